Context: an optimization exercise on an open-source flow, tuned for small area and a short achievable clock period. The choices shown serve that exercise and are no tape-out recipe. At most, simulation tests tie the RTL to the original design; equivalence was not proved. The runs stand in the order in which they began. Some may have run side by side, so a run need not build on the results above it, and the first need not be the original design. Some runs may be left out. An edit can pass the tests and still lose a function that they never use. Only the layout flow was run in run 1; the RTL was not checked for function there. No activity file was given, so power comes from the tool's default toggle rates.

## config.mk

```make
export PLATFORM = sky130hd
export DESIGN_NAME = ram_dp_be
export DESIGN_NICKNAME = ram_dp_be
export VERILOG_FILES = /design/flow/design.v
export SDC_FILE = /design/flow/constraint.sdc
export NUM_CORES = 4
export LEC_CHECK = 0
export CAP_MARGIN = 20
export CORE_MARGIN = 2
export CORE_UTILIZATION = 60
export SLEW_MARGIN = 20
```

## constraint.sdc

```tcl
create_clock -name core_clock -period 4.0 [get_ports {clk}]
set_input_delay 0.8000 -clock core_clock [delete_from_list [all_inputs] [get_ports {clk}]]
set_output_delay 0.8000 -clock core_clock [all_outputs]
set_load 0.01 [all_outputs]
```

## design.v

```verilog
package ram_pkg;
  typedef enum logic {
    IDLE,
    CLEAR
  } state_t;
  localparam int RDW_READ_FIRST  = 0;
  localparam int RDW_WRITE_FIRST = 1;
endpackage
module ram_clear_fsm #(
  parameter int addrWidth    = 8,
  parameter int clearOnReset = 1
) (
  input  logic clk,
  input  logic reset,
  output logic busy
);
  logic                 busy_q;
  logic [addrWidth-1:0] cnt_q;
  always_ff @(posedge clk) begin
    if (reset) begin
      busy_q <= (clearOnReset != 0);
      cnt_q  <= '0;
    end else if (busy_q) begin
      cnt_q <= cnt_q + 1'b1;
      if (&cnt_q) begin
        busy_q <= 1'b0;
      end
    end
  end
  assign busy = busy_q;
endmodule
module ram_dp_be #(
  parameter int    dataWidth    = 16,
  parameter int    addrWidth    = 8,
  parameter int    byteWidth    = 8,
  parameter int    rdwMode      = 0,
  parameter int    outReg       = 1,
  parameter int    clearOnReset = 1,
  parameter        filename     = "data.txt"
) (
  input  logic                           clk,
  input  logic                           reset,
  input  logic                           write,
  input  logic [addrWidth-1:0]           writeAddress,
  input  logic [dataWidth/byteWidth-1:0] byteEnable,
  input  logic [dataWidth-1:0]           in,
  input  logic                           read,
  input  logic [addrWidth-1:0]           readAddress,
  output logic [dataWidth-1:0]           out,
  output logic                           outValid,
  output logic                           busy
);
  localparam int Lanes = dataWidth / byteWidth;
  localparam int Depth = 1 << addrWidth;
  localparam int LoW   = addrWidth / 2;
  localparam int HiW   = addrWidth - LoW;
  localparam int NLo   = 1 << LoW;
  localparam int NHi   = 1 << HiW;
  ram_clear_fsm #(
    .addrWidth    (addrWidth),
    .clearOnReset (clearOnReset)
  ) u_clr (
    .clk   (clk),
    .reset (reset),
    .busy  (busy)
  );
  logic wrAcc, rdAcc;
  assign wrAcc = write & ~busy & ~reset;
  assign rdAcc = read & ~busy & ~reset;
  logic                 clr_q;    
  logic [Lanes-1:0]     wl_q;     
  logic [addrWidth-1:0] wa_q;
  logic [dataWidth-1:0] wd_q;     
  logic [NHi-1:0]       rhi_q;    
  logic [NLo-1:0]       rlo_q;    
  logic                 rv_q;
  always_ff @(posedge clk) begin
    clr_q <= reset;
    wa_q  <= writeAddress;
    for (int l = 0; l < Lanes; l++) begin
      wl_q[l] <= wrAcc & byteEnable[l];
      wd_q[l*byteWidth +: byteWidth] <=
        in[l*byteWidth +: byteWidth] & {byteWidth{wrAcc & byteEnable[l]}};
    end
    for (int h = 0; h < NHi; h++) begin
      rhi_q[h] <= rdAcc & (readAddress[addrWidth-1:LoW] == HiW'(h));
    end
    for (int i = 0; i < NLo; i++) begin
      rlo_q[i] <= (readAddress[LoW-1:0] == LoW'(i));
    end
    rv_q <= rdAcc;
  end
  logic [dataWidth-1:0] mem [Depth];
  for (genvar w = 0; w < Depth; w++) begin : g_word
    logic             wsel;
    logic [Lanes-1:0] keep;
    assign wsel = (wa_q == addrWidth'(w));
    for (genvar l = 0; l < Lanes; l++) begin : g_lane
      assign keep[l] = ~(wsel & wl_q[l]) & ~clr_q;
      always_ff @(posedge clk) begin
        mem[w][l*byteWidth +: byteWidth] <=
          (mem[w][l*byteWidth +: byteWidth] & {byteWidth{keep[l]}}) |
          (wd_q[l*byteWidth +: byteWidth] & {byteWidth{wsel}});
      end
    end
  end
  logic [dataWidth-1:0] rdWord;
  always_comb begin
    rdWord = '0;
    for (int w = 0; w < Depth; w++) begin
      rdWord = rdWord |
        (mem[w] & {dataWidth{rhi_q[w / NLo] & rlo_q[w % NLo]}});
    end
  end
  logic [dataWidth-1:0] out_q;
  logic                 ov_q;
  always_ff @(posedge clk) begin
    if (reset) begin
      out_q <= '0;
      ov_q  <= 1'b0;
    end else begin
      out_q <= rdWord | (out_q & {dataWidth{~rv_q}});
      ov_q  <= rv_q;
    end
  end
  assign out      = out_q;
  assign outValid = ov_q;
endmodule
```

## run.sh

```bash
#!/bin/bash
# synth_recipe.tcl (not shown) runs the flow's synth.tcl, then flattens the netlist and writes it again
# the make line also repeats each setting of config.mk as NAME=value (left out here)
make -C /OpenROAD-flow-scripts/flow DESIGN_CONFIG=/design/flow/config.mk WORK_HOME=/design/flow/orfs CLKGATE_MAP_FILE= SYNTH_SCRIPT=/design/flow/synth_recipe.tcl finish
```

==> flow_summary.yaml, run 1 <==
yosys:
  synthFlopType: "sky130_fd_sc_hd__dfxtp_1"
  yosysUniqueCellTypes: 60
  synth.most_common_cell: "sky130_fd_sc_hd__a22o_1"
  yosys_register_bits: 4182
  synth_fp_nets: 14040
  synth_top_area_cell: "sky130_fd_sc_hd__dfxtp_1"
  netlist_instances: 14010
  ys_top_cells_by_area: "sky130_fd_sc_hd__dfxtp_1 (54%), sky130_fd_sc_hd__a22o_1 (25%), sky130_fd_sc_hd__a22oi_1 (4.2%)"
  top_post_synthesis_cells_by_count: "sky130_fd_sc_hd__a22o_1 (4,344), sky130_fd_sc_hd__dfxtp_1 (4,182), sky130_fd_sc_hd__clkbuf_1 (1,293), sky130_fd_sc_hd__a22oi_1 (853), sky130_fd_sc_hd__a21oi_1 (557)"
  post_synth_instance_area_sq_um: 153900
  yosysWarningCount: 3
  synth_edf_count: 0
  sequential_element_share_of_the_synthesized_area_pct: 54.39
  synth_area_per_cell_sq_um: 10.99
  synthDominantCellAreaShare_pct: 54.39
  share_of_synthesized_registers_carrying_an_async_set_or_reset_pct: 0
global_routing:
  grt_usage_pct: 100.0
  number_of_global_route_vias_before_repair: 184500
  grt_start_max_net_pins: 113
  overflow: 12740
  first_pass_grt_wire_length_mm: 1802
floorplanning:
  die_height_microns: 510.5
  start_util_pct: 60.46
  boundaryPins: 56
  rows: 185
  die-width_microns: 510.5
clock_network:
  clk_root_buffer_cell: "sky130_fd_sc_hd__clkbuf_16"
  cts-root-to-sink-buffers: 4
  cts-htree-levels: 5
  cts_made_buffers: 415
  postCtsSetupRepairBufs: 0
  clock_sinks: 4182
  ctsResizeCount: 0
  post_cts_hold_buffer_count: 0
status:
  outcome: "did not finish"
  run_stopping_error: "[ERROR GRT-0116] Global routing finished with congestion. Check the congestion regions in the DRC Viewer."
  last-stage-reached: "5_1_grt"
placement:
  gp_congestion: 1.629
  portBuffers: 55
  dpl.cell_count: 17450
  dpl.hpwl_mm: 901.8
  preCtsSetupSlack_ps: 210.2
## logic make-up after synthesis
kind of cell             share of synthesized area, %
AO/OA/AOI/OAI                                   36.60
XOR/XNOR                                      0.02276
adder cells (fa/ha/maj)                      0.008127
buffers and inverters                           3.716
flip-flops                                      54.39
multiplexers                                 0.006503
AND/OR/NAND/NOR                                 5.256
## how the worst min path moves through the flow
stage | slack (ps) | to | startpoint
after floorplan | 430 | mem[0][6]$_DFF_P_ | mem[0][6]$_DFF_P_
after global placement | 450 | mem[117][4]$_DFF_P_ | mem[117][4]$_DFF_P_
after detailed placement | 450 | mem[111][1]$_DFF_P_ | mem[111][1]$_DFF_P_
after CTS | 300 | wa_q[1]$_DFF_P_ | writeAddress[1]
## layer usage
metal	GRT overflow	track usage, %
met5	298	88.60
met4	1953	97.54
met3	2967	98.06
met2	4024	103.8
met1	3496	100.1
## power by group through the flow
stage / logic, uW / registers, uW / clock network (uW)
floorplan: 825 / 42600 / 0
global placement: 2280 / 42600 / 0
detailed placement: 2340 / 42600 / 0
CTS: 2340 / 41700 / 39900
## metrics by stage
step,TNS (ps),total power (uW),instance area [sq um]
floorplan,0,43410,153900
global placement,-365.6,44910,166900
detailed placement,0,44970,167300
CTS,0,83910,181200
==> inputs of run 2 (changes only) <==
--- a/design.v
+++ b/design.v
@@ -52,10 +52,10 @@
 );
   localparam int Lanes = dataWidth / byteWidth;
   localparam int Depth = 1 << addrWidth;
-  localparam int LoW   = addrWidth / 2;
-  localparam int HiW   = addrWidth - LoW;
-  localparam int NLo   = 1 << LoW;
-  localparam int NHi   = 1 << HiW;
+  localparam int QW    = 3;                     
+  localparam int NQ    = 1 << QW;
+  localparam int SW    = addrWidth - QW;        
+  localparam int NS    = 1 << SW;
   ram_clear_fsm #(
     .addrWidth    (addrWidth),
     .clearOnReset (clearOnReset)
@@ -67,49 +67,67 @@
   logic wrAcc, rdAcc;
   assign wrAcc = write & ~busy & ~reset;
   assign rdAcc = read & ~busy & ~reset;
-  logic                 clr_q;    
-  logic [Lanes-1:0]     wl_q;     
-  logic [addrWidth-1:0] wa_q;
-  logic [dataWidth-1:0] wd_q;     
-  logic [NHi-1:0]       rhi_q;    
-  logic [NLo-1:0]       rlo_q;    
-  logic                 rv_q;
+  logic clr_q;    
   always_ff @(posedge clk) begin
     clr_q <= reset;
-    wa_q  <= writeAddress;
-    for (int l = 0; l < Lanes; l++) begin
-      wl_q[l] <= wrAcc & byteEnable[l];
-      wd_q[l*byteWidth +: byteWidth] <=
-        in[l*byteWidth +: byteWidth] & {byteWidth{wrAcc & byteEnable[l]}};
+  end
+  logic [Depth-1:0]       wsel;
+  logic [Depth*Lanes-1:0] keep;
+  logic [dataWidth-1:0]   wdat;
+  ram_wr_dec #(
+    .dataWidth (dataWidth),
+    .addrWidth (addrWidth),
+    .byteWidth (byteWidth)
+  ) u_wdec (
+    .wrAcc        (wrAcc),
+    .clear        (clr_q),
+    .writeAddress (writeAddress),
+    .byteEnable   (byteEnable),
+    .in           (in),
+    .wsel         (wsel),
+    .keep         (keep),
+    .wdat         (wdat)
+  );
+  logic [dataWidth-1:0] mem [Depth];
+  for (genvar w = 0; w < Depth; w++) begin : g_word
+    for (genvar l = 0; l < Lanes; l++) begin : g_lane
+      always_ff @(posedge clk) begin
+        mem[w][l*byteWidth +: byteWidth] <=
+          (mem[w][l*byteWidth +: byteWidth] & {byteWidth{keep[w*Lanes + l]}}) |
+          (wdat[l*byteWidth +: byteWidth] & {byteWidth{wsel[w]}});
+      end
     end
-    for (int h = 0; h < NHi; h++) begin
-      rhi_q[h] <= rdAcc & (readAddress[addrWidth-1:LoW] == HiW'(h));
+  end
+  logic [NS-1:0] rsel;
+  ram_rd_dec #(.selWidth (SW)) u_rdec (
+    .addr (readAddress[SW-1:0]),
+    .sel  (rsel)
+  );
+  logic [dataWidth-1:0] part_q [NQ];    
+  logic [NQ-1:0]        rq_q;           
+  logic                 rv_q;
+  for (genvar q = 0; q < NQ; q++) begin : g_q
+    for (genvar c = 0; c < dataWidth; c++) begin : g_c
+      logic [NS-1:0] t;
+      for (genvar j = 0; j < NS; j++) begin : g_t
+        assign t[j] = mem[q*NS + j][c] & rsel[j];
+      end
+      always_ff @(posedge clk) begin
+        part_q[q][c] <= |t;
+      end
     end
-    for (int i = 0; i < NLo; i++) begin
-      rlo_q[i] <= (readAddress[LoW-1:0] == LoW'(i));
+  end
+  always_ff @(posedge clk) begin
+    for (int q = 0; q < NQ; q++) begin
+      rq_q[q] <= rdAcc & (readAddress[addrWidth-1:SW] == QW'(q));
     end
     rv_q <= rdAcc;
-  end
-  logic [dataWidth-1:0] mem [Depth];
-  for (genvar w = 0; w < Depth; w++) begin : g_word
-    logic             wsel;
-    logic [Lanes-1:0] keep;
-    assign wsel = (wa_q == addrWidth'(w));
-    for (genvar l = 0; l < Lanes; l++) begin : g_lane
-      assign keep[l] = ~(wsel & wl_q[l]) & ~clr_q;
-      always_ff @(posedge clk) begin
-        mem[w][l*byteWidth +: byteWidth] <=
-          (mem[w][l*byteWidth +: byteWidth] & {byteWidth{keep[l]}}) |
-          (wd_q[l*byteWidth +: byteWidth] & {byteWidth{wsel}});
-      end
-    end
   end
   logic [dataWidth-1:0] rdWord;
   always_comb begin
     rdWord = '0;
-    for (int w = 0; w < Depth; w++) begin
-      rdWord = rdWord |
-        (mem[w] & {dataWidth{rhi_q[w / NLo] & rlo_q[w % NLo]}});
+    for (int q = 0; q < NQ; q++) begin
+      rdWord = rdWord | (part_q[q] & {dataWidth{rq_q[q]}});
     end
   end
   logic [dataWidth-1:0] out_q;
@@ -126,3 +144,42 @@
   assign out      = out_q;
   assign outValid = ov_q;
 endmodule
+module ram_wr_dec #(
+  parameter int dataWidth = 16,
+  parameter int addrWidth = 8,
+  parameter int byteWidth = 8
+) (
+  input  logic                                         wrAcc,
+  input  logic                                         clear,
+  input  logic [addrWidth-1:0]                         writeAddress,
+  input  logic [dataWidth/byteWidth-1:0]               byteEnable,
+  input  logic [dataWidth-1:0]                         in,
+  output logic [(1<<addrWidth)-1:0]                    wsel,
+  output logic [(1<<addrWidth)*(dataWidth/byteWidth)-1:0] keep,
+  output logic [dataWidth-1:0]                         wdat
+);
+  localparam int Lanes = dataWidth / byteWidth;
+  localparam int Depth = 1 << addrWidth;
+  logic [Lanes-1:0] laneWr;
+  for (genvar l = 0; l < Lanes; l++) begin : g_lane
+    assign laneWr[l] = wrAcc & byteEnable[l];
+    assign wdat[l*byteWidth +: byteWidth] =
+      in[l*byteWidth +: byteWidth] & {byteWidth{laneWr[l]}};
+  end
+  for (genvar w = 0; w < Depth; w++) begin : g_word
+    assign wsel[w] = (writeAddress == addrWidth'(w));
+    for (genvar l = 0; l < Lanes; l++) begin : g_keep
+      assign keep[w*Lanes + l] = ~(wsel[w] & laneWr[l]) & ~clear;
+    end
+  end
+endmodule
+module ram_rd_dec #(
+  parameter int selWidth = 4
+) (
+  input  logic [selWidth-1:0]      addr,
+  output logic [(1<<selWidth)-1:0] sel
+);
+  for (genvar j = 0; j < (1 << selWidth); j++) begin : g_sel
+    assign sel[j] = (addr == selWidth'(j));
+  end
+endmodule
--- a/config.mk
+++ b/config.mk
@@ -7,5 +7,9 @@
 export LEC_CHECK = 0
 export CAP_MARGIN = 20
 export CORE_MARGIN = 2
-export CORE_UTILIZATION = 60
+export CORE_UTILIZATION = 45
+export CTS_CLUSTER_DIAMETER = 100
+export CTS_CLUSTER_SIZE = 25
+export SETUP_SLACK_MARGIN = 1.5
 export SLEW_MARGIN = 20
+export SYNTH_HIERARCHICAL = 1
==> run 2 against run 1 <==
Now clean on timing, DRC and antenna. Area after synthesis is 1.9% higher. Synthesized cell count up 2.2%.
==> flow_summary.yaml, run 2 <==
status:
  outcome: "no timing/DRC/antenna violations"
timing:
  report.final.setup_viol: 0
  worst_slew_pin_slew_ps: 1319
  timing_hold_violations_final: 0
  post-route-period-util_pct: 64.78
  grt_setup_unrepaired: "yes"
  fmax_mhz: 385.9
  finClkSkew_ps: 42.69
  post-route-min-period_ps: 2591
  drv_slew: 0
  final_critical_path_setup_slack_ps: 1409
  max_slew_margin_pct: 12.07
floorplanning:
  die_height_microns: 594.5
  die-width_microns: 594.5
  design.core.area_sq_um: 346500
  boundaryPins: 56
  rows: 216
  start_util_pct: 45.28
  die-area_sq_um: 353400
clock_network:
  clock_insertion_delay_worst_skew_ps: 950
  clock_sinks: 4260
  cts_made_buffers: 193
  cts-root-to-sink-buffers: 4
  path_clk_slew_ps: 100
  cts_tree: "done"
  cts-htree-levels: 4
  clk_root_buffer_cell: "sky130_fd_sc_hd__clkbuf_16"
worst_setup_path:
  setup.worst_path.class: "input port to flop"
  reg2reg_slack_ps: 1550
  crit_slowest_cell: "sky130_fd_sc_hd__and4b_2"
  r2r.worst_path.cells: 5
  critical_path.endpoint_type: "flop"
  setup.worst_path.start_class: "input port"
  timing.critical_path.fanout_max: 19
  worst_path_largest_cell_delay_ps: 840
  worstReg2RegStart: "u_clr.busy_q$_SDFF_PP1_"
  timing.critical_path.buf_inv: 2
  critPathTopFamily: "buffers and inverters"
  timing.critical_path.cells: "buf_2 > and4b_2 > buf_4 > a31oi_1 > a22o_1"
  r2r_end: "mem[165][15]$_DFF_P_"
  worst-endpoint-required_ps: 4840
  worstPathArrival_ps: 3440
hold_path:
  holdCritPathClass: "flop to flop"
  timing.hold.worst.start: "mem[37][15]$_DFF_P_"
  hold_depth: 1
  terminating_pin_of_the_worst_hold_path: "mem[37][15]$_DFF_P_"
route:
  remaining_drc_errors: 0
  route.vias.total: 130400
  drt_pass1_iterations: 7
  route.antenna.remaining_nets: 0
  first_iter_violations: 17830
  route.detailed.wl_per_inst_microns: 35.57
  drt_via_density: 7.347
  wl_mm: 631.2
yosys:
  synth_fp_nets: 14360
  synth_edf_count: 0
  synthDominantCellAreaShare_pct: 54.36
  synth_top_area_cell: "sky130_fd_sc_hd__dfxtp_1"
  synth.most_common_cell: "sky130_fd_sc_hd__dfxtp_1"
  top_post_synthesis_cells_by_count: "sky130_fd_sc_hd__dfxtp_1 (4,260), sky130_fd_sc_hd__a22o_1 (4,112), sky130_fd_sc_hd__a22oi_1 (2,064), sky130_fd_sc_hd__clkbuf_1 (1,248), sky130_fd_sc_hd__buf_1 (552)"
  post_synth_instance_area_sq_um: 156900
  yosysUniqueCellTypes: 46
  synthFlopType: "sky130_fd_sc_hd__dfxtp_1"
  netlist_instances: 14320
  yosys_register_bits: 4260
  ys_top_cells_by_area: "sky130_fd_sc_hd__dfxtp_1 (54%), sky130_fd_sc_hd__a22o_1 (23%), sky130_fd_sc_hd__a22oi_1 (9.9%)"
  sequential_element_share_of_the_synthesized_area_pct: 54.36
  synth_area_per_cell_sq_um: 10.96
  share_of_synthesized_registers_carrying_an_async_set_or_reset_pct: 0
  yosysWarningCount: 10
global_routing:
  grt_usage_pct: 33.75
  number_of_global_route_vias_before_repair: 123700
  overflow: 0
  first_pass_grt_wire_length_mm: 897.3
  number_of_antenna_violations_at_the_first_check_in_global_routing: 62
  grt_start_max_net_pins: 104
placement:
  placement.cell_area_sq_um: 161500
  dpl.cell_count: 17420
  preCtsSetupSlack_ps: -102.9
  dpl.hpwl_mm: 400.2
  portBuffers: 55
  gp_congestion: 0.9594
power:
  static-leakage-power_uw: 0.06047
  power.density_cell_area_nw_per_um2: 401.4
  worst_ir_drop_on_vdd_uv: 321.1
final_layout:
  final_common_cell: "sky130_fd_sc_hd__dfxtp_1"
  layout.cells.most_common_list: "sky130_fd_sc_hd__dfxtp_1 (4,242), sky130_fd_sc_hd__a22o_1 (4,112), sky130_fd_sc_hd__a22oi_1 (2,047)"
  final_core_util_pct: 48.45
  sequential_standard_cell_area_sq_um: 85340
  largest_registers: "mem x4096, part_q x128, out_q x16"
  area.growth.synth_to_final_pct: 7.007
  max_ffs_per_register: 4096
  fin_nets: 13150
  final_cell_area_sq_um: 167900
  post_route_cells_drive_above_1_share_pct: 9.367
  final_cells: 17740
  largest_register: "mem"
  fillerInstances: 30690
  multi_input_comb_area_sq_um: 62580
flow_run:
  drv_cap: 0
-- run 2: timing repair --
| item | 4_1_cts | 5_1_grt |
|---|---|---|
| gates cloned | 9 | 3 |
| hold buffers | 0 | 0 |
| setup endpoints to repair | 994 | 385 |
| pin swaps | 31 | 14 |
| resized for setup | 91 | 34 |
| setup buffers | 35 | 13 |
-- run 2: worst max-delay path by stage --
stage	cells after the start	start	to	slack, ps
3_3_place_gp	7	readAddress[1]	part_q[6][13]$_DFF_P_	-180
4_1_cts	8	readAddress[2]	part_q[1][11]$_DFF_P_	1500
5_1_grt	6	reset	mem[165][15]$_DFF_P_	1460
2_1_floorplan	7	reset	mem[206][12]$_DFF_P_	1490
6_report	5	writeAddress[6]	mem[238][14]$_DFF_P_	1410
3_5_place_dp	9	readAddress[1]	part_q[6][9]$_DFF_P_	-100
-- run 2: power breakdown --
group	internal [uW]	switching, uW	leakage, uW	total (uW)
Combinational	422	1850	0.0237	2270
Clock	8980	13800	0.00250	22700
Sequential	42400	15.7	0.0343	42400
-- run 2: cells by family after synthesis --
kind of cell / share of synthesized area [%]
XOR/XNOR: 0.02233
buffers and inverters: 6.286
multiplexers: 0.006380
flip-flops: 54.36
AND/OR/NAND/NOR: 4.167
adder cells (fa/ha/maj): 0.007974
AO/OA/AOI/OAI: 35.15
-- run 2: worst reg2reg max path: stages (launching register included) --
cell,delay [ps]
sky130_fd_sc_hd__dfxtp_4,380
sky130_fd_sc_hd__nor3b_2,260
sky130_fd_sc_hd__buf_4,260
sky130_fd_sc_hd__and3_4,640
sky130_fd_sc_hd__buf_4,600
sky130_fd_sc_hd__a22o_1,250
-- run 2: routing by layer --
metal  vias up  part of all wire, %  track usage [%]
met5         -                0.031          0.04057
met4        26                  6.9            21.04
met3      1734                   11            8.188
met2      9006                   42            49.54
met1     65860                   39            44.52
li1      53740                    -                -
-- run 2: through the flow --
stage                     TNS (ps)  hold slack, ps  power, uW
after detailed placement    -282.7           452.6      45460
final                            0           478.5      67390
after floorplan                  0           439.7      44560
after global routing             0           489.0      68940
after global placement      -781.1           451.8      45430
after CTS                        0           480.6      67420
-- run 2: final cells by class --
cell class,instances,area share (%)
Multi-Input combinational cell,7809,37.27
Inverter,1,0.002236
Antenna cell,44,0.06559
Sequential cell,4260,50.83
Clock buffer,202,2.979
Tap cell,4578,3.412
Clock inverter,7,0.04248
Timing Repair Buffer,842,5.391
==> inputs of run 3 (changes only) <==
--- a/design.v
+++ b/design.v
@@ -160,17 +160,42 @@
 );
   localparam int Lanes = dataWidth / byteWidth;
   localparam int Depth = 1 << addrWidth;
-  logic [Lanes-1:0] laneWr;
+  localparam int LoW   = addrWidth / 2;
+  localparam int HiW   = addrWidth - LoW;
+  logic [(1<<HiW)-1:0] hiSel;
+  logic [(1<<LoW)-1:0] loSel;
+  ram_wr_pre #(.addrWidth (addrWidth)) u_pre (
+    .wrAcc        (wrAcc),
+    .writeAddress (writeAddress),
+    .hiSel        (hiSel),
+    .loSel        (loSel)
+  );
   for (genvar l = 0; l < Lanes; l++) begin : g_lane
-    assign laneWr[l] = wrAcc & byteEnable[l];
     assign wdat[l*byteWidth +: byteWidth] =
-      in[l*byteWidth +: byteWidth] & {byteWidth{laneWr[l]}};
+      in[l*byteWidth +: byteWidth] & {byteWidth{byteEnable[l]}};
   end
   for (genvar w = 0; w < Depth; w++) begin : g_word
-    assign wsel[w] = (writeAddress == addrWidth'(w));
+    assign wsel[w] = hiSel[w >> LoW] & loSel[w % (1 << LoW)];
     for (genvar l = 0; l < Lanes; l++) begin : g_keep
-      assign keep[w*Lanes + l] = ~(wsel[w] & laneWr[l]) & ~clear;
-    end
+      assign keep[w*Lanes + l] = ~(wsel[w] & byteEnable[l]) & ~clear;
+    end
+  end
+endmodule
+module ram_wr_pre #(
+  parameter int addrWidth = 8
+) (
+  input  logic                                wrAcc,
+  input  logic [addrWidth-1:0]                writeAddress,
+  output logic [(1<<(addrWidth-addrWidth/2))-1:0] hiSel,
+  output logic [(1<<(addrWidth/2))-1:0]       loSel
+);
+  localparam int LoW = addrWidth / 2;
+  localparam int HiW = addrWidth - LoW;
+  for (genvar h = 0; h < (1 << HiW); h++) begin : g_hi
+    assign hiSel[h] = wrAcc & (writeAddress[addrWidth-1:LoW] == HiW'(h));
+  end
+  for (genvar i = 0; i < (1 << LoW); i++) begin : g_lo
+    assign loSel[i] = (writeAddress[LoW-1:0] == LoW'(i));
   end
 endmodule
 module ram_rd_dec #(
==> flow/run.sh (new file) <==
#!/bin/bash
# Layout flow: the standard flow (standard.sh, unchanged synthesis and
# steps), except that the port buffers inserted before placement are plain
# sky130_fd_sc_hd__buf_4 cells instead of the delay cells buffer_ports picks
# by default. Every input and output port still gets its own buffer.
# make's full output goes to flow_make.log in the work folder; each ORFS
# step also keeps its own log under orfs/logs/.
set -euo pipefail
cd "$(dirname "${BASH_SOURCE[0]}")/.."
bash standard.sh finish \
  "BUFFER_PORTS_ARGS=-buffer_cell sky130_fd_sc_hd__buf_4" \
  > flow_make.log 2>&1
==> standard.sh (new file) <==
#!/bin/bash
# synth_recipe.tcl (not shown) runs the flow's synth.tcl, then flattens the netlist and writes it again
# the make line also repeats each setting of config.mk as NAME=value (left out here)
make -C /OpenROAD-flow-scripts/flow DESIGN_CONFIG=/design/flow/config.mk WORK_HOME=/design/flow/orfs CLKGATE_MAP_FILE= SYNTH_SCRIPT=/design/flow/synth_recipe.tcl "${@:-finish}"
--- a/config.mk
+++ b/config.mk
@@ -10,6 +10,6 @@
 export CORE_UTILIZATION = 45
 export CTS_CLUSTER_DIAMETER = 100
 export CTS_CLUSTER_SIZE = 25
-export SETUP_SLACK_MARGIN = 1.5
+export SETUP_SLACK_MARGIN = 1.6
 export SLEW_MARGIN = 20
 export SYNTH_HIERARCHICAL = 1
removed: run.sh
==> run 3 against run 2 <==
Via count is 2.3% lower. Area after synthesis hardly changed. Global-route usage is 1.8 points lower. First-iteration DRC count is 1.3% higher. Still clean. Critical path type is now flop to output pin. Largest cell class unchanged. Critical endpoint is now busy. Die area hardly changed. Critical path depth is 3 lower.
==> flow_summary.yaml, run 3 <==
worst_setup_path:
  critical_path.endpoint_type: "output pin"
  timing.critical_path.cells: "buf_8 > buf_4"
  crit_slowest_cell: "sky130_fd_sc_hd__dfxtp_4"
  setup.worst_path.start_class: "flop"
  setup.worst_path.class: "flop to output pin"
  worstPathArrival_ps: 1760
  worst_path_largest_cell_delay_ps: 460
  worst-endpoint-required_ps: 3200
  timing.critical_path.fanout_max: 9
clock_network:
  clk_root_buffer_cell: "sky130_fd_sc_hd__clkbuf_16"
  cts-htree-levels: 4
  post_cts_hold_buffer_count: 0
  cts_made_buffers: 192
  clock_insertion_delay_worst_skew_ps: 950
  path_clk_slew_ps: 100
  cts_tree: "done"
  clock_sinks: 4260
  cts-root-to-sink-buffers: 4
final_layout:
  post_route_cells_drive_above_1_share_pct: 10.52
  layout.cells.most_common_list: "sky130_fd_sc_hd__dfxtp_1 (4,242), sky130_fd_sc_hd__a22o_1 (4,112), sky130_fd_sc_hd__a22oi_1 (2,060)"
  fillerInstances: 30500
  final_common_cell: "sky130_fd_sc_hd__dfxtp_1"
  fin_nets: 12820
  final_cells: 17410
  final_cell_area_sq_um: 168300
  largest_registers: "mem x4096, part_q x128, out_q x16"
  largest_register: "mem"
  max_ffs_per_register: 4096
  area.growth.synth_to_final_pct: 7.303
floorplanning:
  rows: 216
  die-width_microns: 594.3
  die-area_sq_um: 353200
  design.core.area_sq_um: 346500
  die_height_microns: 594.3
  boundaryPins: 56
  start_util_pct: 45.26
global_routing:
  number_of_antenna_violations_at_the_first_check_in_global_routing: 50
  number_of_global_route_vias_before_repair: 119700
  grt_start_max_net_pins: 121
  grt_usage_pct: 31.90
  first_pass_grt_wire_length_mm: 855.6
  overflow: 0
placement:
  preCtsSetupSlack_ps: 130.5
  dpl.hpwl_mm: 373.1
  placement.cell_area_sq_um: 158500
  portBuffers: 55
  dpl.cell_count: 17060
  gp_congestion: 0.9160
power:
  pwr-share-clk_pct: 33.1
  power_frac_comb_pct: 4.9
  power.switching_fraction_pct: 24.07
  part_of_the_power_in_registers_pct: 62.0
  total_switching_power_uw: 16450
  worst_ir_drop_on_vdd_uv: 418.3
  static-leakage-power_uw: 0.06005
  power.density_cell_area_nw_per_um2: 406.2
  internal_power_uw: 51900
timing:
  report.final.setup_viol: 0
  grt_setup_unrepaired: "yes"
  worst_slew_pin_slew_ps: 1174
  post-route-min-period_ps: 2559
  fmax_mhz: 390.8
  setup_tns_ps: 0
  finClkSkew_ps: 44.83
  max_slew_margin_pct: 21.71
  final_critical_path_setup_slack_ps: 1441
  timing_hold_violations_final: 0
  drv_slew: 0
  post-route-period-util_pct: 63.97
  fin_worst_hold_slack_ps: 129.7
yosys:
  top_post_synthesis_cells_by_count: "sky130_fd_sc_hd__dfxtp_1 (4,260), sky130_fd_sc_hd__a22o_1 (4,112), sky130_fd_sc_hd__a22oi_1 (2,064), sky130_fd_sc_hd__clkbuf_1 (1,186), sky130_fd_sc_hd__buf_1 (549)"
  synthDominantCellAreaShare_pct: 54.38
  synth_top_area_cell: "sky130_fd_sc_hd__dfxtp_1"
  post_synth_instance_area_sq_um: 156800
  yosysWarningCount: 10
  synth.most_common_cell: "sky130_fd_sc_hd__dfxtp_1"
  synth_edf_count: 0
  yosys_register_bits: 4260
  share_of_synthesized_registers_carrying_an_async_set_or_reset_pct: 0
  sequential_element_share_of_the_synthesized_area_pct: 54.38
  yosysUniqueCellTypes: 35
  synthFlopType: "sky130_fd_sc_hd__dfxtp_1"
  synth_fp_nets: 14300
  netlist_instances: 14260
  synth_area_per_cell_sq_um: 11.00
  ys_top_cells_by_area: "sky130_fd_sc_hd__dfxtp_1 (54%), sky130_fd_sc_hd__a22o_1 (23%), sky130_fd_sc_hd__a22oi_1 (9.9%)"
route:
  wl_mm: 602.9
  route.detailed.wl_per_inst_microns: 34.63
  first_iter_violations: 18060
  drt_via_density: 7.315
  route.vias.total: 127300
  drt_pass1_iterations: 7
  route.antenna.remaining_nets: 0
  remaining_drc_errors: 0
status:
  outcome: "no timing/DRC/antenna violations"
flow_run:
  drv_cap: 0
hold_path:
  holdCritPathClass: "input port to flop"
-- run 3: cell type report --
| type | instances | area (sq um) | share of cell area (%) |
|---|---|---|---|
| clock buffer | 203 | 4952 | 2.943 |
| timing repair buffer | 529 | 6780 | 4.029 |
| tap | 4578 | 5728 | 3.404 |
| sequential | 4260 | 85330 | 50.71 |
| clock inverter | 6 | 73.82 | 0.04387 |
| inverter | 1 | 3.754 | 0.002231 |
| multi-input combinational | 7799 | 65340 | 38.83 |
| antenna | 31 | 77.57 | 0.04610 |
-- run 3: path summary, 6_finish.rpt --
path	startpoint	endpoint	slack [ps]	cells past startpoint
worst max register to register	u_clr.busy_q$_SDFF_PP1_	mem[134][10]$_DFF_P_	1500	11
worst max-delay path	u_clr.busy_q$_SDFF_PP1_	busy	1440	2
worst min-delay path	readAddress[6]	rq_q[0]$_DFF_P_	130	2
worst min register to register	mem[68][15]$_DFF_P_	mem[68][15]$_DFF_P_	480	1
-- run 3: routing by layer --
metal / up-vias / wire [microns] / GRT usage [%]
li1: 53010 / - / -
met1: 64530 / 241800 / 42.95
met2: 8393 / 261300 / 47.55
met3: 1378 / 65830 / 7.154
met4: 32 / 33670 / 17.07
met5: - / 254 / 0
-- run 3: worst max-delay path: cells and delay by family, from the launching register on --
family	cells	cell delay [ps]
flops	1	460
buf+inv	2	360
-- run 3: kinds of logic after synthesis --
logic type | after synthesis | synth area share [%]
AND/OR/NAND/NOR | 1034 | 4.122
multiplexers | 1 | 0.006383
flip-flops | 4260 | 54.38
XOR/XNOR | 4 | 0.02234
AO/OA/AOI/OAI | 6743 | 35.17
adder cells (fa/ha/maj) | 1 | 0.007977
buffers and inverters | 2219 | 6.296
-- run 3: repair_timing --
item                       4_1_cts  5_1_grt
cloned                          11       28
resized for setup              352      440
pin swaps                       28       78
setup endpoints to repair     3925     2187
setup buffers                   32       37
-- run 3: per-stage QoR --
stage / total power, uW / utilization [%]
2_1_floorplan: 45120 / -
3_3_place_gp: 46280 / 45.72
3_5_place_dp: 46340 / 45.74
4_1_cts: 68220 / 47.69
5_1_grt: 69940 / 48.56
6_report: 68360 / 48.57
-- run 3: power by group through the flow --
stage                     combinational [uW]  sequential, uW  clock [uW]
after global routing                    3360           42400       24200
after detailed placement                2960           43400           0
final                                   3330           42400       22600
after floorplan                         1750           43400           0
after global placement                  2900           43400           0
after CTS                               3040           42400       22800
==> inputs of run 4 (changes only) <==
--- a/design.v
+++ b/design.v
@@ -12,22 +12,30 @@
 ) (
   input  logic clk,
   input  logic reset,
+  output logic busyInt,
   output logic busy
 );
-  logic                 busy_q;
+  logic                 busy_q, busyOut_q;
   logic [addrWidth-1:0] cnt_q;
   always_ff @(posedge clk) begin
     if (reset) begin
-      busy_q <= (clearOnReset != 0);
-      cnt_q  <= '0;
-    end else if (busy_q) begin
-      cnt_q <= cnt_q + 1'b1;
-      if (&cnt_q) begin
-        busy_q <= 1'b0;
-      end
-    end
-  end
-  assign busy = busy_q;
+      busy_q    <= (clearOnReset != 0);
+      busyOut_q <= (clearOnReset != 0);
+      cnt_q     <= '0;
+    end else begin
+      if (busy_q) begin
+        cnt_q <= cnt_q + 1'b1;
+        if (&cnt_q) begin
+          busy_q <= 1'b0;
+        end
+      end
+      if (busyOut_q && (&cnt_q)) begin
+        busyOut_q <= 1'b0;
+      end
+    end
+  end
+  assign busyInt = busy_q;
+  assign busy    = busyOut_q;
 endmodule
 module ram_dp_be #(
   parameter int    dataWidth    = 16,
@@ -56,17 +64,19 @@
   localparam int NQ    = 1 << QW;
   localparam int SW    = addrWidth - QW;        
   localparam int NS    = 1 << SW;
+  logic busyInt;
   ram_clear_fsm #(
     .addrWidth    (addrWidth),
     .clearOnReset (clearOnReset)
   ) u_clr (
-    .clk   (clk),
-    .reset (reset),
-    .busy  (busy)
+    .clk     (clk),
+    .reset   (reset),
+    .busyInt (busyInt),
+    .busy    (busy)
   );
   logic wrAcc, rdAcc;
-  assign wrAcc = write & ~busy & ~reset;
-  assign rdAcc = read & ~busy & ~reset;
+  assign wrAcc = write & ~busyInt & ~reset;
+  assign rdAcc = read & ~busyInt & ~reset;
   logic clr_q;    
   always_ff @(posedge clk) begin
     clr_q <= reset;
--- a/config.mk
+++ b/config.mk
@@ -7,7 +7,7 @@
 export LEC_CHECK = 0
 export CAP_MARGIN = 20
 export CORE_MARGIN = 2
-export CORE_UTILIZATION = 45
+export CORE_UTILIZATION = 50
 export CTS_CLUSTER_DIAMETER = 100
 export CTS_CLUSTER_SIZE = 25
 export SETUP_SLACK_MARGIN = 1.6
==> run 4 against run 3 <==
Still clean. Critical path depth increased by 6. Combinational power decreased by 1%. Sequential power is essentially flat. Die area is 9.9% lower. Routed wire length decreased by 0.98%. Count of clock-buffer cells in the layout decreased by 4. First-iteration DRC count rose by 1.5%. Clock skew grew 29 ps. Worst setup slack worse by 33 ps. Synthesized cell count about the same. Critical path type is now input port to flop. Critical endpoint is now part_q[1][13]$_DFF_P_. Highest routed layer unchanged.
==> flow_summary.yaml, run 4 <==
hold_path:
  timing.hold.worst.start: "readAddress[6]"
  hold_depth: 2
  holdCritPathClass: "input port to flop"
  terminating_pin_of_the_worst_hold_path: "rq_q[4]$_DFF_P_"
placement:
  placement.cell_area_sq_um: 158000
  portBuffers: 55
  gp_congestion: 0.9683
  dpl.hpwl_mm: 376.6
worst_setup_path:
  timing.critical_path.fanout_max: 64
  worstPathArrival_ps: 3400
  setup.worst_path.start_class: "input port"
  r2r.worst_path.cells: 8
  reg2reg_slack_ps: 1540
  r2r_end: "mem[28][15]$_DFF_P_"
  worst-endpoint-required_ps: 4800
  critical_path.endpoint_type: "flop"
  worstReg2RegStart: "u_clr.busy_q$_SDFF_PP1_"
  setup.worst_path.class: "input port to flop"
yosys:
  post_synth_mux_area_share_pct: 0.006381
  yosysUniqueCellTypes: 37
  share_of_synthesized_registers_carrying_an_async_set_or_reset_pct: 0
  synth_compound_area_share_pct: 35.16
  post_synth_instance_area_sq_um: 156900
  synth.most_common_cell: "sky130_fd_sc_hd__dfxtp_1"
  sequential_element_share_of_the_synthesized_area_pct: 54.38
  yosysWarningCount: 10
  synthAdderAreaFrac_pct: 0.007977
  synth_area_per_cell_sq_um: 11.00
  ys_top_cells_by_area: "sky130_fd_sc_hd__dfxtp_1 (54%), sky130_fd_sc_hd__a22o_1 (23%), sky130_fd_sc_hd__a22oi_1 (9.9%)"
  main_combinational_cell_family_by_area_after_synthesis: "compound AO/OA/AOI/OAI gates"
  synth_top_area_cell: "sky130_fd_sc_hd__dfxtp_1"
  netlist_instances: 14270
  synthFlopType: "sky130_fd_sc_hd__dfxtp_1"
  post_synth_xor_area_fraction_pct: 0.02233
  synth_fp_nets: 14300
  synthDominantCellAreaShare_pct: 54.38
  top_post_synthesis_cells_by_count: "sky130_fd_sc_hd__dfxtp_1 (4,261), sky130_fd_sc_hd__a22o_1 (4,112), sky130_fd_sc_hd__a22oi_1 (2,064), sky130_fd_sc_hd__clkbuf_1 (1,186), sky130_fd_sc_hd__buf_1 (549)"
  yosys_register_bits: 4261
  synth_edf_count: 0
  yosys.area_share.simple_pct: 4.122
route:
  first_iter_violations: 18330
  route.detailed.wl_per_inst_microns: 35.20
  wl_mm: 597.0
  route.antenna.remaining_nets: 0
  route.vias.total: 126800
  drt_pass1_iterations: 8
  remaining_drc_errors: 0
  drt_via_density: 7.479
clock_network:
  cts_tree: "done"
  path_clk_slew_ps: 100
  cts-root-to-sink-buffers: 4
  post_cts_hold_buffer_count: 0
  cts_made_buffers: 193
  clock_sinks: 4261
  cts-htree-levels: 4
  clk_root_buffer_cell: "sky130_fd_sc_hd__clkbuf_16"
  clock_insertion_delay_worst_skew_ps: 960
global_routing:
  overflow: 0
  number_of_antenna_violations_at_the_first_check_in_global_routing: 53
  number_of_global_route_vias_before_repair: 119300
  grt_usage_pct: 35.57
  grt_start_max_net_pins: 109
  first_pass_grt_wire_length_mm: 853.7
floorplanning:
  design.core.area_sq_um: 311900
  boundaryPins: 56
  die_height_microns: 564.1
  die-width_microns: 564.1
  die-area_sq_um: 318200
  start_util_pct: 50.29
  rows: 205
timing:
  drv_slew: 0
  post-route-period-util_pct: 64.81
  max_slew_margin_pct: 8.434
  finClkSkew_ps: 73.63
  post-route-min-period_ps: 2592
  fmax_mhz: 385.8
  report.final.setup_viol: 0
  timing_hold_violations_final: 0
  setup_tns_ps: 0
  grt_setup_unrepaired: "yes"
  worst_slew_pin_slew_ps: 1373
final_layout:
  final_common_cell: "sky130_fd_sc_hd__dfxtp_1"
  largest_register: "mem"
  post_route_cells_drive_above_1_share_pct: 10.59
  max_ffs_per_register: 4096
  largest_registers: "mem x4096, part_q x128, out_q x16"
  fin_nets: 12830
  fillerInstances: 26540
  layout.cells.most_common_list: "sky130_fd_sc_hd__dfxtp_1 (4,243), sky130_fd_sc_hd__a22o_1 (4,112), sky130_fd_sc_hd__a22oi_1 (2,058)"
  final_cell_area_sq_um: 167400
  area.growth.synth_to_final_pct: 6.727
power:
  static-leakage-power_uw: 0.05996
  worst_ir_drop_on_vdd_uv: 339.7
  power.density_cell_area_nw_per_um2: 407.9
status:
  outcome: "no timing/DRC/antenna violations"
flow_run:
  drv_cap: 0
## run 4: cell count changes in the layout (fill, tap and decap cells not counted), moves of 7 or more
cell and delta:
sky130_fd_sc_hd__a31oi_1 +7, sky130_fd_sc_hd__dfxtp_2 -8, sky130_fd_sc_hd__and2_2 +22, sky130_fd_sc_hd__diode_2 -11, sky130_fd_sc_hd__and2_4 -11, sky130_fd_sc_hd__buf_6 -10, sky130_fd_sc_hd__dfxtp_4 +8, sky130_fd_sc_hd__and2_1 -7
sky130_fd_sc_hd__buf_4 +14, sky130_fd_sc_hd__a31oi_4 -11
## run 4: layout make-up
type / instances / area [sq um] / share of cell area [%]
clock inverter: 6 / 85.08 / 0.05082
tap: 4140 / 5180 / 3.094
clock buffer: 199 / 4959 / 2.962
sequential: 4261 / 85370 / 50.99
timing repair buffer: 527 / 6507 / 3.887
antenna: 20 / 50.05 / 0.02990
inverter: 2 / 7.507 / 0.004484
multi-input combinational: 7805 / 65260 / 38.98
## run 4: critical path, stage by stage
cell and delay [ps]:
sky130_fd_sc_hd__buf_4 150, sky130_fd_sc_hd__nand2_2 200, sky130_fd_sc_hd__buf_8 210, sky130_fd_sc_hd__nor2_4 170
sky130_fd_sc_hd__buf_12 220, sky130_fd_sc_hd__a22oi_1 320, sky130_fd_sc_hd__nand4_1 470, sky130_fd_sc_hd__or4_1 660
## run 4: power breakdown
group / total [uW] / switching [uW] / internal [uW]
Sequential: 42400 / 14.2 / 42400
Combinational: 3290 / 2710 / 579
Clock: 22600 / 13700 / 8920
## run 4: through the flow
step / total power (uW) / hold slack (ps) / worst slack [ps] / instances / utilization (%)
3_5_place_dp: 46340 / 452.6 / 353.2 / 16630 / 50.67
6_report: 68290 / 118.5 / 1408 / 16960 / 53.68
2_1_floorplan: 45130 / 439.6 / 1430 / 14270 / -
4_1_cts: 68210 / 69.78 / 1546 / 16890 / 53.04
5_1_grt: 69890 / 106.5 / 1465 / 16950 / 53.66
3_3_place_gp: 46290 / 451.9 / 354.8 / 16630 / 50.66
## run 4: cells by family after synthesis
family,Yosys count
AO/OA/AOI/OAI,6744
XOR/XNOR,4
adder cells (fa/ha/maj),1
buffers and inverters,2220
flip-flops,4261
multiplexers,1
AND/OR/NAND/NOR,1034
## run 4: layer usage
layer	vias to the layer above	wire (microns)	share of wire (%)	global-route usage (%)
met3	1346	63820	11	6.835
li1	53050	-	-	-
met2	8308	256100	43	52.72
met4	26	34200	5.7	18.66
met5	-	176	0.029	0
met1	64110	242700	41	49.04
## run 4: worst max-delay path by stage
stage	from	to	slack [ps]	cells after the start
2_1_floorplan	reset	mem[32][10]$_DFF_P_	1430	9
5_1_grt	readAddress[3]	part_q[1][13]$_DFF_P_	1460	7
3_3_place_gp	writeAddress[0]	mem[82][0]$_DFF_P_	350	6
3_5_place_dp	reset	mem[70][0]$_DFF_P_	350	7
6_report	readAddress[2]	part_q[1][13]$_DFF_P_	1410	8
4_1_cts	u_clr.busy_q$_SDFF_PP1_	mem[23][6]$_DFF_P_	1550	7
## run 4: what timing repair did
| action | in CTS | in global routing |
|---|---|---|
| pin swaps | 13 | 30 |
| endpoints found under the setup margin | 4223 | 2069 |
| setup buffers | 35 | 27 |
| gates resized for setup | 488 | 271 |
| cloned | 15 | 22 |
==> inputs of run 5 (changes only) <==
--- a/design.v
+++ b/design.v
@@ -74,8 +74,8 @@
     .busyInt (busyInt),
     .busy    (busy)
   );
-  logic wrAcc, rdAcc;
-  assign wrAcc = write & ~busyInt & ~reset;
+  logic wrReq, rdAcc;
+  assign wrReq = write & ~reset;    
   assign rdAcc = read & ~busyInt & ~reset;
   logic clr_q;    
   always_ff @(posedge clk) begin
@@ -89,7 +89,8 @@
     .addrWidth (addrWidth),
     .byteWidth (byteWidth)
   ) u_wdec (
-    .wrAcc        (wrAcc),
+    .wrReq        (wrReq),
+    .busy         (busyInt),
     .clear        (clr_q),
     .writeAddress (writeAddress),
     .byteEnable   (byteEnable),
@@ -159,7 +160,8 @@
   parameter int addrWidth = 8,
   parameter int byteWidth = 8
 ) (
-  input  logic                                         wrAcc,
+  input  logic                                         wrReq,
+  input  logic                                         busy,
   input  logic                                         clear,
   input  logic [addrWidth-1:0]                         writeAddress,
   input  logic [dataWidth/byteWidth-1:0]               byteEnable,
@@ -172,14 +174,15 @@
   localparam int Depth = 1 << addrWidth;
   localparam int LoW   = addrWidth / 2;
   localparam int HiW   = addrWidth - LoW;
-  logic [(1<<HiW)-1:0] hiSel;
+  logic [(1<<HiW)-1:0] hiDec, hiSel;
   logic [(1<<LoW)-1:0] loSel;
   ram_wr_pre #(.addrWidth (addrWidth)) u_pre (
-    .wrAcc        (wrAcc),
+    .wrReq        (wrReq),
     .writeAddress (writeAddress),
-    .hiSel        (hiSel),
+    .hiSel        (hiDec),
     .loSel        (loSel)
   );
+  assign hiSel = hiDec & {(1<<HiW){~busy}};
   for (genvar l = 0; l < Lanes; l++) begin : g_lane
     assign wdat[l*byteWidth +: byteWidth] =
       in[l*byteWidth +: byteWidth] & {byteWidth{byteEnable[l]}};
@@ -194,7 +197,7 @@
 module ram_wr_pre #(
   parameter int addrWidth = 8
 ) (
-  input  logic                                wrAcc,
+  input  logic                                wrReq,
   input  logic [addrWidth-1:0]                writeAddress,
   output logic [(1<<(addrWidth-addrWidth/2))-1:0] hiSel,
   output logic [(1<<(addrWidth/2))-1:0]       loSel
@@ -202,7 +205,7 @@
   localparam int LoW = addrWidth / 2;
   localparam int HiW = addrWidth - LoW;
   for (genvar h = 0; h < (1 << HiW); h++) begin : g_hi
-    assign hiSel[h] = wrAcc & (writeAddress[addrWidth-1:LoW] == HiW'(h));
+    assign hiSel[h] = wrReq & (writeAddress[addrWidth-1:LoW] == HiW'(h));
   end
   for (genvar i = 0; i < (1 << LoW); i++) begin : g_lo
     assign loSel[i] = (writeAddress[LoW-1:0] == LoW'(i));
--- a/config.mk
+++ b/config.mk
@@ -7,7 +7,7 @@
 export LEC_CHECK = 0
 export CAP_MARGIN = 20
 export CORE_MARGIN = 2
-export CORE_UTILIZATION = 50
+export CORE_UTILIZATION = 55
 export CTS_CLUSTER_DIAMETER = 100
 export CTS_CLUSTER_SIZE = 25
 export SETUP_SLACK_MARGIN = 1.6
==> run 5 against run 4 <==
Critical endpoint is now part_q[6][1]$_DFF_P_. Sequential share of layout area grew 1.3 points. Worst setup slack gained 80 ps. Sequential power is essentially flat. Largest cell class unchanged. Combinational power shrank 14%.
==> flow_summary.yaml, run 5 <==
status:
  outcome: "no timing/DRC/antenna violations"
yosys:
  synth_area_per_cell_sq_um: 10.94
  yosysWarningCount: 10
  synthFlopType: "sky130_fd_sc_hd__dfxtp_1"
  yosys_register_bits: 4261
  yosysUniqueCellTypes: 42
  post_synth_mux_area_share_pct: 0.006416
  main_combinational_cell_family_by_area_after_synthesis: "compound AO/OA/AOI/OAI gates"
  netlist_instances: 14260
  synth_top_area_cell: "sky130_fd_sc_hd__dfxtp_1"
  synth_compound_area_share_pct: 34.95
  synth.most_common_cell: "sky130_fd_sc_hd__dfxtp_1"
  sequential_element_share_of_the_synthesized_area_pct: 54.68
  synthAdderAreaFrac_pct: 0.008020
  post_synth_instance_area_sq_um: 156000
  yosys.area_share.simple_pct: 4.409
  synth_edf_count: 0
  synth_fp_nets: 14300
  synthDominantCellAreaShare_pct: 54.68
  ys_top_cells_by_area: "sky130_fd_sc_hd__dfxtp_1 (55%), sky130_fd_sc_hd__a22o_1 (23%), sky130_fd_sc_hd__a22oi_1 (9.9%)"
  post_synth_xor_area_fraction_pct: 0.02246
  share_of_synthesized_registers_carrying_an_async_set_or_reset_pct: 0
  top_post_synthesis_cells_by_count: "sky130_fd_sc_hd__dfxtp_1 (4,261), sky130_fd_sc_hd__a22o_1 (4,112), sky130_fd_sc_hd__a22oi_1 (2,064), sky130_fd_sc_hd__clkbuf_1 (1,253), sky130_fd_sc_hd__buf_1 (560)"
power:
  part_of_the_power_in_registers_pct: 62.6
  power.switching_fraction_pct: 23.79
  pwr-share-clk_pct: 33.3
  static-leakage-power_uw: 0.05951
  worst_ir_drop_on_vdd_uv: 394.8
  power.density_cell_area_nw_per_um2: 414.9
  power_frac_comb_pct: 4.2
  total_switching_power_uw: 16120
  internal_power_uw: 51640
clock_network:
  clock_insertion_delay_worst_skew_ps: 960
  clock_sinks: 4261
  post_cts_hold_buffer_count: 0
  cts_tree: "done"
  clk_root_buffer_cell: "sky130_fd_sc_hd__clkbuf_16"
  path_clk_slew_ps: 100
  cts-root-to-sink-buffers: 4
  cts_made_buffers: 192
  cts-htree-levels: 4
route:
  drt_pass1_iterations: 7
  route.antenna.remaining_nets: 0
  dr.max_layer_used: "met5"
  route.vias.total: 127900
  met3WireLength_mm: 76.79
  first_iter_violations: 19780
  drt_via_density: 7.696
  routedLengthMet1_mm: 250.6
  route.detailed.wl_per_inst_microns: 38.06
  wl_met2_mm: 261.4
  remaining_drc_errors: 0
  wl_mm: 632.7
global_routing:
  number_of_global_route_vias_before_repair: 118400
  grt_start_max_net_pins: 117
  number_of_antenna_violations_at_the_first_check_in_global_routing: 101
  overflow: 0
  grt_usage_pct: 42.00
  first_pass_grt_wire_length_mm: 890.7
floorplanning:
  rows: 195
  start_util_pct: 55.27
  die-area_sq_um: 287900
  boundaryPins: 56
  design.core.area_sq_um: 282300
  die-width_microns: 536.6
  die_height_microns: 536.6
final_layout:
  post_route_cells_drive_above_1_share_pct: 7.609
  largest_register: "mem"
  final_common_cell: "sky130_fd_sc_hd__dfxtp_1"
  layout.cells.most_common_list: "sky130_fd_sc_hd__dfxtp_1 (4,243), sky130_fd_sc_hd__a22o_1 (4,112), sky130_fd_sc_hd__a22oi_1 (2,063)"
  area.growth.synth_to_final_pct: 4.686
  max_ffs_per_register: 4096
  fin_nets: 12830
  largest_registers: "mem x4096, part_q x128, out_q x16"
placement:
  dpl.hpwl_mm: 410.9
  preCtsSetupSlack_ps: 341.4
  gp_congestion: 1.013
  portBuffers: 55
worst_setup_path:
  worst-endpoint-required_ps: 4830
  critical_path.endpoint_type: "flop"
  setup.worst_path.start_class: "input port"
  setup.worst_path.class: "input port to flop"
  timing.critical_path.fanout_max: 83
  worstPathArrival_ps: 3340
timing:
  report.final.setup_viol: 0
  final_critical_path_setup_slack_ps: 1487
  max_slew_margin_pct: 23.03
  fmax_mhz: 398.0
  worst_slew_pin_slew_ps: 1154
  post-route-period-util_pct: 62.82
  timing_hold_violations_final: 0
  post-route-min-period_ps: 2513
  setup_tns_ps: 0
  grt_setup_unrepaired: "yes"
  drv_slew: 0
  fin_worst_hold_slack_ps: 46.59
  finClkSkew_ps: 26.73
hold_path:
  holdCritPathClass: "input port to flop"
flow_run:
  drv_cap: 0
run 5: layout make-up:
cell class	count	area (sq um)
Clock inverter	2	21.27
Inverter	2	7.507
Multi-Input combinational cell	7838	62430
Timing Repair Buffer	499	5692
Sequential cell	4261	85360
Fill cell	23270	119000
Tap cell	3743	4683
Clock buffer	198	4933
Antenna cell	80	200.2
run 5: power by group through the flow:
stage,combinational [uW],sequential [uW],clock (uW)
6_report,2830,42400,22500
5_1_grt,2850,42400,23900
4_1_cts,2680,42400,22600
3_5_place_dp,2660,43400,0
3_3_place_gp,2630,43400,0
2_1_floorplan,1570,43400,0
run 5: cell families after synthesis:
family,count (synthesis)
DFF,4261
AOI/OAI and AO/OA,6744
adders and majority gates,1
buffers and inverters,2170
xor gates and xnor gates,4
and+or+nand+nor,1083
muxes,1
run 5: timing repair:
item                                    in CTS  in global routing
gates cloned                                 4                  1
setup buffers                               12                 11
endpoints found under the setup margin    4216                605
resized for setup                           98                 77
pin swaps                                    8                  7
run 5: metal layers:
layer  track usage, %  vias up
met5                0        -
met4            25.99       46
met3            11.05     1648
met2            59.40     9112
met1            57.00    64600
li1                 -    52520
run 5: path summary, 6_finish.rpt:
check | from | end | slack (ps) | cells past startpoint
max | readAddress[0] | part_q[6][1]$_DFF_P_ | 1490 | 8
min | readAddress[6] | rq_q[0]$_DFF_P_ | 50 | 2
max reg2reg | u_clr.busy_q$_SDFF_PP1_ | mem[102][14]$_DFF_P_ | 1510 | 4
min reg2reg | mem[49][9]$_DFF_P_ | mem[49][9]$_DFF_P_ | 480 | 1
run 5: worst max-delay path, cell delays in order:
cell and delay (ps):
sky130_fd_sc_hd__buf_4 150, sky130_fd_sc_hd__or3b_4 320, sky130_fd_sc_hd__nor2_4 70, sky130_fd_sc_hd__buf_12 170, sky130_fd_sc_hd__buf_6 340, sky130_fd_sc_hd__a22oi_1 320
sky130_fd_sc_hd__nand4_1 340, sky130_fd_sc_hd__or4_1 590
run 5: metrics by stage:
step           util, %  total power (uW)  instances  area (sq um)
2_1_floorplan        -             44950      14260        156900
3_3_place_gp     55.71             46020      16300        157300
3_5_place_dp     55.73             46040      16310        157300
4_1_cts          57.64             67660      16520        162700
5_1_grt          57.81             69210      16570        163200
6_report         57.86             67770      16620        163300
==> inputs of run 6 (changes only) <==
--- a/config.mk
+++ b/config.mk
@@ -10,6 +10,6 @@
 export CORE_UTILIZATION = 55
 export CTS_CLUSTER_DIAMETER = 100
 export CTS_CLUSTER_SIZE = 25
-export SETUP_SLACK_MARGIN = 1.6
+export SETUP_SLACK_MARGIN = 1.75
 export SLEW_MARGIN = 20
 export SYNTH_HIERARCHICAL = 1
==> run 6 against run 5 <==
Via count grew 0.87%. Design area grew 2.8%. Still clean. Flip-flop and latch count is the same.
==> flow_summary.yaml, run 6 <==
worst_setup_path:
  setup.worst_path.class: "input port to flop"
  worstPathArrival_ps: 3280
  r2r_end: "mem[103][5]$_DFF_P_"
  timing.critical_path.fanout_max: 16
  worstReg2RegStart: "u_clr.busy_q$_SDFF_PP1_"
  critPathTopFamily: "simple AND/OR/NAND/NOR gates"
  r2r.worst_path.cells: 7
  timing.critical_path.cells: "buf_4 > nand3b_1 > buf_4 > nor2_4 > clkbuf_16 > a22oi_2 > nand4_1 > or4_1"
  worst_path_most_repeated_cell: "sky130_fd_sc_hd__buf_4"
  reg2reg_slack_ps: 1700
  timing.critical_path.buf_inv: 3
  worst-endpoint-required_ps: 4810
  worst_path_largest_cell_delay_ps: 720
  setup.worst_path.start_class: "input port"
  timing.critical_path.from: "readAddress[1]"
  critical_path.endpoint_type: "flop"
  crit_slowest_cell: "sky130_fd_sc_hd__or4_1"
timing:
  report.final.setup_viol: 0
  fmax_mhz: 405.9
  post-route-min-period_ps: 2464
  post-route-period-util_pct: 61.59
  grt_setup_unrepaired: "yes"
  timing_hold_violations_final: 0
  drv_slew: 0
  max_slew_margin_pct: 23.21
  worst_slew_pin_slew_ps: 1150
  finClkSkew_ps: 45.89
  setup_tns_ps: 0
route:
  drt_pass1_iterations: 10
  route.detailed.wl_per_inst_microns: 38.31
  remaining_drc_errors: 0
  first_iter_violations: 19150
  drt_via_density: 7.675
  wl_mm: 644.1
  route.antenna.remaining_nets: 0
  route.vias.total: 129000
power:
  static-leakage-power_uw: 0.06076
  worst_ir_drop_on_vdd_uv: 416.2
  report.power.total_uw: 67960
  power.density_cell_area_nw_per_um2: 404.9
clock_network:
  cts_made_buffers: 192
  cts-root-to-sink-buffers: 4
  cts-htree-levels: 4
  clock_insertion_delay_worst_skew_ps: 950
  post_cts_hold_buffer_count: 0
  cts_tree: "done"
  clock_sinks: 4261
  path_clk_slew_ps: 100
  clk_root_buffer_cell: "sky130_fd_sc_hd__clkbuf_16"
hold_path:
  terminating_pin_of_the_worst_hold_path: "rq_q[0]$_DFF_P_"
  timing.hold.worst.start: "readAddress[5]"
  holdCritPathClass: "input port to flop"
  hold_depth: 2
floorplanning:
  die-width_microns: 536.6
  design.core.area_sq_um: 282300
  die-area_sq_um: 287900
  rows: 195
  start_util_pct: 55.27
  boundaryPins: 56
  die_height_microns: 536.6
yosys:
  synth_top_area_cell: "sky130_fd_sc_hd__dfxtp_1"
  netlist_instances: 14260
  synth_edf_count: 0
  post_synth_instance_area_sq_um: 156000
  share_of_synthesized_registers_carrying_an_async_set_or_reset_pct: 0
  sequential_element_share_of_the_synthesized_area_pct: 54.68
  yosysUniqueCellTypes: 42
  synth.most_common_cell: "sky130_fd_sc_hd__dfxtp_1"
  yosysWarningCount: 10
  synthDominantCellAreaShare_pct: 54.68
  yosys_register_bits: 4261
  top_post_synthesis_cells_by_count: "sky130_fd_sc_hd__dfxtp_1 (4,261), sky130_fd_sc_hd__a22o_1 (4,112), sky130_fd_sc_hd__a22oi_1 (2,064), sky130_fd_sc_hd__clkbuf_1 (1,253), sky130_fd_sc_hd__buf_1 (560)"
  synthFlopType: "sky130_fd_sc_hd__dfxtp_1"
  synth_fp_nets: 14300
  ys_top_cells_by_area: "sky130_fd_sc_hd__dfxtp_1 (55%), sky130_fd_sc_hd__a22o_1 (23%), sky130_fd_sc_hd__a22oi_1 (9.9%)"
  synth_area_per_cell_sq_um: 10.94
global_routing:
  first_pass_grt_wire_length_mm: 896.3
  overflow: 0
  number_of_global_route_vias_before_repair: 118800
  grt_start_max_net_pins: 92
  number_of_antenna_violations_at_the_first_check_in_global_routing: 64
  grt_usage_pct: 42.26
final_layout:
  max_ffs_per_register: 4096
  fillerInstances: 22790
  largest_register: "mem"
  area.growth.synth_to_final_pct: 7.579
  final_core_util_pct: 59.46
  layout.cells.most_common_list: "sky130_fd_sc_hd__dfxtp_1 (4,242), sky130_fd_sc_hd__a22o_1 (4,112), sky130_fd_sc_hd__a22oi_1 (1,780)"
  post_route_cells_drive_above_1_share_pct: 12.44
  largest_registers: "mem x4096, part_q x128, out_q x16"
  fin_nets: 13010
  final_cell_area_sq_um: 167800
  final_common_cell: "sky130_fd_sc_hd__dfxtp_1"
  final_cells: 16810
placement:
  dpl.cell_count: 16410
  dpl.hpwl_mm: 414.9
  gp_congestion: 0.9690
  portBuffers: 55
  placement.cell_area_sq_um: 160200
flow_run:
  drv_cap: 0
status:
  outcome: "no timing/DRC/antenna violations"
==> run 6: repair_timing <==
action,CTS,global route
setup endpoints to repair,4068,1406
setup buffers,46,39
gates cloned,2,15
pin swaps,23,20
gates resized for setup,183,185
==> run 6: logic make-up after synthesis <==
family	count (synthesis)	synth area share, %
flip-flops	4261	54.68
XOR/XNOR	4	0.02246
adder cells (fa/ha/maj)	1	0.008018
AND/OR/NAND/NOR	1083	4.409
buffers and inverters	2170	5.931
multiplexers	1	0.006416
AO/OA/AOI/OAI	6744	34.95
==> run 6: area by class of cell <==
| class | count | area, sq um | share of cell area (%) |
|---|---|---|---|
| Multi-Input combinational cell | 7835 | 64580 | 38.48 |
| Timing Repair Buffer | 674 | 8029 | 4.784 |
| Tap cell | 3743 | 4683 | 2.790 |
| Inverter | 2 | 7.507 | 0.004473 |
| Antenna cell | 99 | 247.7 | 0.1476 |
| Sequential cell | 4261 | 85360 | 50.86 |
| Clock buffer | 196 | 4883 | 2.910 |
| Clock inverter | 4 | 42.54 | 0.02535 |
==> run 6: power by group <==
group | total [uW] | internal (uW) | switching [uW]
Sequential | 42400 | 42400 | 12.1
Combinational | 3030 | 530 | 2500
Clock | 22500 | 8780 | 13800
==> run 6: metal layers <==
| layer | wire (microns) | GRT usage (%) |
|---|---|---|
| met3 | 77330 | 10.05 |
| met4 | 49420 | 27.74 |
| met1 | 246400 | 56.41 |
| met5 | 176 | 0 |
| met2 | 270800 | 60.98 |
==> run 6: worst max path at each step <==
| stage | to | slack [ps] | cells past startpoint |
|---|---|---|---|
| after floorplan | mem[2][10]$_DFF_P_ | 1350 | 10 |
| after global placement | part_q[0][14]$_DFF_P_ | 410 | 8 |
| after detailed placement | mem[73][10]$_DFF_P_ | 370 | 8 |
| after CTS | out[2] | 1630 | 1 |
| after global routing | out[1] | 1620 | 1 |
| final | part_q[1][13]$_DFF_P_ | 1540 | 8 |
==> run 6: per-stage QoR <==
stage	setup WS [ps]	hold WS (ps)
2_1_floorplan	1351	439.6
3_3_place_gp	409.5	451.9
3_5_place_dp	366.8	452.7
4_1_cts	1632	11.32
5_1_grt	1616	58.26
6_report	1536	39.88
==> inputs of run 7 (changes only) <==
--- a/config.mk
+++ b/config.mk
@@ -7,7 +7,7 @@
 export LEC_CHECK = 0
 export CAP_MARGIN = 20
 export CORE_MARGIN = 2
-export CORE_UTILIZATION = 55
+export CORE_UTILIZATION = 62
 export CTS_CLUSTER_DIAMETER = 100
 export CTS_CLUSTER_SIZE = 25
 export SETUP_SLACK_MARGIN = 1.75
==> run 7 against run 6 <==
Still clean on timing, DRC and antenna. Count of clock-buffer cells in the layout is 1 lower. Critical path depth is 1 lower. Area after synthesis stayed put. Routed wire length is 4.5% lower. Clock power hardly changed. Global-route usage is 3.4 points higher. Maximum frequency is 0.84% lower. Total power is 0.38% lower. Sequential power hardly changed.
==> flow_summary.yaml, run 7 <==
route:
  route.detailed.wl_per_inst_microns: 37.73
  drt_pass1_iterations: 10
  first_iter_violations: 20750
  remaining_drc_errors: 0
  route.vias.total: 129600
  route.antenna.remaining_nets: 0
  drt_via_density: 7.947
  wl_mm: 615.2
clock_network:
  cts_tree: "done"
  clock_sinks: 4261
  cts-htree-levels: 4
  cts_made_buffers: 188
  post_cts_hold_buffer_count: 0
  clk_root_buffer_cell: "sky130_fd_sc_hd__clkbuf_16"
  clock_insertion_delay_worst_skew_ps: 910
  cts-root-to-sink-buffers: 3
  path_clk_slew_ps: 110
global_routing:
  overflow: 0
  number_of_antenna_violations_at_the_first_check_in_global_routing: 67
  first_pass_grt_wire_length_mm: 871.6
  number_of_global_route_vias_before_repair: 120900
  grt_start_max_net_pins: 129
  grt_usage_pct: 45.68
floorplanning:
  boundaryPins: 56
  die-width_microns: 505.6
  die-area_sq_um: 255700
  die_height_microns: 505.6
  design.core.area_sq_um: 250700
  start_util_pct: 62.23
  rows: 184
yosys:
  sequential_element_share_of_the_synthesized_area_pct: 54.68
  post_synth_instance_area_sq_um: 156000
  synth_area_per_cell_sq_um: 10.94
  ys_top_cells_by_area: "sky130_fd_sc_hd__dfxtp_1 (55%), sky130_fd_sc_hd__a22o_1 (23%), sky130_fd_sc_hd__a22oi_1 (9.9%)"
  yosysWarningCount: 10
  post_synth_mux_area_share_pct: 0.006416
  synthDominantCellAreaShare_pct: 54.68
  share_of_synthesized_registers_carrying_an_async_set_or_reset_pct: 0
  main_combinational_cell_family_by_area_after_synthesis: "compound AO/OA/AOI/OAI gates"
  synthFlopType: "sky130_fd_sc_hd__dfxtp_1"
  yosysUniqueCellTypes: 42
  synthAdderAreaFrac_pct: 0.008020
  top_post_synthesis_cells_by_count: "sky130_fd_sc_hd__dfxtp_1 (4,261), sky130_fd_sc_hd__a22o_1 (4,112), sky130_fd_sc_hd__a22oi_1 (2,064), sky130_fd_sc_hd__clkbuf_1 (1,253), sky130_fd_sc_hd__buf_1 (560)"
  yosys.area_share.simple_pct: 4.409
  yosys_register_bits: 4261
  synth_edf_count: 0
  post_synth_xor_area_fraction_pct: 0.02246
  synth.most_common_cell: "sky130_fd_sc_hd__dfxtp_1"
  netlist_instances: 14260
  synth_top_area_cell: "sky130_fd_sc_hd__dfxtp_1"
  synth_fp_nets: 14300
  synth_compound_area_share_pct: 34.95
status:
  outcome: "no timing/DRC/antenna violations"
timing:
  grt_setup_unrepaired: "yes"
  max_slew_margin_pct: 14.68
  post-route-min-period_ps: 2485
  timing_hold_violations_final: 0
  fmax_mhz: 402.5
  drv_slew: 0
  report.final.setup_viol: 0
  fin_worst_hold_slack_ps: 165.9
  finClkSkew_ps: 32.36
  worst_slew_pin_slew_ps: 1280
  post-route-period-util_pct: 62.12
  setup_tns_ps: 0
power:
  total_switching_power_uw: 16080
  worst_ir_drop_on_vdd_uv: 494.5
  part_of_the_power_in_registers_pct: 62.6
  power.density_cell_area_nw_per_um2: 405.0
  internal_power_uw: 51620
  static-leakage-power_uw: 0.06026
  power.switching_fraction_pct: 23.75
  pwr-share-clk_pct: 33.0
  report.power.total_uw: 67700
  power_frac_comb_pct: 4.4
worst_setup_path:
  timing.critical_path.fanout_max: 80
  reg2reg_slack_ps: 1630
  worstReg2RegStart: "u_clr.busy_q$_SDFF_PP1_"
  setup.worst_path.end: "part_q[7][14]$_DFF_P_"
  worst-endpoint-required_ps: 4780
  worstPathArrival_ps: 3260
  setup.worst_path.class: "input port to flop"
  r2r.worst_path.cells: 4
  setup.worst_path.start_class: "input port"
  timing.critical_path.from: "readAddress[1]"
  critical_path.endpoint_type: "flop"
  r2r_end: "mem[223][7]$_DFF_P_"
final_layout:
  final_core_util_pct: 66.67
  max_ffs_per_register: 4096
  largest_register: "mem"
  post_route_cells_drive_above_1_share_pct: 13.21
  area.growth.synth_to_final_pct: 7.143
  fillerInstances: 18790
  layout.cells.most_common_list: "sky130_fd_sc_hd__dfxtp_1 (4,242), sky130_fd_sc_hd__a22o_1 (4,112), sky130_fd_sc_hd__a22oi_1 (1,771)"
  fin_nets: 12890
  final_common_cell: "sky130_fd_sc_hd__dfxtp_1"
  final_cells: 16300
  largest_registers: "mem x4096, part_q x128, out_q x16"
placement:
  dpl.hpwl_mm: 394.0
  gp_congestion: 0.9997
  dpl.cell_count: 15940
  portBuffers: 55
hold_path:
  holdCritPathClass: "input port to flop"
flow_run:
  drv_cap: 0
## run 7: cell types whose count changed in the layout (fill, tap and decap cells not counted), sizes merged
cell      change
buf         -103
bufbuf        +2
clkbuf       -12
clkinv        +2
clkinvlp      +1
diode        -11
inv           +5
nor2          +1
## run 7: area by class of cell
type	instances	area (sq um)	share of cell area, %
antenna	88	220.2	0.1317
clock buffer	195	4837	2.894
clock inverter	12	177.7	0.1063
inverter	2	7.507	0.004491
multi-input combinational	7836	65380	39.11
sequential	4261	85370	51.07
tap	3348	4189	2.506
timing repair buffer	562	6974	4.172
## run 7: worst min-delay path by stage
stage	start	end	slack (ps)	cells past startpoint
after CTS	readAddress[6]	rq_q[4]$_DFF_P_	130	2
after global placement	u_clr.busyOut_q$_SDFFE_PP1P_	u_clr.busyOut_q$_SDFFE_PP1P_	440	1
final	readAddress[5]	rq_q[4]$_DFF_P_	170	2
after global routing	readAddress[5]	rq_q[0]$_DFF_P_	150	2
after floorplan	mem[10][10]$_DFF_P_	mem[10][10]$_DFF_P_	440	1
after detailed placement	u_clr.busyOut_q$_SDFFE_PP1P_	u_clr.busyOut_q$_SDFFE_PP1P_	450	1
## run 7: timing repair
action,CTS,global route
resized for setup,403,184
cloned,4,6
endpoints found under the setup margin,4091,1686
pin swaps,15,25
setup buffers,44,16
## run 7: worst max-delay path, stage by stage
cell	delay, ps
sky130_fd_sc_hd__buf_4	140
sky130_fd_sc_hd__or3b_4	360
sky130_fd_sc_hd__nor2_4	90
sky130_fd_sc_hd__buf_12	190
sky130_fd_sc_hd__a22oi_2	350
sky130_fd_sc_hd__nand4_1	430
sky130_fd_sc_hd__or4_1	650
## run 7: kinds of logic after synthesis
group	Yosys count
adders and majority gates	1
AOI/OAI and AO/OA	6744
DFF	4261
xor gates and xnor gates	4
and+or+nand+nor	1083
buffers and inverters	2170
muxes	1
## run 7: metrics by stage
step           setup slack (ps)  instance area [sq um]
3_3_place_gp              500.4                 159000
5_1_grt                    1669                 167000
6_report                   1515                 167200
3_5_place_dp              493.8                 159000
4_1_cts                    1606                 166100
2_1_floorplan              1351                 161200
## run 7: power by group through the flow
stage / registers, uW / logic (uW) / clock network, uW
3_5_place_dp: 43400 / 2660 / 0
6_report: 42400 / 2990 / 22300
5_1_grt: 42400 / 2990 / 23700
3_3_place_gp: 43400 / 2620 / 0
2_1_floorplan: 43400 / 1690 / 0
4_1_cts: 42400 / 2780 / 22200
## run 7: layer usage
| layer | global-route usage [%] | wire length, microns | vias up |
|---|---|---|---|
| met5 | 0 | 439 | - |
| met4 | 31.50 | 47930 | 48 |
| met3 | 14.49 | 85570 | 1964 |
| met2 | 63.81 | 252000 | 10150 |
| met1 | 59.90 | 229300 | 64670 |
| li1 | - | - | 52750 |

-- afterwards: timing with drivers on the ports --
Ports are ideal in the flow. The routed layouts listed here were re-timed in OpenROAD. Step 1 (the two cells are an assumption about what drives the block):
set clk [get_ports {clk}]
set_driving_cell -lib_cell sky130_fd_sc_hd__clkbuf_16 $clk
set_driving_cell -lib_cell sky130_fd_sc_hd__buf_2 [delete_from_list [all_inputs] $clk]
Step 2 adds t to the input delays and takes it off the output delays; t is the mean of the earliest and latest rising clock arrival at the registers after step 1. Input paths then give back, and output paths get back, about the clock's delay inside the block. a / b / c = ideal / step 1 / step 2; a / b = the first two.
run | t (ns) | setup slack, ns | clock arrival spread, ns
run 2 | 1.045 | 1.409 / 1.280 / 0.235 | 0.067 / 0.068
run 3 | 1.029 | 1.441 / 1.336 / 0.461 | 0.054 / 0.054
run 4 | 1.026 | 1.408 / 1.476 / 0.450 | 0.078 / 0.079
run 5 | 1.046 | 1.487 / 1.478 / 0.472 | 0.041 / 0.041
run 6 | 1.032 | 1.536 / 1.516 / 0.562 | 0.053 / 0.054
run 7 | 1.015 | 1.515 / 1.578 / 0.598 | 0.042 / 0.042
After both steps every run listed still meets setup and hold. The setup slack of run 2, which loses most, moves by -0.129 ns with the drivers and by -1.174 ns with both steps.
